Source: an optimization exercise on an open RTL-to-GDS flow (aim: small area). Production flows keep margins and buffers that such runs may drop.
Function was checked by simulation only, so behaviour that the tests miss may differ from the original.
Runs are listed by start time; runs that overlapped did not see each other's results, and the first one shown may already differ from the original design.
The series may have gaps, and a smaller design here may also do less where the tests do not look.
No activity file was given, so power comes from the tool's default toggle rates.

==> design.v <==
module reorder_buffer #(
  parameter int ROB_WIDTH = 4,
  parameter int DATA_W    = 32
) (
  input  logic                 clk,
  input  logic                 rst,
  input  logic                 in_assign_ena,
  input  logic [DATA_W-1:0]    in_inst,
  input  logic [4:0]           in_reg_rd,
  input  logic [DATA_W-1:0]    in_pc,
  input  logic                 in_predicted_taken,
  output logic [ROB_WIDTH-1:0] out_assigned_tag,
  output logic                 out_full,
  input  logic [ROB_WIDTH-1:0] in_query_tag1,
  input  logic [ROB_WIDTH-1:0] in_query_tag2,
  output logic                 out_query_tag1_ready,
  output logic                 out_query_tag2_ready,
  output logic [DATA_W-1:0]    out_query_ready_value1,
  output logic [DATA_W-1:0]    out_query_ready_value2,
  input  logic                 in_cdb_ena,
  input  logic [ROB_WIDTH-1:0] in_cdb_tag,
  input  logic [DATA_W-1:0]    in_cdb_value,
  input  logic                 in_cdb_taken,
  input  logic [DATA_W-1:0]    in_cdb_target,
  output logic                 out_commit_ena,
  output logic [4:0]           out_commit_rd,
  output logic [DATA_W-1:0]    out_commit_value,
  output logic [ROB_WIDTH-1:0] out_commit_tag,
  output logic                 out_store_commit_ena,
  output logic [ROB_WIDTH-1:0] out_store_commit_tag,
  output logic                 out_rollback,
  output logic [DATA_W-1:0]    out_correct_pc,
  output logic                 out_bp_update_ena,
  output logic [DATA_W-1:0]    out_bp_pc,
  output logic                 out_bp_taken
);
  localparam int DEPTH = 1 << ROB_WIDTH;
  typedef logic [ROB_WIDTH-1:0] tag_t;
  localparam tag_t CAP = tag_t'(DEPTH - 1);
  localparam logic [6:0] OP_STORE  = 7'b0100011;
  localparam logic [6:0] OP_BRANCH = 7'b1100011;
  localparam logic [6:0] OP_JALR   = 7'b1100111;
  tag_t             head_q, tail_q, count_q;
  logic [DEPTH-1:0] busy_q, ready_q;
  logic [DATA_W-1:0] inst_q   [DEPTH];
  logic [DATA_W-1:0] pc_q     [DEPTH];
  logic [DATA_W-1:0] value_q  [DEPTH];
  logic [DATA_W-1:0] target_q [DEPTH];
  logic [4:0]        rd_q     [DEPTH];
  logic [DEPTH-1:0]  pred_q, taken_q;
  logic              commit_ena_p1, store_ena_p1, rollback_p1, bp_ena_p1, bp_taken_p1;
  logic [4:0]        commit_rd_p1;
  logic [DATA_W-1:0] commit_value_p1, correct_pc_p1, bp_pc_p1;
  tag_t              commit_tag_p1, store_tag_p1;
  localparam tag_t ONE = tag_t'(1);
  tag_t head_next, tail_next;
  assign head_next = (head_q == CAP) ? ONE : head_q + ONE;
  assign tail_next = (tail_q == CAP) ? ONE : tail_q + ONE;
  logic              cdb_hit1, cdb_hit2, q_ready1, q_ready2;
  logic [DATA_W-1:0] q_value1, q_value2;
  always_comb begin
    cdb_hit1 = in_cdb_ena && (in_cdb_tag == in_query_tag1);
    cdb_hit2 = in_cdb_ena && (in_cdb_tag == in_query_tag2);
    q_ready1 = (in_query_tag1 != '0) && busy_q[in_query_tag1] && (ready_q[in_query_tag1] || cdb_hit1);
    q_ready2 = (in_query_tag2 != '0) && busy_q[in_query_tag2] && (ready_q[in_query_tag2] || cdb_hit2);
    if (!q_ready1)     q_value1 = '0;
    else if (cdb_hit1) q_value1 = in_cdb_value;
    else               q_value1 = value_q[in_query_tag1];
    if (!q_ready2)     q_value2 = '0;
    else if (cdb_hit2) q_value2 = in_cdb_value;
    else               q_value2 = value_q[in_query_tag2];
  end
  logic [6:0] head_op;
  logic       commit_fire, alloc_fire, cdb_fire, mispredict, rollback_fire;
  always_comb begin
    head_op       = inst_q[head_q][6:0];
    commit_fire   = (count_q != '0) && ready_q[head_q];
    alloc_fire    = in_assign_ena && (count_q != CAP);
    cdb_fire      = in_cdb_ena && (in_cdb_tag != '0) && busy_q[in_cdb_tag];
    mispredict    = taken_q[head_q] != pred_q[head_q];
    rollback_fire = commit_fire &&
                    (((head_op == OP_BRANCH) && mispredict) || (head_op == OP_JALR));
  end
  assign out_assigned_tag       = tail_q;
  assign out_full               = count_q >= (CAP - tag_t'(1));
  assign out_query_tag1_ready   = q_ready1;
  assign out_query_tag2_ready   = q_ready2;
  assign out_query_ready_value1 = q_value1;
  assign out_query_ready_value2 = q_value2;
  always_ff @(posedge clk) begin
    if (alloc_fire) begin
      inst_q[tail_q] <= in_inst;
      rd_q[tail_q]   <= in_reg_rd;
      pc_q[tail_q]   <= in_pc;
      pred_q[tail_q] <= in_predicted_taken;
    end
    if (cdb_fire) begin
      value_q[in_cdb_tag]  <= in_cdb_value;
      taken_q[in_cdb_tag]  <= in_cdb_taken;
      target_q[in_cdb_tag] <= in_cdb_target;
    end
  end
  always_ff @(posedge clk or posedge rst) begin
    if (rst) begin
      head_q          <= tag_t'(1);
      tail_q          <= tag_t'(1);
      count_q         <= '0;
      busy_q          <= '0;
      ready_q         <= '0;
      commit_ena_p1   <= 1'b0;
      commit_rd_p1    <= '0;
      commit_value_p1 <= '0;
      commit_tag_p1   <= '0;
      store_ena_p1    <= 1'b0;
      store_tag_p1    <= '0;
      rollback_p1     <= 1'b0;
      correct_pc_p1   <= '0;
      bp_ena_p1       <= 1'b0;
      bp_pc_p1        <= '0;
      bp_taken_p1     <= 1'b0;
    end else begin
      commit_ena_p1   <= commit_fire && (head_op != OP_STORE) && (head_op != OP_BRANCH) &&
                         (rd_q[head_q] != 5'd0);
      commit_rd_p1    <= commit_fire ? rd_q[head_q] : 5'd0;
      commit_value_p1 <= commit_fire ? value_q[head_q] : '0;
      commit_tag_p1   <= commit_fire ? head_q : '0;
      store_ena_p1    <= commit_fire && (head_op == OP_STORE);
      store_tag_p1    <= (commit_fire && (head_op == OP_STORE)) ? head_q : '0;
      bp_ena_p1       <= commit_fire && (head_op == OP_BRANCH);
      bp_pc_p1        <= (commit_fire && (head_op == OP_BRANCH)) ? pc_q[head_q] : '0;
      bp_taken_p1     <= commit_fire && (head_op == OP_BRANCH) && taken_q[head_q];
      rollback_p1     <= rollback_fire;
      if (!rollback_fire)       correct_pc_p1 <= '0;
      else if (head_op == OP_JALR || taken_q[head_q]) correct_pc_p1 <= target_q[head_q];
      else                      correct_pc_p1 <= pc_q[head_q] + DATA_W'(4);
      if (rollback_fire) begin
        head_q  <= tag_t'(1);
        tail_q  <= tag_t'(1);
        count_q <= '0;
        busy_q  <= '0;
        ready_q <= '0;
      end else begin
        if (cdb_fire) ready_q[in_cdb_tag] <= 1'b1;
        if (commit_fire) begin
          head_q          <= head_next;
          busy_q[head_q]  <= 1'b0;
          ready_q[head_q] <= 1'b0;
        end
        if (alloc_fire) begin
          tail_q          <= tail_next;
          busy_q[tail_q]  <= 1'b1;
          ready_q[tail_q] <= 1'b0;
        end
        count_q <= count_q + tag_t'(alloc_fire) - tag_t'(commit_fire);
      end
    end
  end
  assign out_commit_ena       = commit_ena_p1;
  assign out_commit_rd        = commit_rd_p1;
  assign out_commit_value     = commit_value_p1;
  assign out_commit_tag       = commit_tag_p1;
  assign out_store_commit_ena = store_ena_p1;
  assign out_store_commit_tag = store_tag_p1;
  assign out_rollback         = rollback_p1;
  assign out_correct_pc       = correct_pc_p1;
  assign out_bp_update_ena    = bp_ena_p1;
  assign out_bp_pc            = bp_pc_p1;
  assign out_bp_taken         = bp_taken_p1;
endmodule
==> run.sh <==
#!/bin/bash
# synth_recipe.tcl (not shown) runs the flow's synth.tcl, then flattens the netlist and writes it again
# the make line also repeats each setting of config.mk as NAME=value (left out here)
make -C /OpenROAD-flow-scripts/flow DESIGN_CONFIG=/design/flow/config.mk WORK_HOME=/design/flow/orfs CLKGATE_MAP_FILE= SYNTH_SCRIPT=/design/flow/synth_recipe.tcl finish
==> config.mk <==
export PLATFORM = sky130hd
export DESIGN_NAME = reorder_buffer
export DESIGN_NICKNAME = reorder_buffer
export VERILOG_FILES = /design/flow/design.v
export SDC_FILE = /design/flow/constraint.sdc
export NUM_CORES = 4
export LEC_CHECK = 0
export CAP_MARGIN = 20
export CORE_MARGIN = 2
export CORE_UTILIZATION = 40
export SLEW_MARGIN = 20
==> constraint.sdc <==
create_clock -name core_clock -period 5.5 [get_ports {clk}]
set_input_delay 1.1000 -clock core_clock [delete_from_list [all_inputs] [get_ports {clk}]]
set_output_delay 1.1000 -clock core_clock [all_outputs]
set_load 0.01 [all_outputs]
==> impl_metrics.py, run 1 <==
metrics = {
    "detailed_routing": {
        "drc": 0,
        "wl_met2_mm": 114,
        "wl_per_cell_um": 31.2,
        "vias_per_cell": 5.92,
        "via_count": 44500,
        "ant_nets": 0,
        "drt_wl_total_mm": 235,
        "drtIter0Drc": 4648,
        "routed.top_layer": "met5",
        "first_pass_iters": 6,
        "met1_length_mm": 97.5,
        "routed-wl-met3_mm": 16.3,
    },
    "timing": {
        "timing.hold.ws_ps": 567,
        "hold_violations": 0,
        "skew_ps": 38.9,
        "setup_viol": 0,
        "rsz0062_at_grt": "no",
        "maxSlewViolCount": 0,
        "period_needed_ps": 5260,
        "period_share": 0.956,
        "max_freq_ghz": 0.190,
        "tns_ps": 0,
        "worst_pin_slew_ps": 1140,
        "slew_headroom": 0.242,
    },
    "power_and_ir_drop": {
        "switchingPower_mw": 8.22,
        "static-leakage-power_nw": 30.6,
        "combinationalPowerShare": 0.108,
        "p_int_mw": 25.9,
        "clkPwrFrac": 0.387,
        "peakVddDrop_uv": 371,
        "p_per_area_nw_per_um2": 351,
        "p_sw_frac": 0.241,
        "seq_power_share": 0.505,
    },
    "yosys": {
        "yosysSeqAreaShare": 0.680,
        "ys_warn_count": 1,
        "ys_seq_elements": 1918,
        "synthCells": 4102,
        "syn_avg_cell_area_um2": 20.4,
        "synth_cell_types": 86,
        "syn-cell-area_um2": 83500,
        "synthArstFlopShare": 0.0824,
        "yosys_most_used_dff": "edfxtp_1",
        "synth-edff-count": 1760,
    },
    "die": {
        "die_x_um": 461,
        "core_um2": 207000,
        "initial_core_util": 0.403,
        "die_y_um": 461,
        "die_area_um2": 212000,
        "row_count": 167,
        "ioPinCount": 336,
    },
    "cts": {
        "cts_buffer_depth": 3,
        "cts-root-buf": "clkbuf_16",
        "clkTransAtPathRegs_ps": 60,
        "cts_tree": "done",
        "postCtsResizedCells": 0,
        "cts_hold_buffers": 0,
        "cts_buffers": 194,
        "clkSinkCount": 1918,
        "post_cts_buffers": 0,
        "clk-insertion-delay-late_ps": 850,
        "htree_num_levels": 4,
    },
    "global_route": {
        "antenna_found_initial": 37,
        "grt_overflow": 0,
        "first_global_vias": 44700,
        "grt_pass1_wl_mm": 332,
        "grt_max_degree": 117,
        "grt_usage": 0.220,
    },
    "final_layout": {
        "nNetsFinal": 4730,
        "area_delta_synth_final_pct": 16.6,
        "postLayoutCellArea_um2": 97400,
        "final_layout_size_suffix_gt1_frac": 0.282,
        "fillers": 17200,
    },
    "placed_design": {
        "port_buffers": 310,
        "dp_hpwl_mm": 137,
        "placed_cell_area_um2": 91000,
        "gp_congestion": 0.841,
    },
    "critical_path": {
        "cp.required_ps": 4400,
        "crit_path_max_fanout": 5,
        "startpoint_type": "input pin",
        "worstSetupEndpointType": "primary output",
        "crit_type": "in -> out",
        "rrSetupSlack_ps": 1050,
        "critPathArrivalTime_ps": 4160,
    },
    "flow_run": {
        "max_cap_violations": 0,
    },
    "run_status": {
        "status": "no timing/DRC/antenna violations",
    },
    "worst_hold_path": {
        "hp-class": "reg -> reg",
    },
}
==> synthesized netlist by cell type, types with 8 or more instances <==
master,number,area share
a32oi_1,9,0.00094
clkbuf_1,149,0.0067
mux2_2,19,0.0026
buf_1,37,0.0017
nor3_1,31,0.0019
dfrtp_1,156,0.047
mux4_1,35,0.011
nor2_1,154,0.0069
a221oi_1,8,0.00084
and2_1,22,0.0016
mux2i_1,56,0.0067
a21oi_1,123,0.0074
nor4_1,8,0.00060
buf_6,15,0.0020
a2111oi_0,13,0.0014
a22oi_1,22,0.0020
buf_4,12,0.0011
nand3_1,23,0.0014
a211oi_1,16,0.0014
nor2b_1,53,0.0040
a22o_1,26,0.0027
xnor2_1,21,0.0022
xor2_1,16,0.0017
inv_1,39,0.0018
buf_2,45,0.0027
nand2b_1,10,0.00075
edfxtp_1,1760,0.63
buf_12,14,0.0034
nand2_1,215,0.0097
mux4_2,790,0.21
o21ai_0,69,0.0041
ha_1,22,0.0033
==> path summary, 6_finish.rpt <==
| check | startpoint | to | depth (start not counted) |
|---|---|---|---|
| max | in_cdb_tag[2] | out_query_ready_value1[25] | 8 |
| min | busy_q[3]$_DFF_PP0_ | busy_q[3]$_DFF_PP0_ | 2 |
| max reg2reg | head_q[0]$_DFFE_PP1P_ | correct_pc_p1[13]$_DFF_PP0_ | 10 |
| min reg2reg | busy_q[3]$_DFF_PP0_ | busy_q[3]$_DFF_PP0_ | 2 |
| max in group asynchronous | rst | commit_value_p1[23]$_DFF_PP0_ | 3 |
| min in group asynchronous | rst | store_ena_p1$_DFF_PP0_ | 2 |
==> power groups by stage <==
stage	sequential (mW)	combinational, mW	clock, mW
4_1_cts	17.2	3.73	13.4
3_5_place_dp	17.5	3.71	0
5_1_grt	17.3	3.95	14.0
3_3_place_gp	17.5	3.68	0
2_1_floorplan	17.4	1.99	0
6_report	17.2	3.69	13.2
==> stage by stage <==
step	cells	utilization	power (mW)	worst slack, ps
after detailed placement	7148	0.439	21.3	231
after floorplan	4165	-	19.4	78.5
after CTS	7510	0.470	34.4	221
final	7521	0.470	34.1	241
after global routing	7517	0.470	35.3	134
after global placement	7148	0.439	21.2	295
==> flip-flops by register name, indices dropped and copies added (netlist names), 32 cells and up <==
name,flops
pc_q,512
target_q,512
value_q,512
inst_q,112
rd_q,80
bp_pc_p1,32
commit_value_p1,32
correct_pc_p1,32
==> critical path, stage by stage <==
cell,delay [ps]
clkdlybuf4s50_1,480
xor2_1,170
nor3_1,340
and3_2,350
o21ai_0,140
mux4_2,560
a21oi_1,390
clkdlybuf4s50_1,630
==> cells in the final DEF, fill, tap and decap left out, types with 22 or more instances in the layout <==
master and instances:
a21oi_1 122, a22o_1 26, a22oi_1 22, and2_1 22, buf_12 52, buf_4 111, clkbuf_1 29, clkbuf_16 201
clkdlybuf4s50_1 302, clkinv_1 46, clkinv_2 34, conb_1 64, dfrtp_1 153, edfxtp_1 1760, ha_1 22, inv_1 38
mux2i_1 56, mux4_1 35, mux4_2 790, nand2_1 215, nor2_1 129, nor2_4 24, nor2b_1 53, nor3_1 25
o21ai_0 68
==> per-layer routing <==
| metal | track usage | vias to the layer above |
|---|---|---|
| met5 | 0 | - |
| met4 | 0.0662 | 36 |
| met3 | 0.0396 | 367 |
| met2 | 0.353 | 1691 |
| met1 | 0.308 | 24200 |
| li1 | - | 18200 |
==> layout make-up <==
| cell class | instances | area [um2] | share of cell area |
|---|---|---|---|
| antenna | 11 | 27.5 | 0.000283 |
| clock buffer | 234 | 5190 | 0.0533 |
| clock inverter | 128 | 1180 | 0.0121 |
| inverter | 40 | 158 | 0.00162 |
| multi-input combinational | 1931 | 25500 | 0.262 |
| sequential | 1918 | 56800 | 0.584 |
| tap | 2788 | 3490 | 0.0358 |
| timing repair buffer | 471 | 4960 | 0.0509 |
==> cell families after synthesis <==
logic type,Yosys count,synth area share
AND/OR/NAND/NOR,568,0.0325
multiplexers,900,0.233
XOR/XNOR,37,0.00388
flip-flops,1918,0.680
buffers and inverters,316,0.0199
AO/OA/AOI/OAI,339,0.0263
other,1,0.0000449
adder cells (fa/ha/maj),23,0.00354
==> inputs of run 2 (changes only) <==
==> design.v (replaced) <==
module reorder_buffer #(
  parameter int ROB_WIDTH = 4,
  parameter int DATA_W    = 32
) (
  input  logic                 clk,
  input  logic                 rst,
  input  logic                 in_assign_ena,
  input  logic [DATA_W-1:0]    in_inst,
  input  logic [4:0]           in_reg_rd,
  input  logic [DATA_W-1:0]    in_pc,
  input  logic                 in_predicted_taken,
  output logic [ROB_WIDTH-1:0] out_assigned_tag,
  output logic                 out_full,
  input  logic [ROB_WIDTH-1:0] in_query_tag1,
  input  logic [ROB_WIDTH-1:0] in_query_tag2,
  output logic                 out_query_tag1_ready,
  output logic                 out_query_tag2_ready,
  output logic [DATA_W-1:0]    out_query_ready_value1,
  output logic [DATA_W-1:0]    out_query_ready_value2,
  input  logic                 in_cdb_ena,
  input  logic [ROB_WIDTH-1:0] in_cdb_tag,
  input  logic [DATA_W-1:0]    in_cdb_value,
  input  logic                 in_cdb_taken,
  input  logic [DATA_W-1:0]    in_cdb_target,
  output logic                 out_commit_ena,
  output logic [4:0]           out_commit_rd,
  output logic [DATA_W-1:0]    out_commit_value,
  output logic [ROB_WIDTH-1:0] out_commit_tag,
  output logic                 out_store_commit_ena,
  output logic [ROB_WIDTH-1:0] out_store_commit_tag,
  output logic                 out_rollback,
  output logic [DATA_W-1:0]    out_correct_pc,
  output logic                 out_bp_update_ena,
  output logic [DATA_W-1:0]    out_bp_pc,
  output logic                 out_bp_taken
);
  localparam int N = (1 << ROB_WIDTH) - 1;
  typedef logic [ROB_WIDTH-1:0] tag_t;
  localparam logic [6:0] OP_STORE  = 7'b0100011;
  localparam logic [6:0] OP_BRANCH = 7'b1100011;
  localparam logic [6:0] OP_JALR   = 7'b1100111;
  tag_t              head_q, tail_q, count_q, prev_q;
  logic [N:1]        busy_q, ready_q;
  logic [DATA_W-1:0] val_q [1:N];
  logic [DATA_W-1:0] tgt_q [1:N];
  logic [DATA_W-1:0] a_q   [1:N];
  logic [N:1]        br_q, pr_q, tk_q;
  logic              commit_ena_q, store_ena_q, rollback_q, bp_ena_q, bp_taken_q, use_tgt_q;
  logic [N:1] head_oh, tail_oh, cdb_oh, q1_oh, q2_oh;
  logic [N:1] prev_oh;   
  always_comb begin
    for (int i = 1; i <= N; i++) begin
      head_oh[i] = (head_q == tag_t'(i));
      tail_oh[i] = (tail_q == tag_t'(i));
      cdb_oh[i]  = (in_cdb_tag == tag_t'(i));
      q1_oh[i]   = (in_query_tag1 == tag_t'(i));
      q2_oh[i]   = (in_query_tag2 == tag_t'(i));
    end
  end
  logic cdb_hit1, cdb_hit2;
  assign cdb_hit1 = in_cdb_ena && (in_cdb_tag == in_query_tag1);
  assign cdb_hit2 = in_cdb_ena && (in_cdb_tag == in_query_tag2);
  assign out_query_tag1_ready = |(q1_oh & (ready_q | (busy_q & {N{cdb_hit1}})));
  assign out_query_tag2_ready = |(q2_oh & (ready_q | (busy_q & {N{cdb_hit2}})));
  logic [DATA_W-1:0] q_val1, q_val2;
  always_comb begin
    q_val1 = '0;
    q_val2 = '0;
    for (int i = 1; i <= N; i++) begin
      if (q1_oh[i]) q_val1 |= val_q[i];
      if (q2_oh[i]) q_val2 |= val_q[i];
    end
  end
  assign out_query_ready_value1 = cdb_hit1 ? in_cdb_value : q_val1;
  assign out_query_ready_value2 = cdb_hit2 ? in_cdb_value : q_val2;
  logic [2:0] h_kind;    
  logic       h_br, h_pr, h_tk;
  always_comb begin
    h_kind = '0; h_br = 1'b0; h_pr = 1'b0; h_tk = 1'b0;
    for (int i = 1; i <= N; i++) begin
      if (head_oh[i]) begin
        h_kind |= a_q[i][7:5];
        h_br   |= br_q[i];
        h_pr   |= pr_q[i];
        h_tk   |= tk_q[i];
      end
    end
  end
  logic commit_fire, alloc_fire, rollback_fire, h_jalr;
  assign commit_fire   = |(head_oh & ready_q);
  assign alloc_fire    = in_assign_ena && (count_q != tag_t'(N));
  assign h_jalr        = !h_br && h_kind[1];
  assign rollback_fire = commit_fire && (h_jalr || (h_br && (h_tk != h_pr)));
  logic [6:0] op;
  logic       in_store, in_br, in_jalr;
  logic [DATA_W-1:0] a_in;
  assign op       = in_inst[6:0];
  assign in_store = (op == OP_STORE);
  assign in_br    = (op == OP_BRANCH);
  assign in_jalr  = (op == OP_JALR);
  assign a_in     = in_br ? in_pc
                          : {in_pc[DATA_W-1:8], !in_store && (in_reg_rd != 5'd0), in_jalr, in_store, in_reg_rd};
  always_ff @(posedge clk) begin
    for (int i = 1; i <= N; i++) begin
      if (alloc_fire && tail_oh[i]) begin
        a_q[i]  <= a_in;
        br_q[i] <= in_br;
        pr_q[i] <= in_predicted_taken;
      end
      if (in_cdb_ena && cdb_oh[i] && !(commit_fire && head_oh[i])) begin
        val_q[i] <= in_cdb_value;
        tgt_q[i] <= in_cdb_target;
        tk_q[i]  <= in_cdb_taken;
      end
    end
  end
  always_ff @(posedge clk) begin
    prev_q     <= head_q;
    prev_oh    <= head_oh;
    bp_taken_q <= h_tk;
    use_tgt_q  <= h_jalr || h_tk;
  end
  always_ff @(posedge clk or posedge rst) begin
    if (rst) begin
      head_q       <= tag_t'(1);
      tail_q       <= tag_t'(1);
      count_q      <= '0;
      busy_q       <= '0;
      ready_q      <= '0;
      commit_ena_q <= 1'b0;
      store_ena_q  <= 1'b0;
      rollback_q   <= 1'b0;
      bp_ena_q     <= 1'b0;
    end else begin
      commit_ena_q <= commit_fire && !h_br && h_kind[2];
      store_ena_q  <= commit_fire && !h_br && h_kind[0];
      bp_ena_q     <= commit_fire && h_br;
      rollback_q   <= rollback_fire;
      if (rollback_fire) begin
        head_q  <= tag_t'(1);
        tail_q  <= tag_t'(1);
        count_q <= '0;
        busy_q  <= '0;
        ready_q <= '0;
      end else begin
        for (int i = 1; i <= N; i++) begin
          if (commit_fire && head_oh[i]) begin
            busy_q[i]  <= 1'b0;
            ready_q[i] <= 1'b0;
          end else begin
            if (in_cdb_ena && cdb_oh[i] && busy_q[i]) ready_q[i] <= 1'b1;
            if (alloc_fire && tail_oh[i])             busy_q[i]  <= 1'b1;
          end
        end
        if (commit_fire) head_q <= (head_q == tag_t'(N)) ? tag_t'(1) : head_q + tag_t'(1);
        if (alloc_fire)  tail_q <= (tail_q == tag_t'(N)) ? tag_t'(1) : tail_q + tag_t'(1);
        count_q <= count_q + tag_t'(alloc_fire) - tag_t'(commit_fire);
      end
    end
  end
  logic [DATA_W-1:0] c_val, c_a, c_tgt;
  always_comb begin
    c_val = '0; c_a = '0; c_tgt = '0;
    for (int i = 1; i <= N; i++) begin
      if (prev_oh[i]) begin
        c_val |= val_q[i];
        c_a   |= a_q[i];
        c_tgt |= tgt_q[i];
      end
    end
  end
  assign out_assigned_tag     = tail_q;
  assign out_full             = count_q >= tag_t'(N - 1);
  assign out_commit_ena       = commit_ena_q;
  assign out_commit_rd        = c_a[4:0];
  assign out_commit_value     = c_val;
  assign out_commit_tag       = prev_q;
  assign out_store_commit_ena = store_ena_q;
  assign out_store_commit_tag = prev_q;
  assign out_rollback         = rollback_q;
  assign out_correct_pc       = use_tgt_q ? c_tgt : c_a + DATA_W'(4);
  assign out_bp_update_ena    = bp_ena_q;
  assign out_bp_pc            = c_a;
  assign out_bp_taken         = bp_taken_q;
endmodule
--- a/config.mk
+++ b/config.mk
@@ -7,5 +7,9 @@
 export LEC_CHECK = 0
 export CAP_MARGIN = 20
 export CORE_MARGIN = 2
-export CORE_UTILIZATION = 40
+export CORE_UTILIZATION = 50
+export CTS_BUF_LIST = sky130_fd_sc_hd__clkbuf_8
+export CTS_CLUSTER_DIAMETER = 50
+export CTS_CLUSTER_SIZE = 14
+export SETUP_SLACK_MARGIN = 0.15
 export SLEW_MARGIN = 20
==> impl_metrics.py, run 2 <==
metrics = {
    "yosys": {
        "ys_top_cells_by_area": "edfxtp_1 70%, a22oi_1 9.6%, a222oi_1 2.1%",
        "synth-edff-count": 1485,
        "synth_xor_area_frac": 0.00332,
        "synthCells": 4191,
        "syn-cell-area_um2": 63400,
        "synth.most_common_cell": "edfxtp_1",
        "yosysSeqAreaShare": 0.729,
        "synthTopCellsByCount": "1,485 x edfxtp_1, 807 x a22oi_1, 249 x nor2_1, 185 x clkbuf_1, 164 x nand4_1",
        "synth_compound_area_frac": 0.161,
        "yosys.area.top_type_share": 0.704,
        "synth_adder_area_share": 0.00308,
        "muxShareOfSynthArea": 0.00344,
        "synth_cell_types": 72,
        "synth_comb_area_leader": "compound AO/OA/AOI/OAI gates",
        "synthSimpleGateAreaFrac": 0.0754,
        "yosys_most_used_dff": "edfxtp_1",
        "synth_top_area_cell": "edfxtp_1",
        "ys_seq_elements": 1552,
        "synthArstFlopShare": 0.0296,
        "syn_avg_cell_area_um2": 15.1,
        "ys_warn_count": 4,
    },
    "cts": {
        "cts_buffers": 153,
        "clk-insertion-delay-late_ps": 940,
        "htree_num_levels": 4,
        "cts_hold_buffers": 0,
        "clkSinkCount": 1552,
        "clkTransAtPathRegs_ps": 80,
        "cts_tree": "done",
        "cts-root-buf": "clkbuf_8",
        "cts_buffer_depth": 3,
    },
    "power_and_ir_drop": {
        "p_per_area_nw_per_um2": 316,
        "static-leakage-power_nw": 23.4,
        "peakVddDrop_uv": 263,
    },
    "worst_hold_path": {
        "hp-start": "head_q[0]$_DFFE_PP1P_",
        "hp-class": "reg -> reg",
        "worstHoldPathCells": 0,
        "min_to": "prev_q[0]$_DFF_P_",
    },
    "detailed_routing": {
        "drc": 0,
        "via_count": 46600,
        "drt_wl_total_mm": 239,
        "vias_per_cell": 7.28,
        "wl_per_cell_um": 37.4,
        "drtIter0Drc": 8928,
        "first_pass_iters": 14,
        "ant_nets": 0,
    },
    "die": {
        "initial_core_util": 0.504,
        "row_count": 130,
        "die_y_um": 360,
        "core_um2": 126000,
        "ioPinCount": 336,
        "die_area_um2": 130000,
        "die_x_um": 360,
    },
    "final_layout": {
        "layout_common_cells": "1,485 x edfxtp_1, 807 x a22oi_1, 310 x clkdlybuf4s50_1, 214 x nor2_1, 211 x buf_4",
        "area_delta_synth_final_pct": 17.2,
        "nNetsFinal": 4810,
        "final_layout_size_suffix_gt1_frac": 0.142,
        "final_core_util": 0.590,
        "final_common_cell": "edfxtp_1",
        "finalNonFillerCells": 6397,
    },
    "placed_design": {
        "dp_hpwl_mm": 128,
        "post-place-ws_ps": 298,
        "dp_cells": 6057,
        "port_buffers": 310,
        "gp_congestion": 0.925,
    },
    "timing": {
        "hold_violations": 0,
        "timing.hold.ws_ps": 429,
        "worst_pin_slew_ps": 1020,
        "setup_viol": 0,
        "max_freq_ghz": 0.188,
        "period_needed_ps": 5330,
        "tns_ps": 0,
        "maxSlewViolCount": 0,
        "skew_ps": 67.1,
        "period_share": 0.969,
        "fin_ws_ps": 169,
        "rsz0062_at_grt": "yes",
        "slew_headroom": 0.320,
    },
    "critical_path": {
        "regToRegEndpoint": "tgt_q[11][28]$_DFFE_PP_",
        "crit_path_max_fanout": 10,
        "worstSetupEndpointType": "primary output",
        "rrSetupSlack_ps": 960,
        "crit_type": "in -> out",
        "cp.required_ps": 4400,
        "reg2reg_depth": 8,
        "startpoint_type": "input pin",
        "r2r_start": "head_q[3]$_DFFE_PP0P_",
        "critPathArrivalTime_ps": 4230,
    },
    "global_route": {
        "grt_pass1_wl_mm": 332,
        "grt_usage": 0.361,
        "antenna_found_initial": 25,
        "first_global_vias": 44100,
        "grt_overflow": 0,
        "grt_max_degree": 65,
    },
    "run_status": {
        "status": "no timing/DRC/antenna violations",
    },
    "flow_run": {
        "max_cap_violations": 0,
    },
}
-- run 2: changes by cell type in the layout (fill, tap and decap cells not counted), sizes merged, moves of 112 or more --
cell    delta
edfxtp   -275
nand4    +158
dfrtp    -112
nor3     +127
a22oi    +785
nand2    -123
buf      +131
mux4     -822
a222oi   +135
-- run 2: layout make-up --
class,count,area [um2]
Clock buffer,158,2170
Sequential cell,1552,46200
Inverter,48,180
Antenna cell,10,25.0
Multi-Input combinational cell,2279,16200
Clock inverter,90,937
Timing Repair Buffer,610,6440
Tap cell,1650,2060
Fill cell,9701,51500
-- run 2: through the flow --
| stage | cell area (um2) | total power, mW |
|---|---|---|
| finish | 74200 | 23.4 |
| global route | 74200 | 24.1 |
| CTS | 74100 | 23.4 |
| detailed placement | 70100 | 16.1 |
| global placement | 70100 | 16.0 |
| floorplan | 63500 | 14.9 |
-- run 2: metal layers --
| metal | GRT usage | up-vias | wire length [um] | part of all wire |
|---|---|---|---|---|
| met3 | 0.0992 | 862 | 33900 | 0.14 |
| li1 | - | 18500 | - | - |
| met4 | 0.158 | 20 | 12000 | 0.050 |
| met1 | 0.491 | 23200 | 86800 | 0.36 |
| met2 | 0.549 | 4074 | 106000 | 0.44 |
| met5 | 0 | - | 133 | 0.00056 |
-- run 2: worst max-delay path, stage by stage --
cell,delay (ps)
clkdlybuf4s50_1,630
nand2b_1,400
nor2_4,570
buf_4,320
a22oi_1,110
nand4_1,120
nor3_1,60
nor2_1,170
buf_4,200
clkdlybuf4s50_1,540
-- run 2: how the worst max path moves through the flow --
| stage | startpoint | endpoint | slack (ps) | depth (start not counted) |
|---|---|---|---|---|
| after detailed placement | in_query_tag2[2] | out_query_ready_value2[2] | 300 | 9 |
| after CTS | prev_oh[13]$_DFF_P_ | out_correct_pc[31] | 160 | 10 |
| after global placement | in_query_tag1[2] | out_query_ready_value1[10] | 290 | 10 |
| after floorplan | head_q[0]$_DFFE_PP1P_ | tgt_q[1][0]$_DFFE_PP_ | 520 | 10 |
| final | in_query_tag1[2] | out_query_ready_value1[10] | 170 | 10 |
| after global routing | prev_oh[6]$_DFF_P_ | out_correct_pc[31] | 80 | 10 |
-- run 2: what timing repair did --
| action | CTS | global route |
|---|---|---|
| resized for setup | 16 | 12 |
| gates cloned | 0 | 0 |
| pin swaps | 1 | 2 |
| setup buffers | 71 | 12 |
| setup endpoints to repair | 29 | 17 |
-- run 2: cell families (layout without fill, tap and decap cells) --
| kind of cell | count (synthesis) | count (layout) |
|---|---|---|
| compound gates | 1292 | 1292 |
| flops | 1552 | 1552 |
| buf+inv | 360 | 906 |
| xor+xnor | 24 | 24 |
| simple gates | 932 | 932 |
| other cells | 0 | 10 |
| fa+ha+maj | 15 | 15 |
| mux | 16 | 16 |
-- run 2: where the power goes --
part	switching [mW]	internal (mW)
sequential	0.342	13.6
clock	4.15	3.41
combinational	1.28	0.672
total	5.77	17.7
==> inputs of run 3 (changes only) <==
==> flow/run.sh (new file) <==
#!/bin/bash
# Standard ORFS layout (standard.sh, standard synthesis unchanged) with two knobs:
#  - port buffers use a plain buffer cell instead of the default delay cell;
#  - CTS does not insert dummy loads.
set -euo pipefail
bash standard.sh \
  "BUFFER_PORTS_ARGS=-buffer_cell sky130_fd_sc_hd__buf_2" \
  "CTS_ARGS=-sink_clustering_enable -repair_clock_nets -sink_clustering_size 14 -sink_clustering_max_diameter 50 -buf_list sky130_fd_sc_hd__clkbuf_8 -dont_use_dummy_load" \
  finish > make.log 2>&1
==> standard.sh (new file) <==
#!/bin/bash
# synth_recipe.tcl (not shown) runs the flow's synth.tcl, then flattens the netlist and writes it again
# the make line also repeats each setting of config.mk as NAME=value (left out here)
make -C /OpenROAD-flow-scripts/flow DESIGN_CONFIG=/design/flow/config.mk WORK_HOME=/design/flow/orfs CLKGATE_MAP_FILE= SYNTH_SCRIPT=/design/flow/synth_recipe.tcl "${@:-finish}"
removed: run.sh
==> impl_metrics.py, run 3 <==
metrics = {
    "die": {
        "row_count": 130,
        "core_um2": 126000,
        "initial_core_util": 0.504,
        "ioPinCount": 336,
        "die_y_um": 360,
        "die_area_um2": 130000,
        "die_x_um": 360,
    },
    "critical_path": {
        "cpPeakStageDelay_ps": 470,
        "crit_start": "prev_oh[1]$_DFF_P_",
        "critPathArrivalTime_ps": 4120,
        "crit_type": "reg -> out",
        "crit_top_cell": "nor3_1",
        "crit_path_max_fanout": 16,
        "worstSetupEndpointType": "primary output",
        "crit_chain": "a222oi_1 > nand3_1 > nor2_1 > inv_1 > ha_1 > o21ai_0 > nor3_1 > buf_4 > nand2_1 > nor3_1 > a211oi_1 > buf_2",
        "r2r_start": "head_q[0]$_DFFE_PP1P_",
        "critPathSlowestCell": "dfxtp_4",
        "startpoint_type": "register",
        "cp.required_ps": 4400,
    },
    "timing": {
        "worst_pin_slew_ps": 1210,
        "maxSlewViolCount": 0,
        "skew_ps": 114,
        "tns_ps": 0,
        "period_needed_ps": 5220,
        "rsz0062_at_grt": "yes",
        "slew_headroom": 0.190,
        "period_share": 0.949,
        "setup_viol": 0,
        "max_freq_ghz": 0.192,
        "fin_ws_ps": 281,
        "hold_violations": 0,
    },
    "power_and_ir_drop": {
        "peakVddDrop_uv": 266,
        "static-leakage-power_nw": 22.6,
        "p_per_area_nw_per_um2": 311,
    },
    "final_layout": {
        "area_delta_synth_final_pct": 11.1,
        "nNetsFinal": 4717,
        "final_core_util": 0.560,
        "final_common_cell": "edfxtp_1",
        "layout_common_cells": "1,485 x edfxtp_1, 807 x a22oi_1, 310 x buf_2, 218 x nor2_1, 164 x nand4_1",
        "fillers": 10000,
        "final_layout_size_suffix_gt1_frac": 0.175,
    },
    "detailed_routing": {
        "drtIter0Drc": 9060,
        "first_pass_iters": 11,
        "ant_nets": 0,
        "drt_wl_total_mm": 233,
        "vias_per_cell": 7.38,
        "drc": 0,
        "wl_per_cell_um": 37.5,
        "via_count": 45900,
    },
    "placed_design": {
        "dp_hpwl_mm": 131,
        "gp_congestion": 0.968,
        "port_buffers": 310,
        "post-place-ws_ps": 776,
    },
    "global_route": {
        "grt_usage": 0.350,
        "first_global_vias": 43800,
        "grt_max_degree": 66,
        "grt_overflow": 0,
        "grt_pass1_wl_mm": 323,
        "antenna_found_initial": 29,
    },
    "yosys": {
        "synthTopCellsByCount": "1,485 x edfxtp_1, 807 x a22oi_1, 249 x nor2_1, 185 x clkbuf_1, 164 x nand4_1",
        "yosys.area.top_type_share": 0.704,
        "ys_seq_elements": 1552,
        "yosysSeqAreaShare": 0.729,
        "yosys_most_used_dff": "edfxtp_1",
        "synthCells": 4191,
        "synth-edff-count": 1485,
        "syn-cell-area_um2": 63400,
        "synth_cell_types": 72,
        "synth.most_common_cell": "edfxtp_1",
        "ys_warn_count": 4,
        "syn_avg_cell_area_um2": 15.1,
        "ys_top_cells_by_area": "edfxtp_1 70%, a22oi_1 9.6%, a222oi_1 2.1%",
        "synth_top_area_cell": "edfxtp_1",
        "synthArstFlopShare": 0.0296,
    },
    "cts": {
        "cts_buffers": 157,
        "htree_num_levels": 4,
        "clkTransAtPathRegs_ps": 90,
        "cts-root-buf": "clkbuf_8",
        "clkSinkCount": 1552,
        "clk-insertion-delay-late_ps": 950,
        "cts_hold_buffers": 0,
        "cts_buffer_depth": 3,
        "cts_tree": "done",
    },
    "worst_hold_path": {
        "hp-class": "in -> async",
    },
    "run_status": {
        "status": "no timing/DRC/antenna violations",
    },
    "flow_run": {
        "max_cap_violations": 0,
    },
}
[run 3: changes by cell type in the layout (fill, tap and decap cells not counted), moves of 7 or more]
cell             delta
inv_6               -7
clkdlybuf4s50_1   -310
bufinv_16          -14
buf_2             +310
clkinv_2           -15
clkinvlp_4         -16
clkinv_1            -7
clkinv_4           -10
buf_12             -41
buf_4              -56
inv_1              -13
[run 3: cell type report]
class	instances	area, um2	area share
sequential	1552	46200	0.657
inverter	48	180	0.00256
tap	1650	2060	0.0293
antenna	15	37.5	0.000533
clock buffer	157	2160	0.0307
timing repair buffer	513	3630	0.0516
multi-input combinational	2279	16100	0.229
[run 3: what timing repair did]
item	in CTS	in global routing
endpoints found under the hold margin	0	0
endpoints found under the setup margin	10	10
setup buffers	9	3
pin swaps	1	0
gates resized for setup	2	3
[run 3: power by group]
group / internal [mW] / leakage, nW / switching, mW
sequential: 13.6 / 14.1 / 0.345
clock: 2.53 / 1.13 / 3.72
combinational: 0.492 / 7.38 / 1.25
[run 3: path summary, 6_finish.rpt]
path / end / slack (ps) / cells after the start
setup / recovery: out_correct_pc[24] / 280 / 12
hold / removal: busy_q[10]$_DFFE_PP0P_ / 380 / 3
setup reg to reg: tgt_q[7][15]$_DFFE_PP_ / 710 / 10
hold reg to reg: prev_q[0]$_DFF_P_ / 480 / 0
max in group asynchronous: ready_q[5]$_DFFE_PP0P_ / 4620 / 3
min in group core_clock: prev_q[0]$_DFF_P_ / 480 / 0
[run 3: cells by family after synthesis]
kind of cell / count (synthesis) / synth area share
flops: 1552 / 0.729
compound gates: 1292 / 0.161
simple gates: 932 / 0.0754
buf+inv: 360 / 0.0251
xor+xnor: 24 / 0.00332
mux: 16 / 0.00344
fa+ha+maj: 15 / 0.00308
[run 3: worst max-delay path, delay by kind of cell, from the launching register on]
kind | cells | cell delay (ps)
simple gates | 5 | 950
compound gates | 3 | 860
buf+inv | 3 | 630
flops | 1 | 470
fa+ha+maj | 1 | 300
[run 3: per-layer routing]
layer,up-vias,share of wire,global-route usage
met2,3906,0.44,0.526
met4,22,0.056,0.175
met1,22900,0.37,0.469
met5,-,0.00060,0
met3,851,0.13,0.0968
li1,18200,-,-
[run 3: metrics by stage]
step / instances / hold slack (ps) / power [mW] / cell area (um2)
after floorplan: 4191 / 368 / 14.9 / 63500
after global placement: 6029 / 414 / 15.8 / 68000
after detailed placement: 6029 / 420 / 15.9 / 68000
after CTS: 6195 / 352 / 21.9 / 70300
after global routing: 6209 / 414 / 22.5 / 70400
final: 6214 / 379 / 21.9 / 70400
==> inputs of run 4 (changes only) <==
--- a/design.v
+++ b/design.v
@@ -100,18 +100,22 @@
   assign in_jalr  = (op == OP_JALR);
   assign a_in     = in_br ? in_pc
                           : {in_pc[DATA_W-1:8], !in_store && (in_reg_rd != 5'd0), in_jalr, in_store, in_reg_rd};
+  logic [N:1] a_we, c_we;
+  logic [DATA_W+1:0] a_nx [1:N];
+  logic [2*DATA_W:0] c_nx [1:N];
+  for (genvar i = 1; i <= N; i++) begin : g_row
+    assign a_we[i] = alloc_fire && tail_oh[i];
+    assign c_we[i] = in_cdb_ena && cdb_oh[i] && !(commit_fire && head_oh[i]);
+    rob_hold #(DATA_W + 2) u_a (.we(a_we[i]), .hold(!a_we[i]), .d({a_in, in_br, in_predicted_taken}),
+                                .q({a_q[i], br_q[i], pr_q[i]}), .y(a_nx[i]));
+    rob_hold #(2 * DATA_W + 1) u_c (.we(c_we[i]), .hold(!c_we[i]),
+                                    .d({in_cdb_value, in_cdb_target, in_cdb_taken}),
+                                    .q({val_q[i], tgt_q[i], tk_q[i]}), .y(c_nx[i]));
+  end
   always_ff @(posedge clk) begin
     for (int i = 1; i <= N; i++) begin
-      if (alloc_fire && tail_oh[i]) begin
-        a_q[i]  <= a_in;
-        br_q[i] <= in_br;
-        pr_q[i] <= in_predicted_taken;
-      end
-      if (in_cdb_ena && cdb_oh[i] && !(commit_fire && head_oh[i])) begin
-        val_q[i] <= in_cdb_value;
-        tgt_q[i] <= in_cdb_target;
-        tk_q[i]  <= in_cdb_taken;
-      end
+      {a_q[i], br_q[i], pr_q[i]}    <= a_nx[i];
+      {val_q[i], tgt_q[i], tk_q[i]} <= c_nx[i];
     end
   end
   always_ff @(posedge clk) begin
@@ -183,3 +187,14 @@
   assign out_bp_pc            = c_a;
   assign out_bp_taken         = bp_taken_q;
 endmodule
+module rob_hold #(
+  parameter int W = 32
+) (
+  input  logic         we,
+  input  logic         hold,
+  input  logic [W-1:0] d,
+  input  logic [W-1:0] q,
+  output logic [W-1:0] y
+);
+  assign y = ({W{we}} & d) | ({W{hold}} & q);
+endmodule
--- a/config.mk
+++ b/config.mk
@@ -13,3 +13,5 @@
 export CTS_CLUSTER_SIZE = 14
 export SETUP_SLACK_MARGIN = 0.15
 export SLEW_MARGIN = 20
+export SYNTH_HIERARCHICAL = 1
+export SYNTH_MINIMUM_KEEP_SIZE = 0
==> impl_metrics.py, run 4 <==
metrics = {
    "yosys": {
        "ys_top_cells_by_area": "dfxtp_1 46%, a22o_1 22%, a22oi_1 9.1%",
        "synthCells": 6014,
        "synth_cell_types": 76,
        "ys_warn_count": 15,
        "synthTopCellsByCount": "1,602 x a22o_1, 1,506 x dfxtp_1, 785 x a22oi_1, 246 x buf_6, 225 x nor2_1",
        "synthArstFlopShare": 0.0296,
        "yosys.area.top_type_share": 0.465,
        "ys_seq_elements": 1552,
        "yosys_most_used_dff": "dfxtp_1",
        "syn_avg_cell_area_um2": 10.8,
        "syn-cell-area_um2": 64900,
        "synth-edff-count": 0,
        "synth_top_area_cell": "dfxtp_1",
        "synth.most_common_cell": "a22o_1",
        "yosysSeqAreaShare": 0.483,
    },
    "power_and_ir_drop": {
        "finalPower_mw": 28.5,
        "static-leakage-power_nw": 28.5,
        "p_per_area_nw_per_um2": 414,
        "peakVddDrop_uv": 267,
    },
    "die": {
        "row_count": 132,
        "die_area_um2": 133000,
        "die_x_um": 364,
        "core_um2": 129000,
        "die_y_um": 364,
        "ioPinCount": 336,
        "initial_core_util": 0.502,
    },
    "detailed_routing": {
        "vias_per_cell": 7.77,
        "via_count": 60800,
        "ant_nets": 0,
        "drc": 0,
        "drt_wl_total_mm": 300,
        "wl_per_cell_um": 38.3,
        "first_pass_iters": 13,
        "drtIter0Drc": 11900,
    },
    "timing": {
        "slew_headroom": 0.146,
        "skew_ps": 108,
        "worst_pin_slew_ps": 1280,
        "period_needed_ps": 5430,
        "max_freq_ghz": 0.184,
        "rsz0062_at_grt": "yes",
        "maxSlewViolCount": 0,
        "setup_viol": 0,
        "period_share": 0.986,
        "hold_violations": 0,
        "tns_ps": 0,
    },
    "global_route": {
        "grt_max_degree": 66,
        "antenna_found_initial": 31,
        "grt_pass1_wl_mm": 419,
        "grt_overflow": 0,
        "grt_usage": 0.432,
        "first_global_vias": 57000,
    },
    "placed_design": {
        "port_buffers": 310,
        "dp_hpwl_mm": 161,
        "gp_congestion": 0.919,
    },
    "cts": {
        "clkTransAtPathRegs_ps": 90,
        "cts_buffer_depth": 3,
        "htree_num_levels": 4,
        "cts_tree": "done",
        "clk-insertion-delay-late_ps": 960,
        "cts-root-buf": "clkbuf_8",
        "cts_buffers": 159,
        "clkSinkCount": 1552,
    },
    "critical_path": {
        "crit_path_max_fanout": 32,
        "startpoint_type": "register",
        "crit_type": "reg -> out",
        "worstSetupEndpointType": "primary output",
        "cp.required_ps": 4400,
        "critPathArrivalTime_ps": 4330,
    },
    "final_layout": {
        "fillers": 11500,
        "area_delta_synth_final_pct": 6.01,
        "final_common_cell": "a22o_1",
        "nNetsFinal": 6228,
        "regArea_um2": 31400,
        "multi_input_area_um2": 29000,
        "layout_common_cells": "1,602 x a22o_1, 1,490 x dfxtp_1, 785 x a22oi_1, 310 x buf_2, 204 x nor2_1",
        "final_layout_size_suffix_gt1_frac": 0.143,
    },
    "run_status": {
        "status": "no timing/DRC/antenna violations",
    },
    "flow_run": {
        "max_cap_violations": 0,
    },
    "worst_hold_path": {
        "hp-class": "in -> async",
    },
}
## run 4: cell type report
class,instances,share of cell area
well taps,1742,0.0317
flip-flops and latches,1552,0.456
repair buffers,532,0.0527
clock buffers,159,0.0318
multi-input cells,3741,0.422
diodes,21,0.000764
inverters,76,0.00477
## run 4: kinds of logic after synthesis
| logic type | Yosys count | synth area share |
|---|---|---|
| fa+ha+maj | 15 | 0.00301 |
| mux | 14 | 0.00253 |
| simple gates | 902 | 0.0736 |
| xor+xnor | 26 | 0.00351 |
| compound gates | 2784 | 0.359 |
| buf+inv | 721 | 0.0760 |
| flops | 1552 | 0.483 |
## run 4: per-stage QoR
stage,area (um2),cells,hold slack [ps],utilization,worst slack (ps)
after floorplan,64900,6014,395,-,1770
after global placement,66200,7629,421,0.513,917
after detailed placement,66300,7630,426,0.513,879
after CTS,68600,7796,399,0.531,105
after global routing,68700,7812,355,0.532,141
final,68800,7823,306,0.533,74.4
## run 4: timing repair
item / CTS / global route
pin swaps: 1 / 0
setup buffers: 7 / 5
setup endpoints to repair: 11 / 21
hold buffers: 0 / 0
gates resized for setup: 2 / 5
## run 4: per-layer routing
| metal | global-route usage | share of wire | vias to the layer above |
|---|---|---|---|
| li1 | - | - | 24300 |
| met1 | 0.559 | 0.37 | 29800 |
| met2 | 0.634 | 0.42 | 5332 |
| met3 | 0.130 | 0.14 | 1365 |
| met4 | 0.257 | 0.069 | 26 |
| met5 | 0.00436 | 0.0014 | - |
## run 4: path summary, 6_finish.rpt
kind | startpoint | end | slack, ps | depth (start not counted)
min reg2reg | head_q[0]$_DFFE_PP1P_ | prev_q[0]$_DFF_P_ | 420 | 0
max in group asynchronous | rst | busy_q[5]$_DFFE_PP0P_ | 4590 | 2
min | rst | ready_q[11]$_DFFE_PP0P_ | 310 | 2
max reg2reg | head_q[0]$_DFFE_PP1P_ | val_q[2][27]$_DFF_P_ | 920 | 11
min in group core_clock | head_q[0]$_DFFE_PP1P_ | prev_q[0]$_DFF_P_ | 420 | 0
max | prev_oh[5]$_DFF_P_ | out_commit_value[18] | 70 | 7
## run 4: where the power goes
part	internal, mW	total (mW)	switching, mW
combinational	2.63	5.05	2.42
sequential	14.5	16.9	2.39
clock	2.57	6.55	3.98
total	19.7	28.5	8.79
## run 4: critical path, cell delays in order (launching register included)
cell and delay [ps]:
dfxtp_4 730, buf_4 470, buf_4 470, buf_4 720, a222oi_1 230, and3_1 200
nand4_1 270, buf_2 210
==> inputs of run 5 (changes only) <==
--- a/design.v
+++ b/design.v
@@ -100,22 +100,18 @@
   assign in_jalr  = (op == OP_JALR);
   assign a_in     = in_br ? in_pc
                           : {in_pc[DATA_W-1:8], !in_store && (in_reg_rd != 5'd0), in_jalr, in_store, in_reg_rd};
-  logic [N:1] a_we, c_we;
-  logic [DATA_W+1:0] a_nx [1:N];
-  logic [2*DATA_W:0] c_nx [1:N];
-  for (genvar i = 1; i <= N; i++) begin : g_row
-    assign a_we[i] = alloc_fire && tail_oh[i];
-    assign c_we[i] = in_cdb_ena && cdb_oh[i] && !(commit_fire && head_oh[i]);
-    rob_hold #(DATA_W + 2) u_a (.we(a_we[i]), .hold(!a_we[i]), .d({a_in, in_br, in_predicted_taken}),
-                                .q({a_q[i], br_q[i], pr_q[i]}), .y(a_nx[i]));
-    rob_hold #(2 * DATA_W + 1) u_c (.we(c_we[i]), .hold(!c_we[i]),
-                                    .d({in_cdb_value, in_cdb_target, in_cdb_taken}),
-                                    .q({val_q[i], tgt_q[i], tk_q[i]}), .y(c_nx[i]));
-  end
   always_ff @(posedge clk) begin
     for (int i = 1; i <= N; i++) begin
-      {a_q[i], br_q[i], pr_q[i]}    <= a_nx[i];
-      {val_q[i], tgt_q[i], tk_q[i]} <= c_nx[i];
+      if (alloc_fire && tail_oh[i]) begin
+        a_q[i]  <= a_in;
+        br_q[i] <= in_br;
+        pr_q[i] <= in_predicted_taken;
+      end
+      if (in_cdb_ena && cdb_oh[i] && !(commit_fire && head_oh[i])) begin
+        val_q[i] <= in_cdb_value;
+        tgt_q[i] <= in_cdb_target;
+        tk_q[i]  <= in_cdb_taken;
+      end
     end
   end
   always_ff @(posedge clk) begin
@@ -187,14 +183,3 @@
   assign out_bp_pc            = c_a;
   assign out_bp_taken         = bp_taken_q;
 endmodule
-module rob_hold #(
-  parameter int W = 32
-) (
-  input  logic         we,
-  input  logic         hold,
-  input  logic [W-1:0] d,
-  input  logic [W-1:0] q,
-  output logic [W-1:0] y
-);
-  assign y = ({W{we}} & d) | ({W{hold}} & q);
-endmodule
==> flow/run.sh (replaced) <==
#!/bin/bash
# Standard ORFS layout (standard.sh, standard synthesis unchanged) with two knobs:
#  - port buffers use a plain buffer cell instead of the default delay cell;
#  - CTS does not insert dummy loads.
set -euo pipefail
bash standard.sh \
  "BUFFER_PORTS_ARGS=-buffer_cell sky130_fd_sc_hd__buf_1" \
  "CTS_ARGS=-sink_clustering_enable -repair_clock_nets -sink_clustering_size 17 -sink_clustering_max_diameter 45 -buf_list sky130_fd_sc_hd__clkbuf_8 -dont_use_dummy_load" \
  finish > make.log 2>&1
==> config.mk (replaced) <==
export PLATFORM = sky130hd
export DESIGN_NAME = reorder_buffer
export DESIGN_NICKNAME = reorder_buffer
export VERILOG_FILES = /design/flow/design.v
export SDC_FILE = /design/flow/constraint.sdc
export NUM_CORES = 4
export LEC_CHECK = 0
export CAP_MARGIN = 5
export CORE_MARGIN = 2
export CORE_UTILIZATION = 50
export CTS_BUF_LIST = sky130_fd_sc_hd__clkbuf_8
export CTS_CLUSTER_DIAMETER = 45
export CTS_CLUSTER_SIZE = 17
export SETUP_SLACK_MARGIN = 0.1
export SLEW_MARGIN = 5
==> impl_metrics.py, run 5 <==
metrics = {
    "run_status": {
        "status": "no timing/DRC/antenna violations",
    },
    "timing": {
        "period_share": 0.956,
        "setup_viol": 0,
        "worst_pin_slew_ps": 1300,
        "hold_violations": 0,
        "tns_ps": 0,
        "rsz0062_at_grt": "no",
        "skew_ps": 101,
        "period_needed_ps": 5260,
        "max_freq_ghz": 0.190,
        "maxSlewViolCount": 0,
        "timing.hold.ws_ps": 416,
        "slew_headroom": 0.134,
    },
    "detailed_routing": {
        "drc": 0,
        "ant_nets": 0,
        "via_count": 45800,
        "drt_wl_total_mm": 235,
        "vias_per_cell": 7.36,
        "first_pass_iters": 11,
        "wl_per_cell_um": 37.8,
        "drtIter0Drc": 8485,
    },
    "final_layout": {
        "final_common_cell": "edfxtp_1",
        "layout_common_cells": "1,485 x edfxtp_1, 807 x a22oi_1, 310 x buf_1, 218 x nor2_1, 164 x nand4_1",
        "area_delta_synth_final_pct": 10.7,
        "finalNonFillerCells": 6215,
        "nNetsFinal": 4724,
        "fillers": 10000,
        "regArea_um2": 46200,
        "final_core_util": 0.558,
        "final_layout_size_suffix_gt1_frac": 0.108,
        "multi_input_area_um2": 16100,
    },
    "critical_path": {
        "crit_path_max_fanout": 26,
        "critPathSlowestCell": "dfxtp_4",
        "rrSetupSlack_ps": 880,
        "crit_type": "reg -> out",
        "worstSetupEndpointType": "primary output",
        "reg2reg_depth": 11,
        "cpPeakStageDelay_ps": 740,
        "cp.required_ps": 4400,
        "critPathArrivalTime_ps": 4160,
        "crit_chain": "a222oi_1 > nand3_1 > nor2_1 > inv_1 > ha_1 > o21ai_0 > nor3_1 > buf_4 > nand2_1 > o311a_1 > a211oi_1 > buf_1",
        "startpoint_type": "register",
    },
    "yosys": {
        "yosysSeqAreaShare": 0.729,
        "yosys_most_used_dff": "edfxtp_1",
        "syn-cell-area_um2": 63400,
        "ys_top_cells_by_area": "edfxtp_1 70%, a22oi_1 9.6%, a222oi_1 2.1%",
        "synth_cell_types": 72,
        "ys_warn_count": 4,
        "synthArstFlopShare": 0.0296,
        "synth_top_area_cell": "edfxtp_1",
        "synthTopCellsByCount": "1,485 x edfxtp_1, 807 x a22oi_1, 249 x nor2_1, 185 x clkbuf_1, 164 x nand4_1",
        "yosys.area.top_type_share": 0.704,
        "synthCells": 4191,
        "syn_avg_cell_area_um2": 15.1,
        "ys_seq_elements": 1552,
        "synth.most_common_cell": "edfxtp_1",
        "synth-edff-count": 1485,
    },
    "placed_design": {
        "gp_congestion": 0.951,
        "dp_hpwl_mm": 129,
        "port_buffers": 310,
        "dp_cells": 6031,
    },
    "die": {
        "die_area_um2": 130000,
        "ioPinCount": 336,
        "die_x_um": 360,
        "row_count": 130,
        "core_um2": 126000,
        "initial_core_util": 0.504,
        "die_y_um": 360,
    },
    "cts": {
        "cts_buffers": 160,
        "cts_buffer_depth": 3,
        "cts-root-buf": "clkbuf_8",
        "clk-insertion-delay-late_ps": 940,
        "cts_tree": "done",
        "clkSinkCount": 1552,
        "cts_hold_buffers": 0,
        "clkTransAtPathRegs_ps": 80,
        "htree_num_levels": 4,
    },
    "global_route": {
        "met3_usage": 0.0962,
        "use_met2": 0.537,
        "grt_max_degree": 70,
        "grt_overflow": 0,
        "first_global_vias": 43900,
        "grt_usage": 0.355,
        "grt_pass1_wl_mm": 327,
        "antenna_found_initial": 23,
        "gr-max-usage-layer": "met2",
        "use_met1": 0.480,
    },
    "worst_hold_path": {
        "worstHoldPathCells": 0,
        "hp-class": "reg -> reg",
    },
    "flow_run": {
        "max_cap_violations": 0,
    },
    "power_and_ir_drop": {
        "p_per_area_nw_per_um2": 313,
        "static-leakage-power_nw": 21.6,
        "peakVddDrop_uv": 267,
    },
}
## run 5: cell types whose count changed in the layout (fill, tap and decap cells not counted), moves of 23 or more
cell | previous run | this run
buf_1 | 0 | 310
buf_12 | 28 | 55
nor3_1 | 90 | 113
dfxtp_1 | 1490 | 5
a22o_1 | 1602 | 110
buf_2 | 310 | 0
edfxtp_1 | 0 | 1485
buf_4 | 189 | 152
## run 5: path summary, 6_finish.rpt
check                                      start                      end
hold / removal             head_q[1]$_DFFE_PP0P_        prev_q[1]$_DFF_P_
hold reg to reg            head_q[1]$_DFFE_PP0P_        prev_q[1]$_DFF_P_
max in group asynchronous                    rst   busy_q[14]$_DFFE_PP0P_
min in group asynchronous                    rst    store_ena_q$_DFF_PP0_
setup / recovery              prev_oh[3]$_DFF_P_       out_correct_pc[24]
setup reg to reg           head_q[0]$_DFFE_PP1P_  tgt_q[11][16]$_DFFE_PP_
## run 5: layout make-up
type / count / share of cell area
flip-flops and latches: 1552 / 0.659
diodes: 9 / 0.000321
clock buffers: 160 / 0.0314
well taps: 1650 / 0.0294
multi-input cells: 2279 / 0.229
inverters: 48 / 0.00257
repair buffers: 517 / 0.0485
## run 5: kinds of logic after synthesis
family | count (synthesis) | share of synthesized area
DFF | 1552 | 0.729
AOI/OAI and AO/OA | 1292 | 0.161
and+or+nand+nor | 932 | 0.0754
buffers and inverters | 360 | 0.0251
xor gates and xnor gates | 24 | 0.00332
muxes | 16 | 0.00344
adders and majority gates | 15 | 0.00308
## run 5: layer usage
layer | share of wire | up-vias
met3 | 0.14 | 809
met4 | 0.053 | 22
met1 | 0.36 | 22900
li1 | - | 18200
met2 | 0.45 | 3849
met5 | 0.00062 | -
## run 5: stage by stage
stage	cell area (um2)	worst slack (ps)	total power [mW]
6_report	70200	240	22.0
5_1_grt	70200	104	22.6
4_1_cts	70100	128	21.9
3_5_place_dp	67700	608	15.9
3_3_place_gp	67700	614	15.8
2_1_floorplan	63500	100	14.9
## run 5: worst max-delay path, delay by kind of cell, from the launching register on
family,cells,cell delay (ps)
flip-flops,1,740
adder cells (fa/ha/maj),1,230
AND/OR/NAND/NOR,4,560
buffers and inverters,3,570
AO/OA/AOI/OAI,4,1120
## run 5: report_power, final
part	internal, mW	switching, mW	leakage (nW)
combinational	0.463	1.27	6.35
clock	2.58	3.72	1.15
sequential	13.6	0.343	14.1
total	16.6	5.32	21.6
## run 5: repair_timing
| item | CTS | global route |
|---|---|---|
| endpoints found under the hold margin | 0 | 0 |
| setup buffers | 10 | 5 |
| setup endpoints to repair | 7 | 3 |
| gates resized for setup | 0 | 0 |
==> inputs of run 6 (changes only) <==
==> flow/run.sh (replaced) <==
#!/bin/bash
# Standard ORFS layout (standard.sh, standard synthesis unchanged) with two knobs:
#  - port buffers use a plain buffer cell instead of the default delay cell;
#  - CTS does not insert dummy loads.
set -euo pipefail
bash standard.sh \
  "BUFFER_PORTS_ARGS=-buffer_cell sky130_fd_sc_hd__buf_1" \
  "CTS_ARGS=-sink_clustering_enable -repair_clock_nets -sink_clustering_size 26 -sink_clustering_max_diameter 90 -buf_list sky130_fd_sc_hd__clkbuf_16 -dont_use_dummy_load" \
  finish > make.log 2>&1
--- a/config.mk
+++ b/config.mk
@@ -7,9 +7,9 @@
 export LEC_CHECK = 0
 export CAP_MARGIN = 5
 export CORE_MARGIN = 2
-export CORE_UTILIZATION = 50
-export CTS_BUF_LIST = sky130_fd_sc_hd__clkbuf_8
-export CTS_CLUSTER_DIAMETER = 45
-export CTS_CLUSTER_SIZE = 17
+export CORE_UTILIZATION = 60
+export CTS_BUF_LIST = sky130_fd_sc_hd__clkbuf_16
+export CTS_CLUSTER_DIAMETER = 90
+export CTS_CLUSTER_SIZE = 26
 export SETUP_SLACK_MARGIN = 0.1
 export SLEW_MARGIN = 5
==> impl_metrics.py, run 6 <==
metrics = {
    "power_and_ir_drop": {
        "peakVddDrop_uv": 306,
        "static-leakage-power_nw": 21.1,
        "p_per_area_nw_per_um2": 310,
        "finalPower_mw": 21.4,
    },
    "cts": {
        "cts-root-buf": "clkbuf_16",
        "clkTransAtPathRegs_ps": 90,
        "cts_hold_buffers": 0,
        "cts_tree": "done",
        "htree_num_levels": 3,
        "clk-insertion-delay-late_ps": 700,
        "cts_buffer_depth": 3,
        "cts_buffers": 71,
        "clkSinkCount": 1552,
    },
    "yosys": {
        "synth-edff-count": 1485,
        "yosys.area.top_type_share": 0.704,
        "ys_warn_count": 4,
        "syn_avg_cell_area_um2": 15.1,
        "ys_seq_elements": 1552,
        "synth.most_common_cell": "edfxtp_1",
        "synthTopCellsByCount": "1,485 x edfxtp_1, 807 x a22oi_1, 249 x nor2_1, 185 x clkbuf_1, 164 x nand4_1",
        "yosys_most_used_dff": "edfxtp_1",
        "yosysSeqAreaShare": 0.729,
        "synthArstFlopShare": 0.0296,
        "syn-cell-area_um2": 63400,
        "synthCells": 4191,
        "synth_top_area_cell": "edfxtp_1",
        "synth_cell_types": 72,
        "ys_top_cells_by_area": "edfxtp_1 70%, a22oi_1 9.6%, a222oi_1 2.1%",
    },
    "timing": {
        "max_freq_ghz": 0.189,
        "skew_ps": 52.6,
        "tns_ps": 0,
        "period_needed_ps": 5290,
        "slew_headroom": 0.237,
        "rsz0062_at_grt": "no",
        "period_share": 0.961,
        "hold_violations": 0,
        "setup_viol": 0,
        "worst_pin_slew_ps": 1150,
        "maxSlewViolCount": 0,
    },
    "final_layout": {
        "nNetsFinal": 4597,
        "final_common_cell": "edfxtp_1",
        "area_delta_synth_final_pct": 8.87,
        "final_layout_size_suffix_gt1_frac": 0.0831,
        "fillers": 7545,
        "layout_common_cells": "1,485 x edfxtp_1, 807 x a22oi_1, 310 x buf_1, 218 x nor2_1, 164 x nand4_1",
    },
    "worst_hold_path": {
        "hp-start": "head_q[0]$_DFFE_PP1P_",
        "hp-class": "reg -> reg",
    },
    "critical_path": {
        "cp.required_ps": 4400,
        "crit_type": "reg -> out",
        "worstSetupEndpoint": "out_correct_pc[29]",
        "critPathArrivalTime_ps": 4190,
        "regToRegEndpoint": "val_q[11][21]$_DFFE_PP_",
        "rrSetupSlack_ps": 870,
        "worstSetupEndpointType": "primary output",
        "reg2reg_depth": 10,
        "startpoint_type": "register",
        "crit_start": "prev_oh[8]$_DFF_P_",
        "crit_path_max_fanout": 26,
        "r2r_start": "head_q[0]$_DFFE_PP1P_",
    },
    "global_route": {
        "grt_overflow": 0,
        "antenna_found_initial": 19,
        "grt_usage": 0.413,
        "grt_max_degree": 66,
        "first_global_vias": 42600,
        "grt_pass1_wl_mm": 314,
    },
    "detailed_routing": {
        "wl_per_cell_um": 39.0,
        "drc": 0,
        "routed.top_layer": "met5",
        "via_count": 45700,
        "ant_nets": 0,
        "routed-wl-met3_mm": 34.2,
        "wl_met2_mm": 99.7,
        "first_pass_iters": 16,
        "drt_wl_total_mm": 227,
        "drtIter0Drc": 9701,
        "vias_per_cell": 7.84,
        "met1_length_mm": 80.7,
    },
    "die": {
        "ioPinCount": 336,
        "die_x_um": 329,
        "initial_core_util": 0.604,
        "row_count": 119,
        "die_y_um": 329,
        "die_area_um2": 108000,
        "core_um2": 105000,
    },
    "run_status": {
        "status": "no timing/DRC/antenna violations",
    },
    "flow_run": {
        "max_cap_violations": 0,
    },
    "placed_design": {
        "dp_hpwl_mm": 124,
        "gp_congestion": 0.939,
        "port_buffers": 310,
    },
}
-- run 6: metal layers --
layer,track usage,vias up
li1,-,18000
met1,0.583,22700
met2,0.609,4233
met3,0.114,859
met4,0.180,24
met5,0,-
-- run 6: final cells by class --
type / count / area (um2) / share of cell area
Multi-Input combinational cell: 2279 / 16100 / 0.233
Inverter: 48 / 180 / 0.00261
Sequential cell: 1552 / 46200 / 0.670
Timing Repair Buffer: 479 / 2940 / 0.0426
Tap cell: 1391 / 1740 / 0.0252
Antenna cell: 11 / 27.5 / 0.000399
Clock buffer: 71 / 1780 / 0.0258
-- run 6: kinds of logic after synthesis --
logic type | share of synthesized area
fa+ha+maj | 0.00308
xor+xnor | 0.00332
buf+inv | 0.0251
simple gates | 0.0754
compound gates | 0.161
flops | 0.729
mux | 0.00344
-- run 6: stage by stage --
| stage | worst slack (ps) | instance area, um2 | util | std cells | hold WS [ps] |
|---|---|---|---|---|---|
| finish | 214 | 69000 | 0.657 | 5831 | 432 |
| global route | 113 | 69000 | 0.657 | 5826 | 437 |
| CTS | 143 | 68900 | 0.657 | 5819 | 440 |
| detailed placement | 90.9 | 67100 | 0.639 | 5744 | 429 |
| global placement | 108 | 67100 | 0.639 | 5744 | 410 |
| floorplan | 100 | 63500 | - | 4191 | 368 |
-- run 6: where the power goes --
group          internal, mW  total [mW]  switching [mW]
Sequential             13.6        13.9           0.347
Clock                  2.33        5.80            3.47
Combinational         0.446        1.69            1.25
Total                  16.4        21.4            5.06
-- run 6: what timing repair did --
item	in CTS	in global routing
setup buffers	4	1
pin swaps	1	0
endpoints found under the setup margin	15	3
resized for setup	2	2
cloned	0	0
-- run 6: worst max-delay path, stage by stage (launching register included) --
cell and delay [ps]:
dfxtp_4 760, buf_4 520, a22oi_1 160, nand3_1 120
nor3_1 100, nor4_2 600, nand4_1 380, or4_1 550
and3_1 200, buf_1 130
-- run 6: worst min-delay path by stage --
stage / endpoint / slack (ps) / cells after the start
finish: prev_q[0]$_DFF_P_ / 430 / 0
global route: prev_q[0]$_DFF_P_ / 440 / 0
CTS: prev_q[0]$_DFF_P_ / 440 / 0
detailed placement: prev_q[1]$_DFF_P_ / 430 / 0
global placement: prev_q[1]$_DFF_P_ / 410 / 0
floorplan: prev_q[2]$_DFF_P_ / 370 / 0
==> inputs of run 7 (changes only) <==
--- a/design.v
+++ b/design.v
@@ -63,14 +63,12 @@
   assign out_query_tag1_ready = |(q1_oh & (ready_q | (busy_q & {N{cdb_hit1}})));
   assign out_query_tag2_ready = |(q2_oh & (ready_q | (busy_q & {N{cdb_hit2}})));
   logic [DATA_W-1:0] q_val1, q_val2;
-  always_comb begin
-    q_val1 = '0;
-    q_val2 = '0;
-    for (int i = 1; i <= N; i++) begin
-      if (q1_oh[i]) q_val1 |= val_q[i];
-      if (q2_oh[i]) q_val2 |= val_q[i];
-    end
-  end
+  logic [N:1][DATA_W-1:0] val_p;
+  for (genvar i = 1; i <= N; i++) begin : g_valp
+    assign val_p[i] = val_q[i];
+  end
+  rob_sel15 #(DATA_W) u_q1 (.sel(q1_oh), .d(val_p), .y(q_val1));
+  rob_sel15 #(DATA_W) u_q2 (.sel(q2_oh), .d(val_p), .y(q_val2));
   assign out_query_ready_value1 = cdb_hit1 ? in_cdb_value : q_val1;
   assign out_query_ready_value2 = cdb_hit2 ? in_cdb_value : q_val2;
   logic [2:0] h_kind;    
@@ -100,18 +98,22 @@
   assign in_jalr  = (op == OP_JALR);
   assign a_in     = in_br ? in_pc
                           : {in_pc[DATA_W-1:8], !in_store && (in_reg_rd != 5'd0), in_jalr, in_store, in_reg_rd};
+  logic [N:1] a_we, c_we;
+  logic [DATA_W+1:0] a_nx [1:N];
+  logic [2*DATA_W:0] c_nx [1:N];
+  for (genvar i = 1; i <= N; i++) begin : g_row
+    assign a_we[i] = alloc_fire && tail_oh[i];
+    assign c_we[i] = in_cdb_ena && cdb_oh[i] && !(commit_fire && head_oh[i]);
+    rob_hold #(DATA_W + 2) u_a (.we(a_we[i]), .hold(!a_we[i]), .d({a_in, in_br, in_predicted_taken}),
+                                .q({a_q[i], br_q[i], pr_q[i]}), .y(a_nx[i]));
+    rob_hold #(2 * DATA_W + 1) u_c (.we(c_we[i]), .hold(!c_we[i]),
+                                    .d({in_cdb_value, in_cdb_target, in_cdb_taken}),
+                                    .q({val_q[i], tgt_q[i], tk_q[i]}), .y(c_nx[i]));
+  end
   always_ff @(posedge clk) begin
     for (int i = 1; i <= N; i++) begin
-      if (alloc_fire && tail_oh[i]) begin
-        a_q[i]  <= a_in;
-        br_q[i] <= in_br;
-        pr_q[i] <= in_predicted_taken;
-      end
-      if (in_cdb_ena && cdb_oh[i] && !(commit_fire && head_oh[i])) begin
-        val_q[i] <= in_cdb_value;
-        tgt_q[i] <= in_cdb_target;
-        tk_q[i]  <= in_cdb_taken;
-      end
+      {a_q[i], br_q[i], pr_q[i]}    <= a_nx[i];
+      {val_q[i], tgt_q[i], tk_q[i]} <= c_nx[i];
     end
   end
   always_ff @(posedge clk) begin
@@ -159,16 +161,11 @@
     end
   end
   logic [DATA_W-1:0] c_val, c_a, c_tgt;
-  always_comb begin
-    c_val = '0; c_a = '0; c_tgt = '0;
-    for (int i = 1; i <= N; i++) begin
-      if (prev_oh[i]) begin
-        c_val |= val_q[i];
-        c_a   |= a_q[i];
-        c_tgt |= tgt_q[i];
-      end
-    end
-  end
+  logic [N:1][3*DATA_W-1:0] c_p;
+  for (genvar i = 1; i <= N; i++) begin : g_cp
+    assign c_p[i] = {val_q[i], a_q[i], tgt_q[i]};
+  end
+  rob_sel15 #(3 * DATA_W) u_c (.sel(prev_oh), .d(c_p), .y({c_val, c_a, c_tgt}));
   assign out_assigned_tag     = tail_q;
   assign out_full             = count_q >= tag_t'(N - 1);
   assign out_commit_ena       = commit_ena_q;
@@ -183,3 +180,41 @@
   assign out_bp_pc            = c_a;
   assign out_bp_taken         = bp_taken_q;
 endmodule
+module rob_hold #(
+  parameter int W = 32
+) (
+  input  logic         we,
+  input  logic         hold,
+  input  logic [W-1:0] d,
+  input  logic [W-1:0] q,
+  output logic [W-1:0] y
+);
+  assign y = ({W{we}} & d) | ({W{hold}} & q);
+endmodule
+module rob_sel15 #(
+  parameter int W = 32
+) (
+  input  logic [15:1]        sel,
+  input  logic [15:1][W-1:0] d,
+  output logic [W-1:0]       y
+);
+  logic [W-1:0] g [5];
+  for (genvar k = 0; k < 5; k++) begin : g_grp
+    rob_aoi3 #(W) u_aoi (.s0(sel[3*k+1]), .s1(sel[3*k+2]), .s2(sel[3*k+3]),
+                         .d0(d[3*k+1]), .d1(d[3*k+2]), .d2(d[3*k+3]), .y_n(g[k]));
+  end
+  assign y = ~(g[0] & g[1] & g[2] & g[3] & g[4]);
+endmodule
+module rob_aoi3 #(
+  parameter int W = 32
+) (
+  input  logic         s0,
+  input  logic         s1,
+  input  logic         s2,
+  input  logic [W-1:0] d0,
+  input  logic [W-1:0] d1,
+  input  logic [W-1:0] d2,
+  output logic [W-1:0] y_n
+);
+  assign y_n = ~(({W{s0}} & d0) | ({W{s1}} & d1) | ({W{s2}} & d2));
+endmodule
==> flow/run.sh (replaced) <==
#!/bin/bash
# Standard ORFS layout (standard.sh, standard synthesis unchanged) with two knobs:
#  - port buffers use a plain buffer cell instead of the default delay cell;
#  - CTS does not insert dummy loads.
set -euo pipefail
bash standard.sh \
  "BUFFER_PORTS_ARGS=-buffer_cell sky130_fd_sc_hd__buf_1" \
  "CTS_ARGS=-sink_clustering_enable -repair_clock_nets -sink_clustering_size 17 -sink_clustering_max_diameter 45 -buf_list sky130_fd_sc_hd__clkbuf_8 -dont_use_dummy_load" \
  finish > make.log 2>&1
--- a/config.mk
+++ b/config.mk
@@ -7,9 +7,11 @@
 export LEC_CHECK = 0
 export CAP_MARGIN = 5
 export CORE_MARGIN = 2
-export CORE_UTILIZATION = 60
-export CTS_BUF_LIST = sky130_fd_sc_hd__clkbuf_16
-export CTS_CLUSTER_DIAMETER = 90
-export CTS_CLUSTER_SIZE = 26
+export CORE_UTILIZATION = 50
+export CTS_BUF_LIST = sky130_fd_sc_hd__clkbuf_8
+export CTS_CLUSTER_DIAMETER = 45
+export CTS_CLUSTER_SIZE = 17
 export SETUP_SLACK_MARGIN = 0.1
 export SLEW_MARGIN = 5
+export SYNTH_HIERARCHICAL = 1
+export SYNTH_MINIMUM_KEEP_SIZE = 0
==> impl_metrics.py, run 7 <==
metrics = {
    "die": {
        "die_x_um": 363,
        "initial_core_util": 0.505,
        "die_y_um": 363,
        "core_um2": 128000,
        "die_area_um2": 132000,
        "row_count": 131,
        "ioPinCount": 336,
    },
    "power_and_ir_drop": {
        "p_per_area_nw_per_um2": 421,
        "peakVddDrop_uv": 250,
        "finalPower_mw": 28.3,
        "static-leakage-power_nw": 26.7,
    },
    "final_layout": {
        "final_common_cell": "a22o_1",
        "layout_common_cells": "1,497 x a22o_1, 1,490 x dfxtp_1, 805 x a222oi_1, 310 x buf_1, 184 x buf_4",
        "nNetsFinal": 5747,
        "final_layout_size_suffix_gt1_frac": 0.108,
        "postLayoutCellArea_um2": 67200,
        "finalNonFillerCells": 7254,
        "area_delta_synth_final_pct": 4.12,
    },
    "detailed_routing": {
        "first_pass_iters": 17,
        "ant_nets": 0,
        "via_count": 57400,
        "drc": 0,
        "wl_per_cell_um": 37.3,
        "drtIter0Drc": 12900,
        "vias_per_cell": 7.91,
        "drt_wl_total_mm": 271,
    },
    "yosys": {
        "synth_compound_area_frac": 0.349,
        "syn-cell-area_um2": 64600,
        "synth_adder_area_share": 0.00302,
        "synthArstFlopShare": 0.0296,
        "synth_xor_area_frac": 0.00502,
        "yosys.area.top_type_share": 0.467,
        "syn_avg_cell_area_um2": 11.7,
        "synth_top_area_cell": "dfxtp_1",
        "synth_cell_types": 67,
        "ys_seq_elements": 1552,
        "synthCells": 5533,
        "yosysSeqAreaShare": 0.485,
        "yosys_most_used_dff": "dfxtp_1",
        "synth.most_common_cell": "dfxtp_1",
        "ys_warn_count": 19,
        "synth_comb_area_leader": "compound AO/OA/AOI/OAI gates",
        "synthSimpleGateAreaFrac": 0.0511,
        "synth-edff-count": 0,
        "synthTopCellsByCount": "1,506 x dfxtp_1, 1,497 x a22o_1, 805 x a222oi_1, 365 x buf_6, 194 x nand3_1",
        "ys_top_cells_by_area": "dfxtp_1 47%, a22o_1 20%, a222oi_1 12%",
        "muxShareOfSynthArea": 0.0165,
    },
    "critical_path": {
        "path_buf_inv": 3,
        "crit_type": "reg -> out",
        "critPathArrivalTime_ps": 4220,
        "startpoint_type": "register",
        "cp.required_ps": 4400,
        "crit_chain": "buf_4 > buf_4 > a222oi_1 > and3_1 > nand3_1 > and3_1 > and2_1 > and4_1 > nand3_1 > xor2_1 > o21ai_1 > buf_1",
        "crit_path_max_fanout": 23,
        "cpPeakStageDelay_ps": 450,
        "cp_top_family": "simple AND/OR/NAND/NOR gates",
        "critPathSlowestCell": "dfxtp_4",
        "worstSetupEndpointType": "primary output",
    },
    "global_route": {
        "grt_max_degree": 66,
        "first_global_vias": 53600,
        "grt_usage": 0.388,
        "antenna_found_initial": 17,
        "grt_pass1_wl_mm": 379,
        "grt_overflow": 0,
    },
    "timing": {
        "fin_ws_ps": 178,
        "period_share": 0.968,
        "rsz0062_at_grt": "no",
        "slew_headroom": 0.0980,
        "skew_ps": 96.5,
        "hold_violations": 0,
        "worst_pin_slew_ps": 1350,
        "setup_viol": 0,
        "period_needed_ps": 5320,
        "maxSlewViolCount": 0,
        "tns_ps": 0,
        "max_freq_ghz": 0.188,
    },
    "cts": {
        "cts_buffers": 163,
        "cts_buffer_depth": 3,
        "htree_num_levels": 4,
        "cts_hold_buffers": 0,
        "cts-root-buf": "clkbuf_8",
        "cts_tree": "done",
        "clkTransAtPathRegs_ps": 110,
        "clkSinkCount": 1552,
        "clk-insertion-delay-late_ps": 960,
    },
    "placed_design": {
        "dp_cells": 7036,
        "port_buffers": 310,
        "post-place-ws_ps": 544,
        "gp_congestion": 0.913,
        "dp_hpwl_mm": 148,
        "placed_cell_area_um2": 64300,
    },
    "flow_run": {
        "max_cap_violations": 0,
    },
    "run_status": {
        "status": "no timing/DRC/antenna violations",
    },
    "worst_hold_path": {
        "hp-class": "in -> async",
    },
}
==> run 7: stage by stage <==
step                      hold WS, ps   util
after floorplan                   374      -
after CTS                         286  0.524
after detailed placement          448  0.503
final                             312  0.526
after global placement            446  0.503
after global routing              366  0.526
==> run 7: worst reg2reg max path: stages, from the launching register on <==
cell	delay, ps
dfstp_2	600
inv_1	90
ha_1	340
a22o_1	260
a222oi_1	510
nand3_2	400
buf_4	330
and2_1	190
nand2b_4	220
clkinv_2	540
buf_4	510
a22o_1	240
==> run 7: layout make-up <==
type | instances | area, um2
inverters | 59 | 241
fillers | 11400 | 60600
well taps | 1662 | 2080
diodes | 13 | 32.5
clock buffers | 163 | 2240
multi-input cells | 3268 | 27800
flip-flops and latches | 1552 | 31400
repair buffers | 537 | 3450
==> run 7: logic make-up after synthesis <==
kind of cell | after synthesis
DFF | 1552
xor gates and xnor gates | 37
adders and majority gates | 15
muxes | 93
buffers and inverters | 713
AOI/OAI and AO/OA | 2497
and+or+nand+nor | 626
==> run 7: timing repair <==
action | CTS | global route
setup buffers | 23 | 19
endpoints found under the hold margin | 0 | 0
endpoints found under the setup margin | 14 | 9
resized for setup | 5 | 5
pin swaps | 0 | 0
==> run 7: final timing paths <==
kind / from / end / slack, ps / cells past startpoint
worst max-delay path: prev_oh[1]$_DFF_P_ / out_correct_pc[31] / 180 / 12
worst min-delay path: rst / store_ena_q$_DFF_PP0_ / 310 / 3
worst max register to register: head_q[0]$_DFFE_PP1P_ / tgt_q[6][23]$_DFF_P_ / 1160 / 11
worst min register to register: head_q[0]$_DFFE_PP1P_ / prev_q[0]$_DFF_P_ / 460 / 0
max in group asynchronous: rst / ready_q[6]$_DFFE_PP0P_ / 4680 / 3
min in group core_clock: head_q[0]$_DFFE_PP1P_ / prev_q[0]$_DFF_P_ / 460 / 0
==> run 7: per-layer routing <==
metal	global-route usage	share of wire	up-vias	wire, um
met2	0.561	0.41	4990	112000
met4	0.207	0.057	14	15300
met5	0.000726	0.00035	-	96
li1	-	-	23200	-
met3	0.110	0.14	1042	39000
met1	0.522	0.38	28100	104000
==> run 7: power by group <==
group | total [mW] | leakage [nW] | internal [mW] | switching [mW]
Clock | 6.52 | 1.17 | 2.63 | 3.89
Combinational | 4.93 | 12.5 | 2.70 | 2.22
Sequential | 16.8 | 13.1 | 14.5 | 2.30
==> inputs of run 8 (changes only) <==
==> flow/run.sh (replaced) <==
#!/bin/bash
# Standard ORFS layout (standard.sh, standard synthesis unchanged) with two knobs:
#  - port buffers use a plain buffer cell instead of the default delay cell;
#  - CTS does not insert dummy loads.
set -euo pipefail
bash standard.sh \
  "BUFFER_PORTS_ARGS=-buffer_cell sky130_fd_sc_hd__buf_1" \
  "CTS_ARGS=-sink_clustering_enable -repair_clock_nets -sink_clustering_size 26 -sink_clustering_max_diameter 90 -buf_list sky130_fd_sc_hd__clkbuf_16 -dont_use_dummy_load" \
  finish > make.log 2>&1
--- a/config.mk
+++ b/config.mk
@@ -7,10 +7,10 @@
 export LEC_CHECK = 0
 export CAP_MARGIN = 5
 export CORE_MARGIN = 2
-export CORE_UTILIZATION = 50
-export CTS_BUF_LIST = sky130_fd_sc_hd__clkbuf_8
-export CTS_CLUSTER_DIAMETER = 45
-export CTS_CLUSTER_SIZE = 17
+export CORE_UTILIZATION = 60
+export CTS_BUF_LIST = sky130_fd_sc_hd__clkbuf_16
+export CTS_CLUSTER_DIAMETER = 90
+export CTS_CLUSTER_SIZE = 26
 export SETUP_SLACK_MARGIN = 0.1
 export SLEW_MARGIN = 5
 export SYNTH_HIERARCHICAL = 1
==> impl_metrics.py, run 8 <==
metrics = {
    "run_status": {
        "status": "no timing/DRC/antenna violations",
    },
    "critical_path": {
        "critPathSlowestCell": "dfxtp_4",
        "crit_chain": "buf_4 > a222oi_1 > and3_1 > nand3_1 > and3_1 > and2_1 > and4_1 > nand3_1 > xor2_1 > o21ai_0 > buf_1",
        "crit_start": "prev_oh[8]$_DFF_P_",
        "crit_type": "reg -> out",
        "critPathArrivalTime_ps": 4250,
        "reg2reg_depth": 11,
        "regToRegEndpoint": "val_q[12][29]$_DFF_P_",
        "cpPeakStageDelay_ps": 560,
        "crit_path_max_fanout": 27,
        "cp.required_ps": 4400,
        "startpoint_type": "register",
        "r2r_start": "head_q[0]$_DFFE_PP1P_",
        "rrSetupSlack_ps": 870,
        "worstSetupEndpointType": "primary output",
        "worstSetupEndpoint": "out_correct_pc[31]",
    },
    "cts": {
        "cts_tree": "done",
        "cts_buffer_depth": 3,
        "cts_hold_buffers": 0,
        "cts-root-buf": "clkbuf_16",
        "cts_buffers": 70,
        "htree_num_levels": 3,
        "clk-insertion-delay-late_ps": 710,
        "clkSinkCount": 1552,
        "clkTransAtPathRegs_ps": 100,
    },
    "final_layout": {
        "postLayoutCellArea_um2": 66000,
        "final_layout_size_suffix_gt1_frac": 0.0855,
        "nNetsFinal": 5620,
        "final_common_cell": "a22o_1",
        "area_delta_synth_final_pct": 2.15,
        "layout_common_cells": "1,497 x a22o_1, 1,490 x dfxtp_1, 805 x a222oi_1, 310 x buf_1, 184 x nand3_1",
    },
    "timing": {
        "max_freq_ghz": 0.187,
        "slew_headroom": 0.153,
        "tns_ps": 0,
        "period_needed_ps": 5350,
        "rsz0062_at_grt": "no",
        "worst_pin_slew_ps": 1260,
        "setup_viol": 0,
        "maxSlewViolCount": 0,
        "hold_violations": 0,
        "skew_ps": 71.4,
        "period_share": 0.973,
    },
    "die": {
        "row_count": 120,
        "die_y_um": 332,
        "ioPinCount": 336,
        "die_area_um2": 110000,
        "die_x_um": 332,
        "initial_core_util": 0.604,
        "core_um2": 107000,
    },
    "worst_hold_path": {
        "hp-class": "in -> async",
    },
    "global_route": {
        "grt_pass1_wl_mm": 366,
        "first_global_vias": 52300,
        "grt_overflow": 0,
        "antenna_found_initial": 15,
        "grt_usage": 0.441,
        "grt_max_degree": 66,
    },
    "power_and_ir_drop": {
        "p_per_area_nw_per_um2": 419,
        "p_int_mw": 19.5,
        "finalPower_mw": 27.6,
        "switchingPower_mw": 8.10,
        "p_sw_frac": 0.293,
        "clkPwrFrac": 0.214,
        "peakVddDrop_uv": 323,
        "static-leakage-power_nw": 26.2,
        "seq_power_share": 0.608,
        "combinationalPowerShare": 0.178,
    },
    "detailed_routing": {
        "drc": 0,
        "drt_wl_total_mm": 261,
        "ant_nets": 0,
        "drtIter0Drc": 13100,
        "via_count": 57100,
        "wl_per_cell_um": 38.0,
        "vias_per_cell": 8.32,
        "first_pass_iters": 22,
    },
    "yosys": {
        "syn_avg_cell_area_um2": 11.7,
        "synthTopCellsByCount": "1,506 x dfxtp_1, 1,497 x a22o_1, 805 x a222oi_1, 365 x buf_6, 194 x nand3_1",
        "yosys_most_used_dff": "dfxtp_1",
        "synth_top_area_cell": "dfxtp_1",
        "synthCells": 5533,
        "ys_seq_elements": 1552,
        "syn-cell-area_um2": 64600,
        "synth_cell_types": 67,
        "ys_top_cells_by_area": "dfxtp_1 47%, a22o_1 20%, a222oi_1 12%",
        "synth.most_common_cell": "dfxtp_1",
        "yosys.area.top_type_share": 0.467,
        "yosysSeqAreaShare": 0.485,
        "synthArstFlopShare": 0.0296,
        "ys_warn_count": 19,
        "synth-edff-count": 0,
    },
    "placed_design": {
        "gp_congestion": 0.940,
        "placed_cell_area_um2": 63900,
        "port_buffers": 310,
        "dp_hpwl_mm": 141,
    },
    "flow_run": {
        "max_cap_violations": 0,
    },
}
-- run 8: cell counts after synthesis --
No cell type changed its count.
-- run 8: how the worst min path moves through the flow --
| stage | slack (ps) | start | to | cells past startpoint |
|---|---|---|---|---|
| after floorplan | 370 | head_q[2]$_DFFE_PP0P_ | prev_q[2]$_DFF_P_ | 0 |
| after global placement | 450 | head_q[0]$_DFFE_PP1P_ | prev_q[0]$_DFF_P_ | 0 |
| after detailed placement | 450 | head_q[0]$_DFFE_PP1P_ | prev_q[0]$_DFF_P_ | 0 |
| after CTS | 230 | rst | rollback_q$_DFF_PP0_ | 2 |
| after global routing | 240 | rst | rollback_q$_DFF_PP0_ | 2 |
| final | 260 | rst | count_q[1]$_DFF_PP0_ | 2 |
-- run 8: cell type report --
type	instances	area, um2
Tap cell	1403	1760
Timing Repair Buffer	503	3030
Sequential cell	1552	31400
Inverter	59	240
Multi-Input combinational cell	3268	27800
Fill cell	8829	40900
Clock buffer	70	1750
Antenna cell	9	22.5
-- run 8: logic make-up after synthesis --
kind of cell / share of synthesized area
adder cells (fa/ha/maj): 0.00302
flip-flops: 0.485
AO/OA/AOI/OAI: 0.349
multiplexers: 0.0165
buffers and inverters: 0.0909
XOR/XNOR: 0.00502
AND/OR/NAND/NOR: 0.0511
-- run 8: through the flow --
step	setup WS [ps]	util	hold slack, ps	std cells
finish	151	0.617	261	6864
global route	118	0.617	240	6859
CTS	119	0.614	232	6839
detailed placement	679	0.597	449	6769
global placement	746	0.597	445	6769
floorplan	1410	-	374	5533
-- run 8: routing by layer --
| layer | GRT usage | part of all wire |
|---|---|---|
| met1 | 0.608 | 0.38 |
| met2 | 0.625 | 0.40 |
| met3 | 0.131 | 0.16 |
| met4 | 0.220 | 0.060 |
| met5 | 0 | 0.00032 |
-- run 8: critical path, delay by kind of cell, from the launching register on --
family,cells,cell delay [ps]
buf+inv,2,750
simple gates,6,1390
flops,1,560
xor+xnor,1,170
compound gates,2,650
-- run 8: timing repair --
| item | 4_1_cts | 5_1_grt |
|---|---|---|
| gates resized for setup | 1 | 2 |
| setup buffers | 0 | 16 |
| setup endpoints to repair | 4 | 10 |
| cloned | 0 | 0 |
-- run 8: power by group through the flow --
stage / sequential (mW) / combinational [mW] / clock, mW
after floorplan: 16.3 / 3.88 / 0
after global placement: 16.8 / 4.62 / 0
after detailed placement: 16.9 / 4.81 / 0
after CTS: 16.7 / 4.82 / 5.91
after global routing: 17.1 / 5.30 / 6.25
final: 16.8 / 4.92 / 5.91
==> inputs of run 9 (changes only) <==
==> flow/run.sh (replaced) <==
#!/bin/bash
# Standard ORFS layout (standard.sh, standard synthesis unchanged) with three knobs:
#  - port buffers use a plain buffer cell instead of the default delay cell;
#  - CTS does not insert dummy loads;
#  - after global routing, gates on paths with slack are downsized (RECOVER_POWER).
set -euo pipefail
bash standard.sh \
  "BUFFER_PORTS_ARGS=-buffer_cell sky130_fd_sc_hd__buf_1" \
  "CTS_ARGS=-sink_clustering_enable -repair_clock_nets -sink_clustering_size 26 -sink_clustering_max_diameter 90 -buf_list sky130_fd_sc_hd__clkbuf_16 -dont_use_dummy_load" \
  "RECOVER_POWER=100" \
  finish > make.log 2>&1
==> impl_metrics.py, run 9 <==
metrics = {
    "die": {
        "die_x_um": 332,
        "initial_core_util": 0.604,
        "core_um2": 107000,
        "die_y_um": 332,
        "row_count": 120,
        "die_area_um2": 110000,
        "ioPinCount": 336,
    },
    "yosys": {
        "synthCells": 5533,
        "synth_cell_types": 67,
        "synth_top_area_cell": "dfxtp_1",
        "yosys.area.top_type_share": 0.467,
        "synthTopCellsByCount": "1,506 x dfxtp_1, 1,497 x a22o_1, 805 x a222oi_1, 365 x buf_6, 194 x nand3_1",
        "ys_seq_elements": 1552,
        "synthArstFlopShare": 0.0296,
        "synth-edff-count": 0,
        "synth.most_common_cell": "dfxtp_1",
        "ys_top_cells_by_area": "dfxtp_1 47%, a22o_1 20%, a222oi_1 12%",
        "syn_avg_cell_area_um2": 11.7,
        "yosys_most_used_dff": "dfxtp_1",
        "syn-cell-area_um2": 64600,
        "yosysSeqAreaShare": 0.485,
        "ys_warn_count": 19,
    },
    "critical_path": {
        "crit_path_max_fanout": 48,
        "regToRegEndpoint": "val_q[7][30]$_DFF_P_",
        "startpoint_type": "register",
        "rrSetupSlack_ps": 40,
        "worstSetupEndpointType": "primary output",
        "r2r_start": "head_q[3]$_DFFE_PP0P_",
        "critPathSlowestCell": "buf_2",
        "reg2reg_depth": 10,
        "cpPeakStageDelay_ps": 1430,
        "crit_start": "prev_oh[7]$_DFF_P_",
        "cp.required_ps": 4400,
        "critPathArrivalTime_ps": 4410,
        "crit_chain": "buf_16 > buf_2 > a222oi_1 > and3_1 > nand3_1 > nand2_1 > o21ai_0 > buf_1",
        "worstSetupEndpoint": "out_correct_pc[10]",
        "crit_type": "reg -> out",
    },
    "timing": {
        "period_share": 1.00,
        "skew_ps": 66.0,
        "rsz0062_at_grt": "no",
        "hold_violations": 0,
        "slew_headroom": -0.769,
        "max_freq_ghz": 0.182,
        "fin_ws_ps": -7.50,
        "setup_viol": 1,
        "maxSlewViolCount": 884,
        "tns_ps": -7.50,
        "period_needed_ps": 5510,
        "worst_pin_slew_ps": 2650,
    },
    "final_layout": {
        "nNetsFinal": 5620,
        "final_common_cell": "a22o_1",
        "area_delta_synth_final_pct": 1.53,
        "layout_common_cells": "1,497 x a22o_1, 1,490 x dfxtp_1, 805 x a222oi_1, 308 x buf_1, 189 x nand3_1",
        "postLayoutCellArea_um2": 65600,
        "final_layout_size_suffix_gt1_frac": 0.0721,
        "fillers": 8892,
    },
    "flow_run": {
        "max_cap_violations": 23,
    },
    "detailed_routing": {
        "ant_nets": 0,
        "drc": 0,
        "wl_per_cell_um": 38.1,
        "first_pass_iters": 15,
        "via_count": 57100,
        "drt_wl_total_mm": 261,
        "vias_per_cell": 8.33,
        "drtIter0Drc": 12800,
    },
    "cts": {
        "clkTransAtPathRegs_ps": 110,
        "cts_buffers": 70,
        "cts_tree": "done",
        "cts_buffer_depth": 3,
        "clkSinkCount": 1552,
        "cts_hold_buffers": 0,
        "cts-root-buf": "clkbuf_16",
        "clk-insertion-delay-late_ps": 710,
        "htree_num_levels": 3,
    },
    "global_route": {
        "grt_overflow": 0,
        "grt_usage": 0.441,
        "grt_pass1_wl_mm": 366,
        "antenna_found_initial": 15,
        "grt_max_degree": 66,
        "first_global_vias": 52300,
    },
    "placed_design": {
        "dp_hpwl_mm": 141,
        "gp_congestion": 0.940,
        "port_buffers": 310,
        "placed_cell_area_um2": 63900,
        "post-place-ws_ps": 679,
    },
    "power_and_ir_drop": {
        "finalPower_mw": 27.6,
        "static-leakage-power_nw": 26.0,
        "p_per_area_nw_per_um2": 421,
        "peakVddDrop_uv": 322,
    },
    "run_status": {
        "failed_checks": "max-capacitance violations, max-slew violations, negative setup slack",
        "status": "failed layout checks",
    },
    "worst_hold_path": {
        "hp-class": "in -> async",
    },
}
[run 9: changes by cell type in the layout (fill, tap and decap cells not counted), sizes merged]
cell      before  now
buf          502  449
clkbuf        71  124
clkinv        20   11
clkinvlp       0    4
diode          9    6
inv           39   44
[run 9: worst min-delay path by stage]
stage	startpoint	endpoint	cells after the start
floorplan	head_q[2]$_DFFE_PP0P_	prev_q[2]$_DFF_P_	0
CTS	rst	rollback_q$_DFF_PP0_	2
global route	rst	rollback_q$_DFF_PP0_	2
detailed placement	head_q[0]$_DFFE_PP1P_	prev_q[0]$_DFF_P_	0
global placement	head_q[0]$_DFFE_PP1P_	prev_q[0]$_DFF_P_	0
finish	rst	rollback_q$_DFF_PP0_	2
[run 9: worst max-delay path, delay by kind of cell (launching register included)]
family          cells  cell delay [ps]
buf+inv             3             1860
flops               1              590
simple gates        3              730
compound gates      2              500
[run 9: logic make-up (layout without fill, tap and decap cells)]
family / count (synthesis) / after routing / synth area share
buffers and inverters: 713 / 632 / 0.0909
adder cells (fa/ha/maj): 15 / 15 / 0.00302
other: 0 / 6 / 0
AO/OA/AOI/OAI: 2497 / 2497 / 0.349
flip-flops: 1552 / 1552 / 0.485
XOR/XNOR: 37 / 37 / 0.00502
multiplexers: 93 / 93 / 0.0165
AND/OR/NAND/NOR: 626 / 626 / 0.0511
[run 9: power by group]
part	internal, mW	total, mW	switching, mW
Sequential	14.5	16.8	2.28
Clock	2.30	5.90	3.60
Combinational	2.68	4.88	2.20
Total	19.5	27.6	8.08
[run 9: layout make-up]
| class | count | area (um2) | share of cell area |
|---|---|---|---|
| inverter | 59 | 234 | 0.00357 |
| timing repair buffer | 503 | 2800 | 0.0427 |
| sequential | 1552 | 31400 | 0.478 |
| clock buffer | 70 | 1750 | 0.0267 |
| tap | 1403 | 1760 | 0.0268 |
| multi-input combinational | 3268 | 27600 | 0.422 |
| antenna | 6 | 15.0 | 0.000229 |
[run 9: metal layers]
layer | vias up | track usage | wire length (um)
met3 | 1093 | 0.131 | 41400
li1 | 23000 | - | -
met2 | 5297 | 0.625 | 105000
met1 | 27800 | 0.608 | 98300
met4 | 20 | 0.220 | 16100
met5 | - | 0 | 135
[run 9: repair_timing]
item | 4_1_cts | 5_1_grt
resized for setup | 1 | 2
setup endpoints to repair | 4 | 10
setup buffers | 0 | 16
[run 9: stage by stage]
stage	hold slack [ps]	util	std cells
after floorplan	374	-	5533
after global placement	445	0.597	6769
after detailed placement	449	0.597	6769
after CTS	232	0.614	6839
after global routing	265	0.613	6859
final	274	0.613	6861
==> inputs of run 10 (changes only) <==
--- a/design.v
+++ b/design.v
@@ -72,20 +72,14 @@
   assign out_query_ready_value1 = cdb_hit1 ? in_cdb_value : q_val1;
   assign out_query_ready_value2 = cdb_hit2 ? in_cdb_value : q_val2;
   logic [2:0] h_kind;    
-  logic       h_br, h_pr, h_tk;
-  always_comb begin
-    h_kind = '0; h_br = 1'b0; h_pr = 1'b0; h_tk = 1'b0;
-    for (int i = 1; i <= N; i++) begin
-      if (head_oh[i]) begin
-        h_kind |= a_q[i][7:5];
-        h_br   |= br_q[i];
-        h_pr   |= pr_q[i];
-        h_tk   |= tk_q[i];
-      end
-    end
-  end
+  logic       h_br, h_pr, h_tk, h_rdy;
+  logic [N:1][6:0] h_p;
+  for (genvar i = 1; i <= N; i++) begin : g_hp
+    assign h_p[i] = {a_q[i][7:5], br_q[i], pr_q[i], tk_q[i], ready_q[i]};
+  end
+  rob_sel15 #(7) u_h (.sel(head_oh), .d(h_p), .y({h_kind, h_br, h_pr, h_tk, h_rdy}));
   logic commit_fire, alloc_fire, rollback_fire, h_jalr;
-  assign commit_fire   = |(head_oh & ready_q);
+  assign commit_fire   = h_rdy;
   assign alloc_fire    = in_assign_ena && (count_q != tag_t'(N));
   assign h_jalr        = !h_br && h_kind[1];
   assign rollback_fire = commit_fire && (h_jalr || (h_br && (h_tk != h_pr)));
==> flow/run.sh (replaced) <==
#!/bin/bash
# Standard ORFS layout (standard.sh, standard synthesis unchanged) with two knobs:
#  - port buffers use a plain buffer cell instead of the default delay cell;
#  - CTS does not insert dummy loads.
set -euo pipefail
bash standard.sh \
  "BUFFER_PORTS_ARGS=-buffer_cell sky130_fd_sc_hd__buf_1" \
  "CTS_ARGS=-sink_clustering_enable -repair_clock_nets -sink_clustering_size 26 -sink_clustering_max_diameter 90 -buf_list sky130_fd_sc_hd__clkbuf_16 -dont_use_dummy_load" \
  finish > make.log 2>&1
==> impl_metrics.py, run 10 <==
metrics = {
    "run_status": {
        "status": "no timing/DRC/antenna violations",
    },
    "detailed_routing": {
        "vias_per_cell": 8.34,
        "drt_wl_total_mm": 255,
        "drtIter0Drc": 12800,
        "via_count": 56400,
        "first_pass_iters": 17,
        "drc": 0,
        "wl_per_cell_um": 37.7,
        "ant_nets": 0,
    },
    "timing": {
        "fin_ws_ps": 132,
        "period_needed_ps": 5370,
        "maxSlewViolCount": 0,
        "slew_headroom": 0.0394,
        "skew_ps": 74.6,
        "period_share": 0.976,
        "tns_ps": 0,
        "setup_viol": 0,
        "hold_violations": 0,
        "worst_pin_slew_ps": 1440,
        "max_freq_ghz": 0.186,
        "rsz0062_at_grt": "no",
    },
    "power_and_ir_drop": {
        "p_int_mw": 19.4,
        "static-leakage-power_nw": 26.1,
        "combinationalPowerShare": 0.175,
        "switchingPower_mw": 7.92,
        "clkPwrFrac": 0.216,
        "p_per_area_nw_per_um2": 418,
        "p_sw_frac": 0.290,
        "peakVddDrop_uv": 346,
        "seq_power_share": 0.609,
    },
    "yosys": {
        "syn-cell-area_um2": 64000,
        "yosys_most_used_dff": "dfxtp_1",
        "synth-edff-count": 0,
        "ys_seq_elements": 1552,
        "yosys.area.top_type_share": 0.471,
        "ys_warn_count": 21,
        "ys_top_cells_by_area": "dfxtp_1 47%, a22o_1 20%, a222oi_1 13%",
        "synthCells": 5455,
        "synthTopCellsByCount": "1,506 x dfxtp_1, 1,486 x a22o_1, 835 x a222oi_1, 361 x buf_6, 192 x nand3_1",
        "syn_avg_cell_area_um2": 11.7,
        "synth_cell_types": 60,
        "synthArstFlopShare": 0.0296,
        "synth.most_common_cell": "dfxtp_1",
        "yosysSeqAreaShare": 0.489,
        "synth_top_area_cell": "dfxtp_1",
    },
    "cts": {
        "cts_tree": "done",
        "cts-root-buf": "clkbuf_16",
        "htree_num_levels": 3,
        "clkSinkCount": 1552,
        "clkTransAtPathRegs_ps": 80,
        "cts_buffer_depth": 3,
        "cts_buffers": 70,
        "clk-insertion-delay-late_ps": 720,
    },
    "placed_design": {
        "dp_hpwl_mm": 137,
        "port_buffers": 310,
        "gp_congestion": 0.971,
        "post-place-ws_ps": 479,
    },
    "critical_path": {
        "worstSetupEndpointType": "primary output",
        "critPathArrivalTime_ps": 4270,
        "crit_chain": "buf_1 > nand2_1 > nor2_4 > a222oi_1 > and3_1 > nand3_1 > mux2_2 > buf_1",
        "crit_top_cell": "buf_1",
        "critPathSlowestCell": "nor2_4",
        "startpoint_type": "input pin",
        "crit_path_max_fanout": 32,
        "cpPeakStageDelay_ps": 1190,
        "cp.required_ps": 4400,
        "crit_type": "in -> out",
    },
    "final_layout": {
        "nNetsFinal": 5537,
        "final_common_cell": "dfxtp_1",
        "area_delta_synth_final_pct": 2.08,
        "layout_common_cells": "1,490 x dfxtp_1, 1,486 x a22o_1, 835 x a222oi_1, 310 x buf_1, 180 x nand3_1",
        "final_layout_size_suffix_gt1_frac": 0.0784,
    },
    "die": {
        "die_x_um": 331,
        "core_um2": 106000,
        "die_area_um2": 109000,
        "initial_core_util": 0.606,
        "row_count": 119,
        "ioPinCount": 336,
        "die_y_um": 331,
    },
    "global_route": {
        "gr-max-usage-layer": "met2",
        "grt_usage": 0.444,
        "antenna_found_initial": 15,
        "met3_usage": 0.141,
        "use_met2": 0.652,
        "first_global_vias": 52500,
        "grt_max_degree": 66,
        "use_met1": 0.581,
        "grt_overflow": 0,
        "grt_pass1_wl_mm": 363,
    },
    "flow_run": {
        "max_cap_violations": 0,
    },
    "worst_hold_path": {
        "hp-class": "reg -> reg",
    },
}
-- run 10: kinds of logic after synthesis --
family,count (synthesis),share of synthesized area
AOI/OAI and AO/OA,2454,0.346
DFF,1552,0.489
buffers and inverters,703,0.0905
and+or+nand+nor,604,0.0505
muxes,84,0.0150
xor gates and xnor gates,43,0.00589
adders and majority gates,15,0.00305
-- run 10: worst paths after layout --
check	start	end	slack (ps)	depth (start not counted)
setup reg to reg	head_q[2]$_DFFE_PP0P_	val_q[11][13]$_DFF_P_	1080	11
setup / recovery	in_query_tag1[0]	out_query_ready_value1[7]	130	8
hold / removal	head_q[0]$_DFFE_PP1P_	prev_q[0]$_DFF_P_	460	0
max in group asynchronous	rst	ready_q[11]$_DFFE_PP0P_	4190	2
min in group asynchronous	rst	tail_q[1]$_DFFE_PP0P_	600	2
hold reg to reg	head_q[0]$_DFFE_PP1P_	prev_q[0]$_DFF_P_	460	0
-- run 10: worst max-delay path, delay by kind of cell --
kind	cells	cell delay [ps]
buffers and inverters	2	570
multiplexers	1	220
AND/OR/NAND/NOR	4	2000
AO/OA/AOI/OAI	1	340
-- run 10: routing by layer --
metal,share of wire,wire length [um]
met1,0.37,93500
met4,0.068,17300
met2,0.41,105000
met5,0.00040,102
met3,0.15,39200
-- run 10: metrics by stage --
stage / area, um2 / std cells / hold slack [ps] / utilization / power (mW)
6_report: 65300 / 6767 / 457 / 0.619 / 27.3
5_1_grt: 65300 / 6766 / 463 / 0.619 / 28.4
4_1_cts: 65200 / 6753 / 457 / 0.617 / 27.1
3_5_place_dp: 63300 / 6678 / 443 / 0.600 / 21.4
3_3_place_gp: 63300 / 6678 / 444 / 0.600 / 21.2
2_1_floorplan: 64000 / 5455 / 371 / - / 20.0
-- run 10: repair_timing --
action                                 4_1_cts  5_1_grt
endpoints found under the hold margin        0        0
setup endpoints to repair                    8       20
hold buffers                                 0        0
gates resized for setup                      0        1
setup buffers                                5        7
-- run 10: area by class of cell --
class,instances,area (um2)
diodes,7,17.5
repair buffers,479,2830
multi-input cells,3200,27300
fillers,8637,40200
inverters,68,274
well taps,1391,1740
flip-flops and latches,1552,31400
clock buffers,70,1750
-- run 10: power by group through the flow --
| stage | registers (mW) | logic, mW | clock network, mW |
|---|---|---|---|
| 2_1_floorplan | 16.2 | 3.75 | 0 |
| 3_3_place_gp | 16.7 | 4.49 | 0 |
| 3_5_place_dp | 16.7 | 4.66 | 0 |
| 4_1_cts | 16.5 | 4.67 | 5.87 |
| 5_1_grt | 17.0 | 5.15 | 6.24 |
| 6_report | 16.6 | 4.78 | 5.90 |
==> inputs of run 11 (changes only) <==
--- a/config.mk
+++ b/config.mk
@@ -7,7 +7,7 @@
 export LEC_CHECK = 0
 export CAP_MARGIN = 5
 export CORE_MARGIN = 2
-export CORE_UTILIZATION = 60
+export CORE_UTILIZATION = 66
 export CTS_BUF_LIST = sky130_fd_sc_hd__clkbuf_16
 export CTS_CLUSTER_DIAMETER = 90
 export CTS_CLUSTER_SIZE = 26
==> impl_metrics.py, run 11 <==
metrics = {
    "run_status": {
        "status": "failed layout checks",
        "failed_checks": "max-capacitance violations, max-slew violations",
    },
    "die": {
        "core_um2": 96400,
        "die_y_um": 315,
        "initial_core_util": 0.664,
        "die_area_um2": 99500,
        "die_x_um": 315,
        "ioPinCount": 336,
        "row_count": 114,
    },
    "placed_design": {
        "dp_hpwl_mm": 133,
        "placed_cell_area_um2": 63200,
        "port_buffers": 310,
        "gp_congestion": 0.974,
    },
    "global_route": {
        "grt_overflow": 0,
        "grt_max_degree": 66,
        "grt_pass1_wl_mm": 356,
        "first_global_vias": 52500,
        "grt_usage": 0.474,
        "antenna_found_initial": 26,
    },
    "critical_path": {
        "crit_type": "reg -> out",
        "critPathArrivalTime_ps": 4300,
        "crit_path_max_fanout": 45,
        "startpoint_type": "register",
        "cp.required_ps": 4400,
        "reg2reg_depth": 11,
        "worstSetupEndpointType": "primary output",
    },
    "power_and_ir_drop": {
        "finalPower_mw": 27.3,
        "peakVddDrop_uv": 332,
        "p_per_area_nw_per_um2": 420,
        "static-leakage-power_nw": 26.0,
    },
    "yosys": {
        "syn-cell-area_um2": 64000,
        "synthCells": 5455,
        "synthTopCellsByCount": "1,506 x dfxtp_1, 1,486 x a22o_1, 835 x a222oi_1, 361 x buf_6, 192 x nand3_1",
        "synth.most_common_cell": "dfxtp_1",
        "yosys_most_used_dff": "dfxtp_1",
        "synthArstFlopShare": 0.0296,
        "yosys.area.top_type_share": 0.471,
        "synth_cell_types": 60,
        "ys_warn_count": 21,
        "synth-edff-count": 0,
        "synth_top_area_cell": "dfxtp_1",
        "syn_avg_cell_area_um2": 11.7,
        "yosysSeqAreaShare": 0.489,
        "ys_seq_elements": 1552,
        "ys_top_cells_by_area": "dfxtp_1 47%, a22o_1 20%, a222oi_1 13%",
    },
    "cts": {
        "cts_buffers": 70,
        "cts_tree": "done",
        "cts_buffer_depth": 3,
        "post_cts_buffers": 0,
        "clk-insertion-delay-late_ps": 710,
        "cts_hold_buffers": 0,
        "htree_num_levels": 3,
        "clkTransAtPathRegs_ps": 100,
        "clkSinkCount": 1552,
        "cts-root-buf": "clkbuf_16",
    },
    "detailed_routing": {
        "ant_nets": 0,
        "first_pass_iters": 17,
        "drc": 0,
        "drt_wl_total_mm": 247,
        "via_count": 56700,
        "wl_per_cell_um": 37.2,
        "drtIter0Drc": 13900,
        "vias_per_cell": 8.52,
    },
    "final_layout": {
        "postLayoutCellArea_um2": 65000,
        "nNetsFinal": 5526,
        "final_core_util": 0.674,
        "final_layout_size_suffix_gt1_frac": 0.0761,
        "area_delta_synth_final_pct": 1.56,
        "final_common_cell": "dfxtp_1",
        "layout_common_cells": "1,490 x dfxtp_1, 1,486 x a22o_1, 835 x a222oi_1, 310 x buf_1, 180 x nand3_1",
    },
    "worst_hold_path": {
        "worstHoldPathCells": 0,
        "hp-class": "reg -> reg",
    },
    "timing": {
        "hold_violations": 0,
        "maxSlewViolCount": 33,
        "worst_pin_slew_ps": 1530,
        "period_share": 0.981,
        "period_needed_ps": 5400,
        "slew_headroom": -0.0223,
        "rsz0062_at_grt": "no",
        "setup_viol": 0,
        "skew_ps": 78.1,
        "tns_ps": 0,
        "max_freq_ghz": 0.185,
    },
    "flow_run": {
        "max_cap_violations": 2,
    },
}
run 11: changes by cell type in the layout (fill, tap and decap cells not counted), sizes merged:
cell | previous run | this run
buf | 479 | 468
inv | 50 | 51
diode | 7 | 15
clkinv | 18 | 17
run 11: what timing repair did:
action	CTS	global route
endpoints found under the setup margin	1	5
gates resized for setup	1	2
endpoints found under the hold margin	0	0
run 11: stage by stage:
| step | worst slack, ps | hold WS (ps) | cells |
|---|---|---|---|
| final | 104 | 460 | 6649 |
| after global routing | 178 | 472 | 6643 |
| after CTS | 115 | 458 | 6634 |
| after detailed placement | 556 | 445 | 6564 |
| after global placement | 583 | 444 | 6564 |
| after floorplan | 1430 | 371 | 5455 |
run 11: kinds of logic (layout without fill, tap and decap cells):
group | after synthesis | after routing | share of synthesized area
fa+ha+maj | 15 | 15 | 0.00305
compound gates | 2454 | 2454 | 0.346
flops | 1552 | 1552 | 0.489
other cells | 0 | 15 | 0
mux | 84 | 84 | 0.0150
simple gates | 604 | 604 | 0.0505
buf+inv | 703 | 606 | 0.0905
xor+xnor | 43 | 43 | 0.00589
run 11: critical path: stages, from the launching register on:
cell and delay [ps]:
dfxtp_4 700, buf_4 480, buf_4 840, a222oi_1 270
and3_1 270, nand3_1 230, nand2_1 100, o21ai_0 400
buf_1 230
run 11: path summary, 6_finish.rpt:
kind	from	to	slack (ps)
worst max-delay path	prev_oh[7]$_DFF_P_	out_correct_pc[7]	100
worst min-delay path	head_q[0]$_DFFE_PP1P_	prev_q[0]$_DFF_P_	460
worst max register to register	head_q[2]$_DFFE_PP0P_	tgt_q[15][31]$_DFF_P_	1100
worst min register to register	head_q[0]$_DFFE_PP1P_	prev_q[0]$_DFF_P_	460
max in group asynchronous	rst	ready_q[12]$_DFFE_PP0P_	4220
min in group asynchronous	rst	ready_q[5]$_DFFE_PP0P_	610
run 11: metal layers:
metal	share of wire	routed length [um]	track usage
met5	0.0013	333	0.0118
met4	0.075	18600	0.271
met2	0.40	99500	0.671
met3	0.16	40000	0.172
met1	0.36	88900	0.622
run 11: power breakdown:
part,internal [mW],switching [mW]
Combinational,2.62,2.15
Sequential,14.5,2.18
Clock,2.30,3.57
run 11: cell type report:
cell class | instances | area, um2
inverters | 68 | 274
repair buffers | 468 | 2630
multi-input cells | 3200 | 27300
diodes | 15 | 37.5
fillers | 7499 | 31400
well taps | 1276 | 1600
clock buffers | 70 | 1750
flip-flops and latches | 1552 | 31400

[port drivers added, routing unchanged]
No port has a modelled driver above. Below, the same layouts with a new extraction and two added sets of constraints. Step 1 assumes that a clkbuf_16 drives the clock port and a buf_2 every other input. Step 2, shift: input delay + t, output delay - t, t = (earliest + latest rising clock arrival at the registers) / 2. This alone moves slack from input paths to output paths. Slacks: ideal / step 1 / step 2; pairs: ideal / step 1.
run	t (ns)	setup WS [ns]	latest minus earliest clock arrival (ns)
run 1	0.919	0.241 / 0.205 / 0.205	0.040 / 0.040
run 2	0.970	0.169 / 0.134 / 0.134	0.078 / 0.078
run 3	0.966	0.281 / 0.209 / 0.416	0.115 / 0.115
run 4	0.988	0.074 / -0.003 / 0.567	0.110 / 0.110
run 5	0.956	0.240 / 0.166 / 0.385	0.118 / 0.118
run 6	0.742	0.214 / 0.141 / 0.373	0.071 / 0.071
run 7	0.982	0.178 / 0.096 / 0.464	0.110 / 0.109
run 8	0.757	0.151 / 0.070 / 0.422	0.072 / 0.072
run 9	0.758	-0.007 / -0.088 / -0.222	0.067 / 0.066
run 10	0.762	0.132 / 0.043 / 0.043	0.077 / 0.077
run 11	0.751	0.104 / 0.029 / 0.112	0.079 / 0.080
For run 9, which loses most, drivers alone change the setup slack by -0.081 ns; drivers and shift together by -0.215 ns.
